Background: an optimization exercise with open tools, aiming at small area. Do not read the settings as production practice. Function was checked by simulation only, so behaviour that the tests miss may differ from the original. The runs stand in the order in which they began. Some may have run side by side, so a run need not build on the results above it, and the first need not be the original design. The series may have gaps, and a smaller design here may also do less where the tests do not look. Power figures rest on the tool's default switching activity, not on a simulated workload.

File: design/flow/config.mk
export PLATFORM = sky130hd
export DESIGN_NAME = sync_event_ctrl
export DESIGN_NICKNAME = sync_event_ctrl
export VERILOG_FILES = /design/flow/design.v
export SDC_FILE = /design/flow/constraint.sdc
export NUM_CORES = 4
export LEC_CHECK = 0
export CAP_MARGIN = 20
export CORE_MARGIN = 2
export CORE_UTILIZATION = 40
export SLEW_MARGIN = 20
File: design/flow/constraint.sdc
create_clock -name core_clock -period 8.0 [get_ports {clk}]
set_input_delay 1.6000 -clock core_clock [delete_from_list [all_inputs] [get_ports {clk}]]
set_output_delay 1.6000 -clock core_clock [all_outputs]
set_load 0.01 [all_outputs]
File: design/flow/design.v
`timescale 1ns/1ps
package sync_pkg;
	typedef logic [64-1:0]  data_word_t;
	typedef logic [8-1:0]  ctrl_byte_t;
	typedef logic [64-1:0]  time_t;
	typedef logic [4-1:0] port_mask_t;  
	typedef enum logic [8-1:0] {
		CTRL_SOF  = 8'hFF,
		CTRL_BODY = 8'h00,
		CTRL_EOF  = 8'h01
	} ctrl_code_t;
	typedef enum logic [1:0] {
		RX_IDLE,
		RX_WAIT_SOF,
		RX_BODY,
		RX_DONE
	} rx_state_t;
	typedef enum logic {
		TX_IDLE,
		TX_SEND
	} tx_state_t;
endpackage
`timescale 1ns/1ps
module sync_event_ctrl (
	input  logic                                  clk,
	input  logic                                  rst,
	input  logic                                  master_mode,
	input  logic                                  slave_mode,
	input  sync_pkg::port_mask_t                  sync_rx_valid,
	input  logic [16-1:0]       sync_interval,
	input  logic [16-1:0]        sync_timeout,
	input  logic [32-1:0]          link_delay,
	input  sync_pkg::data_word_t                  sync_data,
	input  sync_pkg::ctrl_byte_t                  sync_ctrl,
	input  sync_pkg::port_mask_t                  sync_wr,
	input  sync_pkg::port_mask_t                  udp_rdy,
	output wire  [4*64-1:0]   udp_data,
	output wire  [4*8-1:0]   udp_ctrl,
	output wire  sync_pkg::port_mask_t            udp_wr,
	output sync_pkg::port_mask_t                  sync_rdy,
	output sync_pkg::time_t                       local_clk_counter,
	output sync_pkg::time_t                       global_time,
	output logic                                  sync_state
);
	localparam logic [1:0] ST_IDLE = 2'd0;
	localparam logic [1:0] ST_WAIT = 2'd1;
	localparam logic [1:0] ST_BODY = 2'd2;
	localparam logic [1:0] ST_OUT  = 2'd3;
	localparam logic [79:0] PORT_ID = 80'h0000_FF05_2345_6789_ABCD;
	localparam logic [47:0] MAC_DST = 48'h011B_1900_0000;
	localparam logic [47:0] MAC_SRC = 48'h3C97_0E0F_6857;
	logic [1:0]  st;
	logic [3:0]  cnt;
	sync_pkg::port_mask_t ingress_port;
	sync_pkg::port_mask_t wr_q;
	logic free, rx_done, word_valid, sof, granted, grant, mstart, tx_wr;
	assign free       = (st == ST_IDLE) || (st == ST_OUT && cnt == 4'd10);
	assign rx_done    = (st == ST_BODY) && (cnt == 4'd9);
	assign word_valid = |(sync_wr & ingress_port);
	assign sof        = word_valid && (sync_ctrl == sync_pkg::CTRL_SOF);
	assign granted    = (st == ST_WAIT) || (st == ST_BODY && cnt != 4'd9);
	assign grant      = slave_mode && free && (sync_rx_valid != '0);
	assign tx_wr      = (st == ST_OUT) && (cnt != 4'd10);
	logic sync_tick;
	assign mstart = master_mode && free && sync_tick;
	always_ff @(posedge clk or posedge rst) begin
		if (rst) begin
			st           <= ST_IDLE;
			cnt          <= '0;
			ingress_port <= '0;
		end else begin
			case (st)
				ST_WAIT: begin
					if (sof) begin
						st  <= ST_BODY;
						cnt <= 4'd1;
					end
				end
				ST_BODY: begin
					if (cnt == 4'd9) begin
						st  <= ST_OUT;
						cnt <= 4'd1;
					end else if (word_valid) begin
						cnt <= cnt + 1'b1;
					end
				end
				default: begin  
					if (st == ST_OUT && cnt != 4'd10)
						cnt <= cnt + 1'b1;
					else if (grant)
						st <= ST_WAIT;
					else if (mstart) begin
						st  <= ST_OUT;
						cnt <= 4'd1;
					end else
						st <= ST_IDLE;
				end
			endcase
			if (grant)
				ingress_port <= sync_rx_valid & (~sync_rx_valid + 1'b1);
		end
	end
	assign sync_rdy = granted ? ingress_port : '0;
	always_ff @(posedge clk or posedge rst) begin
		if (rst)
			wr_q <= '0;
		else
			wr_q <= udp_rdy & ~ingress_port & {4{tx_wr}};
	end
	assign udp_wr = wr_q;
	sync_pkg::data_word_t hdr;    
	sync_pkg::data_word_t w1;     
	logic [31:0]          w2;     
	logic [15:0]          c_hi;   
	logic [47:0]          c_lo;   
	logic                 c_carry;  
	logic                 mode_q;   
	sync_pkg::data_word_t w7;     
	sync_pkg::data_word_t w8;     
	logic body_wr;
	assign body_wr = (st == ST_BODY) && word_valid;
	always_ff @(posedge clk) begin
		if ((st == ST_WAIT && sof) || mstart)
			hdr <= master_mode ? local_clk_counter : sync_data;
		if (body_wr && cnt == 4'd1)
			w1 <= sync_data;
		if (body_wr && cnt == 4'd2)
			w2 <= sync_data[63:32];
		if (body_wr && cnt == 4'd3)
			c_hi <= sync_data[15:0];
		if (body_wr && cnt == 4'd4)
			{c_carry, c_lo} <= {1'b0, sync_data[63:16]} + {17'h0, link_delay};  
		mode_q <= master_mode;
		if (body_wr && cnt == 4'd7)
			w7[63:48] <= sync_data[63:48];
		if ((body_wr && cnt == 4'd7) || mstart)
			w7[47:0] <= master_mode ? global_time[63:16] : sync_data[47:0];
		if ((body_wr && cnt == 4'd8) || mstart)
			w8[63:48] <= master_mode ? global_time[15:0] : sync_data[63:48];
		if (body_wr && cnt == 4'd8)
			w8[47:0] <= sync_data[47:0];
	end
	sync_pkg::time_t corr_relay;
	assign corr_relay = {c_hi + {15'h0, c_carry}, c_lo};
	always_ff @(posedge clk or posedge rst) begin
		if (rst)
			local_clk_counter <= '0;
		else
			local_clk_counter <= local_clk_counter + 1'b1;
	end
	always_ff @(posedge clk or posedge rst) begin
		if (rst)
			global_time <= '0;
		else if (rx_done)
			global_time <= {w7[47:0], w8[63:48]} + corr_relay + 64'd5536;
		else
			global_time <= global_time + 64'd8;
	end
	logic [6:0]                      us_cnt;
	logic                            us_wrap;
	logic [16-1:0] interval_cnt;
	logic [16-1:0]  timeout_cnt;
	logic                            timeout_open;
	assign us_wrap = (us_cnt == 7'(125 - 1));
	always_ff @(posedge clk or posedge rst) begin
		if (rst) begin
			us_cnt       <= '0;
			interval_cnt <= '0;
			sync_tick    <= 1'b0;
		end else begin
			us_cnt <= us_wrap ? '0 : us_cnt + 1'b1;
			if (interval_cnt == sync_interval) begin
				interval_cnt <= '0;
				sync_tick    <= 1'b1;
			end else begin
				sync_tick <= 1'b0;
				if (us_wrap)
					interval_cnt <= interval_cnt + 1'b1;
			end
		end
	end
	assign timeout_open = (timeout_cnt != sync_timeout);
	always_ff @(posedge clk or posedge rst) begin
		if (rst)
			timeout_cnt <= '0;
		else if (rx_done)
			timeout_cnt <= '0;
		else if (sync_tick && timeout_open)
			timeout_cnt <= timeout_cnt + 1'b1;
	end
	always_ff @(posedge clk or posedge rst) begin
		if (rst)
			sync_state <= 1'b0;
		else
			sync_state <= master_mode || (slave_mode && timeout_open);
	end
	sync_pkg::data_word_t tx_data;
	sync_pkg::ctrl_byte_t tx_ctrl;
	always_comb begin
		case (cnt)
			4'd2: tx_data = hdr;
			4'd3: tx_data = mode_q ? {MAC_DST, MAC_SRC[47:32]} : w1;
			4'd4: tx_data = {mode_q ? MAC_SRC[31:0] : w2, 16'h88F7, 12'h000, 4'h2};
			4'd5: tx_data = {16'h002C, 8'h00, 8'h00, 16'h0000,
				mode_q ? 16'h0000 : corr_relay[63:48]};
			4'd6: tx_data = {mode_q ? 48'h0 : corr_relay[47:0], 16'h0000};
			4'd7: tx_data = {16'h0000, PORT_ID[79:32]};
			4'd8: tx_data = {PORT_ID[31:0], 16'h0000, 8'h00, 8'h7F};
			4'd9: tx_data = {mode_q ? 16'h0000 : w7[63:48], w7[47:0]};
			default: tx_data = {w8[63:48], mode_q ? 48'h0 : w8[47:0]};
		endcase
		if (cnt == 4'd2)
			tx_ctrl = sync_pkg::CTRL_SOF;
		else if (cnt == 4'd10)
			tx_ctrl = sync_pkg::CTRL_EOF;
		else
			tx_ctrl = sync_pkg::CTRL_BODY;
	end
	for (genvar p = 0; p < 4; p++) begin : g_port
		assign udp_data[p*64 +: 64] = tx_data;
		assign udp_ctrl[p*8 +: 8] = tx_ctrl;
	end
endmodule
File: design/flow/run.sh
#!/bin/bash
# synth_recipe.tcl (not shown) runs the flow's synth.tcl, then flattens the netlist and writes it again
# the make line also repeats each setting of config.mk as NAME=value (left out here)
make -C /OpenROAD-flow-scripts/flow DESIGN_CONFIG=/design/flow/config.mk WORK_HOME=/design/flow/orfs CLKGATE_MAP_FILE= SYNTH_SCRIPT=/design/flow/synth_recipe.tcl finish
==> results of run 1 <==
cell families after synthesis:
kind of cell	Yosys count	synth area share
simple gates	1158	0.169
compound gates	593	0.124
flops	537	0.477
buf+inv	414	0.0752
xor+xnor	303	0.0833
fa+ha+maj	175	0.0692
mux	8	0.00263
Yosys cell counts, drive strengths merged, types with 6 or more instances:
master,instances,area [um^2]
inv,66,248
a22oi,64,480
o21ai,152,764
a21boi,6,45.1
dfrtp,183,4580
nor4,19,119
a31oi,17,106
and3,56,350
buf,233,1710
nand3,115,576
nor2,164,618
nand4,73,457
o21a,14,105
a21oi,137,689
edfxtp,353,10600
clkbuf,115,433
xnor2,177,1550
nor2b,18,113
a221o,19,190
o21bai,18,135
xor2,126,1100
a211oi,15,123
a221oi,29,254
and2,17,106
nor3,28,150
or2,7,43.8
nand2,546,2050
a21o,56,420
a222oi,12,120
nand2b,72,450
and4,21,184
ha,173,2160
or3,11,68.8
flip-flops by register name, summed over array words and instances (netlist names), 2 cells and up:
| name | count |
|---|---|
| global_time | 64 |
| hdr | 64 |
| local_clk_counter | 64 |
| w1 | 64 |
| w7 | 64 |
| w8 | 64 |
| c_lo | 48 |
| w2 | 32 |
| c_hi | 16 |
| interval_cnt | 16 |
| timeout_cnt | 16 |
| us_cnt | 7 |
| cnt | 4 |
| ingress_port | 4 |
| wr_q | 4 |
| st | 2 |
area by class of cell:
class                           instances  area (um^2)
Clock inverter                         41          579
Timing Repair Buffer                  608         6010
Clock buffer                           73         1590
Fill cell                            7292        39600
Sequential cell                       537        15200
Tap cell                             1050         1310
Antenna cell                            1         2.50
Inverter                               66          255
Multi-Input combinational cell       2237        14400
routing by layer:
metal	wire length, um	GRT usage
met5	55	0
met4	4120	0.0919
met3	8890	0.0491
met2	54600	0.453
met1	48000	0.367
power by group through the flow:
stage	sequential [mW]	clock (mW)	combinational, mW
CTS	3.73	3.09	4.53
global route	3.77	3.20	4.79
finish	3.74	3.06	4.49
global placement	3.78	0	4.48
floorplan	3.69	0	2.60
detailed placement	3.78	0	4.50
path summary, 6_finish.rpt:
kind                                 from               endpoint  slack [ps]  cells after the start
worst max-delay path               cnt[3]          udp_data[253]        1800                      6
worst min-delay path            us_cnt[6]              us_cnt[6]         490                      1
worst max register to register     w8[49]        global_time[63]        3750                     12
worst min register to register  us_cnt[6]              us_cnt[6]         490                      1
max in group asynchronous             rst  local_clk_counter[40]        4880                      3
min in group asynchronous             rst        timeout_cnt[14]        1560                      2
through the flow:
step | util | power (mW)
5_1_grt | 0.498 | 11.8
3_5_place_dp | 0.471 | 8.28
4_1_cts | 0.498 | 11.3
2_1_floorplan | - | 6.29
3_3_place_gp | 0.471 | 8.26
6_report | 0.498 | 11.3
==> results.json, run 1 <==
{
  "clk_latency_ps": 660,
  "grtUsageTotal": 0.275,
  "critPathTopFamily": "buffers and inverters",
  "power_density_nw_per_um2": 287,
  "switching_share": 0.347,
  "tightestPinTransition_ps": 1030,
  "drive_above_1_share": 0.0491,
  "mostFrequentLayoutCells": "clkdlybuf4s50_1 (575), nand2_1 (544), edfxtp_1 (353)",
  "globalplace.congestion": 0.930,
  "min_period_over_period": 0.775,
  "antenna_found_initial": 6,
  "stdcell_count": 4613,
  "drt_wl_total_um": 116000,
  "avgViaCountPerCell": 5.59,
  "min_path_type": "register to register",
  "clockPowerShare": 0.271,
  "num_rows": 103,
  "fin_crit_ps": 6200,
  "final_common_cell": "clkdlybuf4s50_1",
  "place_area_um2": 37100,
  "drc": 0,
  "critical_path_class": "register to output pin",
  "ys_seq_area_frac": 0.477,
  "clk_path_buf_depth": 3,
  "fp.dieH_um": 286,
  "peakVddDrop_v": 0.000207,
  "status": "complete, no violations",
  "ys_ff_latch": 537,
  "yosysWarnings": 1,
  "fin_skew_ps": 38.3,
  "dieArea_um2": 81900,
  "setup_viol_count_final": 0,
  "htreeDepth": 2,
  "num_vias": 25795,
  "synth_edf_count": 353,
  "overflow": 0,
  "cts_tree": "done",
  "grt_pass1_wl_um": 167000,
  "area_growth_pct": 23.4,
  "maxCapViolCount": 0,
  "wl_per_cell_um": 25.1,
  "synth_area_um2": 31800,
  "grt_pass1_vias": 24582,
  "portBuffers": 576,
  "dp_worst_setup_slack_ps": 2530,
  "path_clk_slew_ps": 60,
  "postRouteAntennaNets": 0,
  "syn_nets": 3515,
  "leakage_nw": 15.5,
  "first_pass_iters": 6,
  "critPathLaunchType": "register",
  "grt_max_degree": 117,
  "p_comb_frac": 0.398,
  "rsz0062_at_grt": "false",
  "setup.worst_path.end_class": "output pin",
  "postCtsResizedCells": 0,
  "placed_cells": 4498,
  "hpwl_um": 86800,
  "cts-root-buf": "clkbuf_16",
  "worst_hold_slack_ps": 486,
  "report.final.slew_viol_count": 0,
  "crit_path_max_fanout": 42,
  "crit_buf_inv": 2,
  "async_reset_ff_frac": 0.341,
  "setup-tns-final_ps": 0,
  "hold_buffers": 0,
  "cp.required_ps": 6400,
  "max_stage_delay_ps": 840,
  "cp_cell_sequence": "nor2b_1 > and2_2 > buf_4 > a221oi_1 > o21ai_0 > clkdlybuf4s50_1",
  "arrival_ps": 4600,
  "cts_sinks": 537,
  "die_width_um": 286,
  "slew_headroom": 0.303,
  "netlist_instances": 3188,
  "cts_setup_buffers": 0,
  "synth.avg_cell_area_um2": 9.99,
  "p_sw_mw": 3.92,
  "drt_iter0_markers": 2588,
  "fin_ws_ps": 1800,
  "start_util": 0.404,
  "p_seq_frac": 0.331,
  "final_area_um2": 39300,
  "core_um2": 78900,
  "critPathSlowestCell": "o21ai_0",
  "cts_buffers": 60,
  "finalNetCount": 3837,
  "synth_ff_type": "edfxtp_1",
  "p_int_mw": 7.38,
  "hold_violations": 0,
  "pin_count": 577,
  "ys_types": 82,
  "fmax_mhz": 161
}
==> run 2, diff against run 1 <==
--- a/design/flow/design.v
+++ b/design/flow/design.v
@@ -22,2 +22,59 @@
 endpackage
+`timescale 1ns/1ps
+module sync_inc #(parameter int W = 64, parameter int B = 8) (
+	input  logic [W-1:0] a,
+	input  logic         cin,
+	output logic [W-1:0] s
+);
+	localparam int NB = (W + B - 1) / B;
+	logic [NB:0] c;
+	assign c[0] = cin;
+	for (genvar j = 0; j < NB; j++) begin : g_blk
+		localparam int LO = j * B;
+		localparam int HI = (LO + B > W) ? W - 1 : LO + B - 1;
+		logic [HI-LO+1:0] r;
+		assign r[0] = c[j];
+		for (genvar i = LO; i <= HI; i++) begin : g_bit
+			assign s[i]      = a[i] ^ r[i-LO];
+			assign r[i-LO+1] = a[i] & r[i-LO];
+		end
+		assign c[j+1] = c[j] & (&a[HI:LO]);
+	end
+endmodule
+module sync_add #(parameter int W = 64, parameter int B = 8) (
+	input  logic [W-1:0] a,
+	input  logic [W-1:0] b,
+	input  logic         cin,
+	output logic [W-1:0] s,
+	output logic         cout
+);
+	localparam int NB = (W + B - 1) / B;
+	logic [NB:0] c;
+	assign c[0] = cin;
+	assign cout = c[NB];
+	for (genvar j = 0; j < NB; j++) begin : g_blk
+		localparam int LO = j * B;
+		localparam int HI = (LO + B > W) ? W - 1 : LO + B - 1;
+		localparam int N  = HI - LO + 1;
+		logic [N:0]   k;
+		logic [N-1:0] s0;
+		assign k[0] = (j == 0) ? cin : 1'b0;
+		for (genvar i = 0; i < N; i++) begin : g_bit
+			assign s0[i]  = a[LO+i] ^ b[LO+i] ^ k[i];
+			assign k[i+1] = (a[LO+i] & b[LO+i]) | (k[i] & (a[LO+i] ^ b[LO+i]));
+		end
+		if (j == 0) begin : g_first
+			assign s[HI:LO] = s0;
+			assign c[j+1]   = k[N];
+		end else begin : g_rest
+			logic [N:0] r;
+			assign r[0] = c[j];
+			for (genvar i = 0; i < N; i++) begin : g_fix
+				assign s[LO+i] = s0[i] ^ r[i];
+				assign r[i+1]  = s0[i] & r[i];
+			end
+			assign c[j+1] = k[N] | (c[j] & (&s0));
+		end
+	end
+endmodule
 `timescale 1ns/1ps
@@ -57,6 +114,7 @@
 	assign free       = (st == ST_IDLE) || (st == ST_OUT && cnt == 4'd10);
-	assign rx_done    = (st == ST_BODY) && (cnt == 4'd9);
+	logic  done_q;      
+	assign rx_done    = done_q;
 	assign word_valid = |(sync_wr & ingress_port);
 	assign sof        = word_valid && (sync_ctrl == sync_pkg::CTRL_SOF);
-	assign granted    = (st == ST_WAIT) || (st == ST_BODY && cnt != 4'd9);
+	assign granted    = (st == ST_WAIT) || (st == ST_BODY && !done_q);
 	assign grant      = slave_mode && free && (sync_rx_valid != '0);
@@ -70,3 +128,5 @@
 			ingress_port <= '0;
+			done_q       <= 1'b0;
 		end else begin
+			done_q <= (st == ST_BODY) && word_valid && (cnt == 4'd8);
 			case (st)
@@ -79,3 +139,3 @@
 				ST_BODY: begin
-					if (cnt == 4'd9) begin
+					if (done_q) begin
 						st  <= ST_OUT;
@@ -110,36 +170,74 @@
 	assign udp_wr = wr_q;
-	sync_pkg::data_word_t hdr;    
-	sync_pkg::data_word_t w1;     
-	logic [31:0]          w2;     
-	logic [15:0]          c_hi;   
-	logic [47:0]          c_lo;   
-	logic                 c_carry;  
-	logic                 mode_q;   
-	sync_pkg::data_word_t w7;     
-	sync_pkg::data_word_t w8;     
-	logic body_wr;
+	logic [31:0] a1, a2, a3, a4, a5, a6;
+	logic [15:0] b1, b2, b3, b4, b5;
+	logic [15:0] c1, c2, c3, c4, c5;
+	logic        c_carry;  
+	logic        mode_q;   
+	logic sof_wr, body_wr, sh_a, sh_b, sh_c;
+	assign sof_wr  = (st == ST_WAIT) && sof;
 	assign body_wr = (st == ST_BODY) && word_valid;
+	assign sh_a = sof_wr ||
+		(body_wr && (cnt == 4'd1 || cnt == 4'd2 || cnt == 4'd4 || cnt == 4'd7 || cnt == 4'd8)) ||
+		(st == ST_OUT && (cnt == 4'd2 || cnt == 4'd3 || cnt == 4'd4 || cnt == 4'd6 || cnt == 4'd9));
+	assign sh_b = sof_wr ||
+		(body_wr && (cnt == 4'd1 || cnt == 4'd4 || cnt == 4'd7 || cnt == 4'd8)) ||
+		(st == ST_OUT && (cnt == 4'd2 || cnt == 4'd3 || cnt == 4'd6 || cnt == 4'd9));
+	assign sh_c = sof_wr ||
+		(body_wr && (cnt == 4'd1 || cnt == 4'd3 || cnt == 4'd7 || cnt == 4'd8)) ||
+		(st == ST_OUT && (cnt == 4'd2 || cnt == 4'd3 || cnt == 4'd5 || cnt == 4'd9));
+	logic [47:0] hop_s;
+	logic        hop_co, is_w7;
+	assign is_w7 = (st == ST_BODY) && (cnt == 4'd7);
+	sync_add #(.W(48), .B(5)) i_hop_add (
+		.a({a6, b5}), .b({16'h0, is_w7 ? link_delay : 32'h0}), .cin(1'b0),
+		.s(hop_s), .cout(hop_co)
+	);
 	always_ff @(posedge clk) begin
-		if ((st == ST_WAIT && sof) || mstart)
-			hdr <= master_mode ? local_clk_counter : sync_data;
-		if (body_wr && cnt == 4'd1)
-			w1 <= sync_data;
-		if (body_wr && cnt == 4'd2)
-			w2 <= sync_data[63:32];
-		if (body_wr && cnt == 4'd3)
-			c_hi <= sync_data[15:0];
-		if (body_wr && cnt == 4'd4)
-			{c_carry, c_lo} <= {1'b0, sync_data[63:16]} + {17'h0, link_delay};  
 		mode_q <= master_mode;
-		if (body_wr && cnt == 4'd7)
-			w7[63:48] <= sync_data[63:48];
-		if ((body_wr && cnt == 4'd7) || mstart)
-			w7[47:0] <= master_mode ? global_time[63:16] : sync_data[47:0];
-		if ((body_wr && cnt == 4'd8) || mstart)
-			w8[63:48] <= master_mode ? global_time[15:0] : sync_data[63:48];
-		if (body_wr && cnt == 4'd8)
-			w8[47:0] <= sync_data[47:0];
-	end
-	sync_pkg::time_t corr_relay;
-	assign corr_relay = {c_hi + {15'h0, c_carry}, c_lo};
+		if (body_wr && is_w7)
+			c_carry <= hop_co;
+		if (sh_a || mstart) begin
+			a1 <= mstart ? local_clk_counter[63:32] : a2;
+			a5[15:0] <= mstart ? global_time[63:48] : hop_s[31:16];
+			a6[31:16] <= mstart ? global_time[15:0] : sync_data[63:48];
+		end
+		if (sh_a) begin
+			a2 <= a3;
+			a3 <= a4;
+			a4 <= a5;
+			a5[31:16] <= hop_s[47:32];
+			a6[15:0]  <= sync_data[47:32];
+		end
+		if (sh_b || mstart) begin
+			b1 <= mstart ? local_clk_counter[31:16] : b2;
+			b4 <= mstart ? global_time[47:32] : hop_s[15:0];
+		end
+		if (sh_b) begin
+			b2 <= b3;
+			b3 <= b4;
+			b5 <= sync_data[31:16];
+		end
+		if (sh_c || mstart) begin
+			c1 <= mstart ? local_clk_counter[15:0] : c2;
+			c4 <= mstart ? global_time[31:16] : c5;
+		end
+		if (sh_c) begin
+			c2 <= c3;
+			c3 <= c4;
+			c5 <= sync_data[15:0];
+		end
+	end
+	logic [15:0] c1_inc;
+	sync_inc #(.W(16)) i_chi_inc (.a(c1), .cin(c_carry), .s(c1_inc));
+	localparam sync_pkg::time_t RX_K = 64'd5536;
+	sync_pkg::time_t gt_x, gt_y, gt_z, gt_s, gt_c, gt_next, cnt_inc;
+	assign gt_x = rx_done ? {a5[15:0], b4, c4, a6[31:16]} : global_time;  
+	assign gt_y = rx_done ? {c3, a4, b3} : '0;   
+	assign gt_z = rx_done ? (RX_K | {15'h0, c_carry, 48'h0}) : 64'd8;
+	assign gt_s = gt_x ^ gt_y ^ gt_z;
+	assign gt_c = (gt_x & gt_y) | (gt_z & (gt_x ^ gt_y));
+	sync_add #(.W(64), .B(5)) i_gt_add (
+		.a(gt_s), .b({gt_c[62:0], 1'b0}), .cin(1'b0), .s(gt_next), .cout()
+	);
+	sync_inc #(.W(64)) i_cnt_inc (.a(local_clk_counter), .cin(1'b1), .s(cnt_inc));
 	always_ff @(posedge clk or posedge rst) begin
@@ -148,3 +246,3 @@
 		else
-			local_clk_counter <= local_clk_counter + 1'b1;
+			local_clk_counter <= cnt_inc;
 	end
@@ -153,6 +251,4 @@
 			global_time <= '0;
-		else if (rx_done)
-			global_time <= {w7[47:0], w8[63:48]} + corr_relay + 64'd5536;
-		else
-			global_time <= global_time + 64'd8;
+		else
+			global_time <= gt_next;
 	end
@@ -196,3 +292,4 @@
 	end
-	sync_pkg::data_word_t tx_data;
+	logic [31:0] out_a;
+	logic [15:0] out_b, out_c;
 	sync_pkg::ctrl_byte_t tx_ctrl;
@@ -200,12 +297,33 @@
 		case (cnt)
-			4'd2: tx_data = hdr;
-			4'd3: tx_data = mode_q ? {MAC_DST, MAC_SRC[47:32]} : w1;
-			4'd4: tx_data = {mode_q ? MAC_SRC[31:0] : w2, 16'h88F7, 12'h000, 4'h2};
-			4'd5: tx_data = {16'h002C, 8'h00, 8'h00, 16'h0000,
-				mode_q ? 16'h0000 : corr_relay[63:48]};
-			4'd6: tx_data = {mode_q ? 48'h0 : corr_relay[47:0], 16'h0000};
-			4'd7: tx_data = {16'h0000, PORT_ID[79:32]};
-			4'd8: tx_data = {PORT_ID[31:0], 16'h0000, 8'h00, 8'h7F};
-			4'd9: tx_data = {mode_q ? 16'h0000 : w7[63:48], w7[47:0]};
-			default: tx_data = {w8[63:48], mode_q ? 48'h0 : w8[47:0]};
+			4'd2: out_a = a1;
+			4'd3: out_a = mode_q ? MAC_DST[47:16] : a1;
+			4'd4: out_a = mode_q ? MAC_SRC[31:0] : a1;
+			4'd5: out_a = {16'h002C, 16'h0000};
+			4'd6: out_a = mode_q ? 32'h0 : a1;
+			4'd7: out_a = {16'h0000, PORT_ID[79:64]};
+			4'd8: out_a = PORT_ID[31:0];
+			4'd9: out_a = {mode_q ? 16'h0000 : a1[31:16], a1[15:0]};
+			default: out_a = {a1[31:16], mode_q ? 16'h0000 : a1[15:0]};
+		endcase
+		case (cnt)
+			4'd2: out_b = b1;
+			4'd3: out_b = mode_q ? MAC_DST[15:0] : b1;
+			4'd4: out_b = 16'h88F7;
+			4'd5: out_b = 16'h0000;
+			4'd6: out_b = mode_q ? 16'h0000 : b1;
+			4'd7: out_b = PORT_ID[63:48];
+			4'd8: out_b = 16'h0000;
+			4'd9: out_b = b1;
+			default: out_b = mode_q ? 16'h0000 : b1;
+		endcase
+		case (cnt)
+			4'd2: out_c = c1;
+			4'd3: out_c = mode_q ? MAC_SRC[47:32] : c1;
+			4'd4: out_c = {12'h000, 4'h2};
+			4'd5: out_c = mode_q ? 16'h0000 : c1_inc;
+			4'd6: out_c = 16'h0000;
+			4'd7: out_c = PORT_ID[47:32];
+			4'd8: out_c = {8'h00, 8'h7F};
+			4'd9: out_c = c1;
+			default: out_c = mode_q ? 16'h0000 : c1;
 		endcase
@@ -218,2 +336,4 @@
 	end
+	sync_pkg::data_word_t tx_data;
+	assign tx_data = {out_a, out_b, out_c};
 	for (genvar p = 0; p < 4; p++) begin : g_port
--- a/design/flow/config.mk
+++ b/design/flow/config.mk
@@ -9,3 +9,3 @@
 export CORE_MARGIN = 2
-export CORE_UTILIZATION = 40
+export CORE_UTILIZATION = 55
 export SLEW_MARGIN = 20
==> run 2 against run 1 <==
  * Synthesized area is 10% lower
  * Core utilization is 19 points higher
  * Global-route usage is 2.5 points higher
  * Critical endpoint is now a5[28]
  * Largest power group is now registers
  * Non-clock buffer count is 8 lower
  * Synthesized cell count is 25% lower
  * Sequential power hardly changed
  * Wire length is 30% lower
  * Critical path type is now register to register
  * Critical path depth is 16 higher
  * Sequential share of layout area is 4.5 points higher
  * Largest cell class unchanged
  * Count of clock-buffer cells in the layout is 1 higher
==> results.json, run 2 <==
{
  "use_met1": 0.384,
  "core_um2": 51400,
  "power_density_nw_per_um2": 255,
  "pin_count": 577,
  "area_growth_pct": 23.3,
  "num_rows": 83,
  "drc": 0,
  "grt_max_degree": 112,
  "final_common_cell": "clkdlybuf4s50_1",
  "placed_cells": 3391,
  "slew_headroom": 0.241,
  "synth_ff_type": "edfxtp_1",
  "fin_crit_ps": 6910,
  "netlist.area_leader.share": 0.371,
  "finalNetCount": 3243,
  "stdcell_count": 3498,
  "wl_per_cell_um": 23.0,
  "tightestPinTransition_ps": 1130,
  "rsz0062_at_grt": "false",
  "synth_edf_count": 353,
  "place_area_um2": 33500,
  "min_path_type": "register to register",
  "setup.worst_path.end_class": "register",
  "grtUsageTotal": 0.300,
  "final_area_um2": 35300,
  "synth-compound-area-share": 0.0370,
  "grt_pass1_wl_um": 120000,
  "critical_path_class": "register to register",
  "die_width_um": 232,
  "ys_ff_latch": 538,
  "report.final.slew_viol_count": 0,
  "clk_latency_ps": 610,
  "yosysTopAreaCell": "edfxtp_1",
  "final_util": 0.686,
  "portBuffers": 576,
  "netlist_instances": 2396,
  "setup-tns-final_ps": 0,
  "antenna_found_initial": 3,
  "met3_usage": 0.0481,
  "fin_skew_ps": 17.8,
  "fillerInstances": 3747,
  "ys_seq_area_frac": 0.532,
  "cts_tree": "done",
  "fp.dieH_um": 232,
  "globalplace.congestion": 0.919,
  "fmax_mhz": 145,
  "maxCapViolCount": 0,
  "yosys-mux-area-fraction": 0.0254,
  "clk_path_buf_depth": 3,
  "synthTopCellsByCount": "nand2_1 (485), edfxtp_1 (353), ha_1 (241)",
  "yosys.area_share.simple": 0.127,
  "synth_comb_area_leader": "adder cells",
  "status": "complete, no violations",
  "path_clk_slew_ps": 60,
  "cts_buffers": 56,
  "drt_iter0_markers": 1546,
  "syn_nets": 2870,
  "arrival_ps": 7260,
  "min_period_over_period": 0.864,
  "reg_top3": "global_time x64, local_clk_counter x64",
  "cts_sinks": 538,
  "start_util": 0.557,
  "leakage_nw": 15.9,
  "mostFrequentLayoutCells": "clkdlybuf4s50_1 (576), nand2_1 (485), edfxtp_1 (353)",
  "hold_violations": 0,
  "hpwl_um": 61500,
  "postCtsResizedCells": 0,
  "avgViaCountPerCell": 5.40,
  "synth_area_um2": 28600,
  "synth.most_common_cell": "nand2_1",
  "regArea_um2": 15200,
  "first_pass_iters": 6,
  "num_vias": 18897,
  "synthAdderAreaFrac": 0.162,
  "grt_busiest_layer": "met2",
  "grt_pass1_vias": 19029,
  "cp.required_ps": 8350,
  "drive_above_1_share": 0.0725,
  "crit_path_max_fanout": 11,
  "htreeDepth": 2,
  "dieArea_um2": 53900,
  "synth_xor_area_frac": 0.0294,
  "synth.avg_cell_area_um2": 11.9,
  "drt_wl_total_um": 80500,
  "postRouteAntennaNets": 0,
  "async_reset_ff_frac": 0.342,
  "peakVddDrop_v": 0.000228,
  "ys_types": 75,
  "yosysWarnings": 1,
  "critPathLaunchType": "register",
  "synth.area.top_cells": "edfxtp_1 (37%), dfrtp_1 (16%), ha_1 (11%), nand2_1 (6.4%), buf_4 (5.9%)",
  "overflow": 0,
  "cts-root-buf": "clkbuf_16",
  "met2_usage": 0.519,
  "setup_viol_count_final": 0,
  "cts_setup_buffers": 0,
  "hold_buffers": 0,
  "multi_input_area_um2": 10900
}
## run 2: cells by family (layout without fill, tap and decap cells)
| family | Yosys count | count (layout) |
|---|---|---|
| multiplexers | 65 | 65 |
| XOR/XNOR | 96 | 96 |
| other | 0 | 3 |
| adder cells (fa/ha/maj) | 322 | 322 |
| buffers and inverters | 433 | 852 |
| AO/OA/AOI/OAI | 145 | 145 |
| flip-flops | 538 | 538 |
| AND/OR/NAND/NOR | 797 | 797 |
## run 2: per-layer routing
layer  vias to the layer above  part of all wire
met5                         -                 0
met4                         0             0.035
met3                       129             0.059
met2                       662              0.51
met1                      9413              0.40
li1                       8693                 -
## run 2: area by class of cell
type                    count  area share
clock inverters            30     0.00603
multi-input cells        1425       0.310
repair buffers            600       0.169
diodes                      3    0.000213
clock buffers              74      0.0437
flip-flops and latches    538       0.432
inverters                 148      0.0160
well taps                 680      0.0241
## run 2: path summary, 6_finish.rpt
kind | start | endpoint | slack [ps] | cells past startpoint
max reg2reg | cnt[0] | a5[28] | 1090 | 22
max | cnt[0] | a5[28] | 1090 | 22
max in group asynchronous | rst | global_time[49] | 5130 | 3
min | a3[5] | a2[5] | 410 | 0
min in group asynchronous | rst | interval_cnt[15] | 1540 | 2
min reg2reg | a3[5] | a2[5] | 410 | 0
## run 2: stage by stage
step,hold WS (ps),worst slack (ps),power [mW]
detailed placement,405,656,6.52
floorplan,400,979,5.37
global placement,403,787,6.48
global route,415,822,9.35
finish,413,1090,8.98
CTS,412,804,9.03
## run 2: power breakdown
part	internal (mW)	switching [mW]
logic	1.23	1.49
clock network	1.42	1.10
registers	3.54	0.193
## run 2: critical path: stages, from the launching register on
cell and delay (ps):
dfrtp_1 400, ha_1 320, nand2b_1 200, nor2_2 590, and3_1 250, ha_1 130
inv_1 60, fa_1 430, fa_1 440, fa_1 410, inv_1 90, fa_1 450
nor4b_2 190, a311oi_1 670, o31ai_1 270, a31o_2 360, a21oi_1 350, inv_1 90
ha_1 210, ha_1 210, ha_1 200, ha_1 200, xor2_1 130
==> run 3, diff against run 2 <==
==> design/flow/flow/run.sh (new file) <==
#!/bin/bash
# Standard layout, with every port buffered by the smallest buffer cell
# instead of the 10 um2 delay buffer that buffer_ports picks by itself.
set -euo pipefail
export BUFFER_PORTS_ARGS="-buffer_cell sky130_fd_sc_hd__buf_1"
bash standard.sh > make_flow.log 2>&1
==> design/flow/standard.sh (new file) <==
#!/bin/bash
# synth_recipe.tcl (not shown) runs the flow's synth.tcl, then flattens the netlist and writes it again
# the make line also repeats each setting of config.mk as NAME=value (left out here)
make -C /OpenROAD-flow-scripts/flow DESIGN_CONFIG=/design/flow/config.mk WORK_HOME=/design/flow/orfs CLKGATE_MAP_FILE= SYNTH_SCRIPT=/design/flow/synth_recipe.tcl "${@:-finish}"
removed: design/flow/run.sh
==> run 3 against run 2 <==
  * Still clean on timing, DRC and antenna
  * Critical path depth fell by 1
  * Sequential power is essentially flat
  * Count of clock-buffer cells in the layout grew 10
  * Sequential share of layout area increased by 4.6 points
  * Cell count about the same
  * Clock power grew 11%
  * Critical endpoint unchanged
  * Largest cell class unchanged
==> results.json, run 3 <==
{
  "status": "complete, no violations",
  "num_rows": 83,
  "cts_buffers": 58,
  "worst_path_most_repeated_cell": "ha_1",
  "clk_latency_ps": 620,
  "setup_viol_count_final": 0,
  "finalNetCount": 3237,
  "yosysWarnings": 1,
  "report.final.slew_viol_count": 0,
  "regArea_um2": 15200,
  "fp.dieH_um": 232,
  "cp_num_cells": 21,
  "critPathSlowestCell": "dfrtp_1",
  "cts_setup_buffers": 0,
  "htreeDepth": 2,
  "max_stage_delay_ps": 630,
  "async_reset_ff_frac": 0.342,
  "mostFrequentLayoutCells": "buf_1 (576), nand2_1 (485), edfxtp_1 (353)",
  "total_power_mw": 8.53,
  "first_pass_iters": 5,
  "fin_skew_ps": 22.7,
  "antenna_found_initial": 6,
  "worst_r2r_path_depth": 21,
  "synth_area_um2": 28600,
  "grt_pass1_wl_um": 115000,
  "whs_path_depth": 0,
  "syn_nets": 2870,
  "p_comb_frac": 0.233,
  "clockPowerShare": 0.327,
  "drive_above_1_share": 0.0707,
  "postRouteAntennaNets": 0,
  "grtUsageTotal": 0.292,
  "ys_types": 75,
  "fmax_mhz": 148,
  "start_util": 0.557,
  "cp_cell_sequence": "inv_1 > nor2_2 > and3_1 > ha_1 > inv_1 > fa_1 > fa_1 > fa_1 > inv_1 > fa_1 > nor4b_2 > a311oi_1 > o31ai_1 > a31o_2 > a21oi_1 > inv_1 > ha_1 > ha_1 > ha_1 > ha_1 > xor2_1",
  "cts-root-buf": "clkbuf_16",
  "tightestPinTransition_ps": 1190,
  "synthTopCellsByCount": "nand2_1 (485), edfxtp_1 (353), ha_1 (241)",
  "hpwl_um": 59500,
  "cts_sinks": 538,
  "clk_path_buf_depth": 3,
  "hold_violations": 0,
  "netlist_instances": 2396,
  "synth_ff_type": "edfxtp_1",
  "hold_buffers": 0,
  "postCtsResizedCells": 0,
  "crit_path_max_fanout": 16,
  "core_um2": 51400,
  "switching_share": 0.327,
  "fillerInstances": 4196,
  "avgViaCountPerCell": 5.30,
  "drt_iter0_markers": 1377,
  "grt_pass1_vias": 18421,
  "critPathTopFamily": "adder cells",
  "cts_tree": "done",
  "drc": 0,
  "p_sw_mw": 2.79,
  "overflow": 0,
  "peakVddDrop_v": 0.000172,
  "crit_buf_inv": 4,
  "die_width_um": 232,
  "num_vias": 18528,
  "netlist.area_leader.share": 0.371,
  "pin_count": 577,
  "grt_max_degree": 131,
  "min_period_over_period": 0.846,
  "slew_headroom": 0.201,
  "setup.worst_path.end_class": "register",
  "synth_edf_count": 353,
  "dieArea_um2": 53900,
  "synth.most_common_cell": "nand2_1",
  "cp.required_ps": 8360,
  "min_path_type": "register to register",
  "area_growth_pct": 11.4,
  "yosysTopAreaCell": "edfxtp_1",
  "setup-tns-final_ps": 0,
  "final_common_cell": "buf_1",
  "multi_input_area_um2": 10900,
  "p_int_mw": 5.74,
  "critical_path_class": "register to register",
  "globalplace.congestion": 0.871,
  "reg_top3": "global_time x64, local_clk_counter x64",
  "synth.area.top_cells": "edfxtp_1 (37%), dfrtp_1 (16%), ha_1 (11%), nand2_1 (6.4%), buf_4 (5.9%)",
  "path_clk_slew_ps": 60,
  "ys_seq_area_frac": 0.532,
  "fin_crit_ps": 6770,
  "synth.avg_cell_area_um2": 11.9,
  "maxCapViolCount": 0,
  "leakage_nw": 14.5,
  "rsz0062_at_grt": "false",
  "power_density_nw_per_um2": 268,
  "wl_per_cell_um": 22.3,
  "p_seq_frac": 0.440,
  "drt_wl_total_um": 78000,
  "ys_ff_latch": 538,
  "arrival_ps": 7120,
  "critPathLaunchType": "register",
  "portBuffers": 576
}
## run 3: cell counts after synthesis
Identical to the previous run, type by type.
## run 3: final cells by class
type                       instances  area share
sequential                       538       0.478
multi-input combinational       1425       0.343
timing repair buffer             592      0.0724
clock buffer                      84      0.0525
tap                              680      0.0267
inverter                         148      0.0177
clock inverter                    26     0.00974
antenna                            3    0.000236
## run 3: final timing paths
path / from / end / slack, ps
max reg2reg: cnt[2] / a5[28] / 1230
min reg2reg: a5[25] / a4[25] / 410
max: cnt[2] / a5[28] / 1230
max in group asynchronous: rst / local_clk_counter[12] / 5590
min: a5[25] / a4[25] / 410
min in group asynchronous: rst / sync_state / 1080
## run 3: per-layer routing
| layer | GRT usage | vias up | routed length (um) |
|---|---|---|---|
| met2 | 0.478 | 617 | 37700 |
| li1 | - | 8690 | - |
| met5 | 0 | - | 0 |
| met1 | 0.388 | 9077 | 32400 |
| met3 | 0.0451 | 144 | 4240 |
| met4 | 0.125 | 0 | 3680 |
## run 3: logic make-up after synthesis
logic type	share of synthesized area
AND/OR/NAND/NOR	0.127
flip-flops	0.532
buffers and inverters	0.0873
adder cells (fa/ha/maj)	0.162
AO/OA/AOI/OAI	0.0370
XOR/XNOR	0.0294
multiplexers	0.0254
## run 3: worst register-to-register path, stage by stage, from the launching register on
cell and delay [ps]:
dfrtp_1 630, inv_1 240, nor2_2 610, and3_1 260, ha_1 140, inv_1 50
fa_1 420, fa_1 440, fa_1 410, inv_1 80, fa_1 450, nor4b_2 190
a311oi_1 590, o31ai_1 240, a31o_2 340, a21oi_1 380, inv_1 90, ha_1 220
ha_1 200, ha_1 200, ha_1 200, xor2_1 130
## run 3: power groups by stage
stage          sequential (mW)  clock [mW]  combinational [mW]
2_1_floorplan             3.74           0                1.63
3_5_place_dp              3.81           0                2.00
5_1_grt                   3.79        2.95                2.18
6_report                  3.75        2.79                1.99
3_3_place_gp              3.80           0                1.99
4_1_cts                   3.76        2.84                2.01
## run 3: through the flow
step | instance area [um^2] | util | setup WS [ps] | hold WS, ps | instances
after floorplan | 28600 | - | 979 | 400 | 2396
after global placement | 29900 | 0.581 | 1000 | 402 | 3383
after detailed placement | 29900 | 0.581 | 881 | 405 | 3383
after CTS | 31900 | 0.620 | 863 | 417 | 3493
after global routing | 31900 | 0.620 | 876 | 419 | 3494
final | 31900 | 0.620 | 1230 | 414 | 3496
==> run 4, diff against run 3 <==
--- a/design/flow/design.v
+++ b/design/flow/design.v
@@ -126,3 +126,2 @@
 			st           <= ST_IDLE;
-			cnt          <= '0;
 			ingress_port <= '0;
@@ -132,25 +131,12 @@
 			case (st)
-				ST_WAIT: begin
-					if (sof) begin
-						st  <= ST_BODY;
-						cnt <= 4'd1;
-					end
-				end
-				ST_BODY: begin
-					if (done_q) begin
-						st  <= ST_OUT;
-						cnt <= 4'd1;
-					end else if (word_valid) begin
-						cnt <= cnt + 1'b1;
-					end
-				end
+				ST_WAIT: if (sof) st <= ST_BODY;
+				ST_BODY: if (done_q) st <= ST_OUT;
 				default: begin  
 					if (st == ST_OUT && cnt != 4'd10)
-						cnt <= cnt + 1'b1;
+						st <= ST_OUT;
 					else if (grant)
 						st <= ST_WAIT;
-					else if (mstart) begin
-						st  <= ST_OUT;
-						cnt <= 4'd1;
-					end else
+					else if (mstart)
+						st <= ST_OUT;
+					else
 						st <= ST_IDLE;
@@ -162,2 +148,8 @@
 	end
+	always_ff @(posedge clk) begin
+		if ((st == ST_WAIT && sof) || (st == ST_BODY && done_q) || mstart)
+			cnt <= 4'd1;
+		else if ((st == ST_BODY && word_valid) || (st == ST_OUT && cnt != 4'd10))
+			cnt <= cnt + 1'b1;
+	end
 	assign sync_rdy = granted ? ingress_port : '0;
@@ -260,24 +252,16 @@
 	assign us_wrap = (us_cnt == 7'(125 - 1));
-	always_ff @(posedge clk or posedge rst) begin
-		if (rst) begin
-			us_cnt       <= '0;
+	always_ff @(posedge clk) begin
+		if (rst || us_wrap)
+			us_cnt <= '0;
+		else
+			us_cnt <= us_cnt + 1'b1;
+		if (rst || interval_cnt == sync_interval)
 			interval_cnt <= '0;
-			sync_tick    <= 1'b0;
-		end else begin
-			us_cnt <= us_wrap ? '0 : us_cnt + 1'b1;
-			if (interval_cnt == sync_interval) begin
-				interval_cnt <= '0;
-				sync_tick    <= 1'b1;
-			end else begin
-				sync_tick <= 1'b0;
-				if (us_wrap)
-					interval_cnt <= interval_cnt + 1'b1;
-			end
-		end
+		else if (us_wrap)
+			interval_cnt <= interval_cnt + 1'b1;
+		sync_tick <= !rst && (interval_cnt == sync_interval);
 	end
 	assign timeout_open = (timeout_cnt != sync_timeout);
-	always_ff @(posedge clk or posedge rst) begin
-		if (rst)
-			timeout_cnt <= '0;
-		else if (rx_done)
+	always_ff @(posedge clk) begin
+		if (rst || rx_done)
 			timeout_cnt <= '0;
==> design/flow/flow/run.sh (replaced) <==
#!/bin/bash
# Standard layout with two changes that only affect area:
# - every port is buffered by the smallest buffer cell instead of the
#   10 um2 delay buffer that buffer_ports picks by itself;
# - clock tree synthesis builds from small clock buffers and leaves out
#   the dummy loads it adds to balance leaf nets.
set -euo pipefail
export BUFFER_PORTS_ARGS="-buffer_cell sky130_fd_sc_hd__buf_1"
export CTS_ARGS="-sink_clustering_enable -repair_clock_nets -dont_use_dummy_load -buf_list {sky130_fd_sc_hd__clkbuf_2 sky130_fd_sc_hd__clkbuf_4 sky130_fd_sc_hd__clkbuf_8}"
bash standard.sh > make_flow.log 2>&1
==> run 4 against run 3 <==
  * Still clean
  * Global-route usage decreased by 0.45 points
  * Count of clock-buffer cells in the layout rose by 7
  * First-iteration DRC count down 7.6%
  * Critical path depth fell by 1
  * Synthesized cell count up 0.88%
  * Via count rose by 1.1%
  * Cell count down 0.26%
  * Final area decreased by 3.0%
  * Clock power down 28%
  * Power rose by 43%
  * Fmax down 0.61%
  * Wire length down 0.98%
  * Largest cell class unchanged
  * Largest power group unchanged
==> results.json, run 4 <==
{
  "status": "complete, no violations",
  "yosysTopAreaCell": "edfxtp_1",
  "placed_cells": 3395,
  "overflow": 0,
  "postCtsResizedCells": 0,
  "num_vias": 18731,
  "synth_edf_count": 353,
  "synth.avg_cell_area_um2": 11.8,
  "pin_count": 577,
  "postRouteAntennaNets": 0,
  "synth_xor_area_frac": 0.0302,
  "synthAdderAreaFrac": 0.163,
  "p_comb_frac": 0.417,
  "synth_comb_area_leader": "adder cells",
  "synth-compound-area-share": 0.0323,
  "setup.worst_path.end_class": "register",
  "cts_sinks": 538,
  "portBuffers": 576,
  "clk_path_buf_depth": 3,
  "drt_iter0_markers": 1273,
  "cts_tree": "done",
  "path_clk_slew_ps": 60,
  "critPathLaunchType": "register",
  "stdcell_count": 3487,
  "cts_setup_buffers": 0,
  "yosys.area_share.simple": 0.131,
  "ys_ff_latch": 538,
  "power_density_nw_per_um2": 395,
  "start_util": 0.555,
  "htreeDepth": 3,
  "drc": 0,
  "switching_share": 0.428,
  "leakage_nw": 13.6,
  "min_period_over_period": 0.851,
  "synth_area_um2": 28400,
  "peakVddDrop_v": 0.000256,
  "finalNetCount": 3282,
  "netlist_instances": 2417,
  "first_pass_iters": 5,
  "clockPowerShare": 0.164,
  "clk_latency_ps": 670,
  "grtUsageTotal": 0.287,
  "critical_path_class": "register to register",
  "ys_seq_area_frac": 0.528,
  "area_growth_pct": 8.76,
  "arrival_ps": 7230,
  "fmax_mhz": 147,
  "rsz0062_at_grt": "false",
  "cts-root-buf": "clkbuf_8",
  "grt_pass1_wl_um": 113000,
  "cp.required_ps": 8420,
  "async_reset_ff_frac": 0.260,
  "hpwl_um": 59000,
  "maxCapViolCount": 0,
  "antenna_found_initial": 0,
  "num_rows": 83,
  "report.final.slew_viol_count": 0,
  "drt_wl_total_um": 77200,
  "ys_types": 70,
  "fin_skew_ps": 58.5,
  "fp.dieH_um": 231,
  "grt_max_degree": 81,
  "hold_buffers": 0,
  "setup_viol_count_final": 0,
  "p_sw_mw": 5.22,
  "crit_path_max_fanout": 32,
  "p_seq_frac": 0.419,
  "grt_pass1_vias": 18459,
  "avgViaCountPerCell": 5.37,
  "mostFrequentLayoutCells": "buf_1 (576), nand2_1 (498), edfxtp_1 (353)",
  "yosys-mux-area-fraction": 0.0260,
  "globalplace.congestion": 0.913,
  "reg_top3": "global_time x64, local_clk_counter x64",
  "synth.area.top_cells": "edfxtp_1 (37%), dfrtp_1 (12%), ha_1 (11%), nand2_1 (6.6%), buf_4 (5.9%)",
  "drive_above_1_share": 0.0727,
  "core_um2": 51200,
  "cts_buffers": 91,
  "p_int_mw": 6.99,
  "synthTopCellsByCount": "nand2_1 (499), edfxtp_1 (353), ha_1 (241)",
  "min_path_type": "register to register",
  "synth_ff_type": "edfxtp_1",
  "wl_per_cell_um": 22.1,
  "final_common_cell": "buf_1",
  "hold_violations": 0,
  "dieArea_um2": 53500,
  "fin_crit_ps": 6810,
  "tightestPinTransition_ps": 1070,
  "synth.most_common_cell": "nand2_1",
  "slew_headroom": 0.281,
  "yosysWarnings": 1,
  "syn_nets": 2891,
  "die_width_um": 231,
  "setup-tns-final_ps": 0,
  "netlist.area_leader.share": 0.373
}
==> run 4: power groups by stage <==
stage	Sequential, mW	Combinational (mW)	Clock, mW
CTS	5.11	5.13	2.05
global placement	5.15	5.04	0
detailed placement	5.16	5.10	0
global route	5.22	5.57	2.16
finish	5.11	5.09	2.00
floorplan	4.97	3.92	0
==> run 4: logic make-up after synthesis <==
kind of cell / count (synthesis)
adders and majority gates: 322
xor gates and xnor gates: 98
buffers and inverters: 444
AOI/OAI and AO/OA: 129
muxes: 66
DFF: 538
and+or+nand+nor: 820
==> run 4: final timing paths <==
path	from	endpoint	slack (ps)	cells after the start
worst max-delay path	cnt[2]	a5[28]	1190	20
worst max register to register	cnt[2]	a5[28]	1190	20
worst min-delay path	a3[22]	a2[22]	420	0
worst min register to register	a3[22]	a2[22]	420	0
min in group asynchronous	rst	local_clk_counter[63]	1310	2
max in group asynchronous	rst	global_time[46]	5240	3
==> run 4: metrics by stage <==
stage	setup WS (ps)	instance area, um^2	hold WS [ps]	power [mW]	util
global placement	1310	29600	402	10.2	0.579
finish	1190	30900	416	12.2	0.604
CTS	1170	30900	416	12.3	0.604
floorplan	904	28400	400	8.90	-
global route	855	30900	423	13.0	0.604
detailed placement	1140	29700	405	10.3	0.579
==> run 4: final cells by class <==
class	instances	area, um^2
fill	4296	20300
sequential	538	15000
multi-input combinational	1435	11000
timing repair buffer	590	2280
clock buffer	91	1250
tap	680	851
inverter	152	577
antenna	1	2.50
==> run 4: critical path, stage by stage, from the launching register on <==
cell and delay, ps:
dfxtp_1 570, nor2b_2 560, and3_1 490, buf_4 360
nand2_1 110, fa_1 410, fa_1 430, fa_1 400
inv_1 80, fa_1 460, nor4b_2 190, a311oi_1 530
o31ai_1 230, a31o_2 340, a21oi_1 360, inv_1 90
ha_1 210, ha_1 190, ha_1 200, ha_1 210
xor2_1 140
==> run 4: layer usage <==
layer / vias to the layer above / global-route usage / part of all wire
li1: 8669 / - / -
met1: 9225 / 0.381 / 0.42
met2: 712 / 0.484 / 0.49
met3: 125 / 0.0470 / 0.058
met4: 0 / 0.0903 / 0.030
met5: - / 0 / 0
==> run 5, diff against run 4 <==
--- a/design/flow/design.v
+++ b/design/flow/design.v
@@ -172,9 +172,9 @@
 		(body_wr && (cnt == 4'd1 || cnt == 4'd2 || cnt == 4'd4 || cnt == 4'd7 || cnt == 4'd8)) ||
-		(st == ST_OUT && (cnt == 4'd2 || cnt == 4'd3 || cnt == 4'd4 || cnt == 4'd6 || cnt == 4'd9));
+		(st == ST_OUT && !master_mode && (cnt == 4'd2 || cnt == 4'd3 || cnt == 4'd4 || cnt == 4'd6 || cnt == 4'd9));
 	assign sh_b = sof_wr ||
 		(body_wr && (cnt == 4'd1 || cnt == 4'd4 || cnt == 4'd7 || cnt == 4'd8)) ||
-		(st == ST_OUT && (cnt == 4'd2 || cnt == 4'd3 || cnt == 4'd6 || cnt == 4'd9));
+		(st == ST_OUT && !master_mode && (cnt == 4'd2 || cnt == 4'd3 || cnt == 4'd6 || cnt == 4'd9));
 	assign sh_c = sof_wr ||
 		(body_wr && (cnt == 4'd1 || cnt == 4'd3 || cnt == 4'd7 || cnt == 4'd8)) ||
-		(st == ST_OUT && (cnt == 4'd2 || cnt == 4'd3 || cnt == 4'd5 || cnt == 4'd9));
+		(st == ST_OUT && !master_mode && (cnt == 4'd2 || cnt == 4'd3 || cnt == 4'd5 || cnt == 4'd9));
 	logic [47:0] hop_s;
@@ -182,3 +182,3 @@
 	assign is_w7 = (st == ST_BODY) && (cnt == 4'd7);
-	sync_add #(.W(48), .B(5)) i_hop_add (
+	sync_add #(.W(48), .B(6)) i_hop_add (
 		.a({a6, b5}), .b({16'h0, is_w7 ? link_delay : 32'h0}), .cin(1'b0),
@@ -190,7 +190,4 @@
 			c_carry <= hop_co;
-		if (sh_a || mstart) begin
-			a1 <= mstart ? local_clk_counter[63:32] : a2;
-			a5[15:0] <= mstart ? global_time[63:48] : hop_s[31:16];
-			a6[31:16] <= mstart ? global_time[15:0] : sync_data[63:48];
-		end
+		if (sh_a || mstart)
+			a1 <= master_mode ? local_clk_counter[63:32] : a2;
 		if (sh_a) begin
@@ -199,9 +196,7 @@
 			a4 <= a5;
-			a5[31:16] <= hop_s[47:32];
-			a6[15:0]  <= sync_data[47:32];
-		end
-		if (sh_b || mstart) begin
-			b1 <= mstart ? local_clk_counter[31:16] : b2;
-			b4 <= mstart ? global_time[47:32] : hop_s[15:0];
+			a5 <= hop_s[47:16];
+			a6 <= sync_data[63:32];
 		end
+		if (sh_b || mstart)
+			b1 <= master_mode ? local_clk_counter[31:16] : b2;
 		if (sh_b) begin
@@ -209,8 +204,7 @@
 			b3 <= b4;
+			b4 <= hop_s[15:0];
 			b5 <= sync_data[31:16];
 		end
-		if (sh_c || mstart) begin
-			c1 <= mstart ? local_clk_counter[15:0] : c2;
-			c4 <= mstart ? global_time[31:16] : c5;
-		end
+		if (sh_c || mstart)
+			c1 <= master_mode ? local_clk_counter[15:0] : c2;
 		if (sh_c) begin
@@ -218,2 +212,3 @@
 			c3 <= c4;
+			c4 <= c5;
 			c5 <= sync_data[15:0];
@@ -276,38 +271,16 @@
 	end
-	logic [31:0] out_a;
-	logic [15:0] out_b, out_c;
+	sync_pkg::data_word_t hd, tx_data;
 	sync_pkg::ctrl_byte_t tx_ctrl;
+	assign hd = {a1, b1, c1};
 	always_comb begin
 		case (cnt)
-			4'd2: out_a = a1;
-			4'd3: out_a = mode_q ? MAC_DST[47:16] : a1;
-			4'd4: out_a = mode_q ? MAC_SRC[31:0] : a1;
-			4'd5: out_a = {16'h002C, 16'h0000};
-			4'd6: out_a = mode_q ? 32'h0 : a1;
-			4'd7: out_a = {16'h0000, PORT_ID[79:64]};
-			4'd8: out_a = PORT_ID[31:0];
-			4'd9: out_a = {mode_q ? 16'h0000 : a1[31:16], a1[15:0]};
-			default: out_a = {a1[31:16], mode_q ? 16'h0000 : a1[15:0]};
-		endcase
-		case (cnt)
-			4'd2: out_b = b1;
-			4'd3: out_b = mode_q ? MAC_DST[15:0] : b1;
-			4'd4: out_b = 16'h88F7;
-			4'd5: out_b = 16'h0000;
-			4'd6: out_b = mode_q ? 16'h0000 : b1;
-			4'd7: out_b = PORT_ID[63:48];
-			4'd8: out_b = 16'h0000;
-			4'd9: out_b = b1;
-			default: out_b = mode_q ? 16'h0000 : b1;
-		endcase
-		case (cnt)
-			4'd2: out_c = c1;
-			4'd3: out_c = mode_q ? MAC_SRC[47:32] : c1;
-			4'd4: out_c = {12'h000, 4'h2};
-			4'd5: out_c = mode_q ? 16'h0000 : c1_inc;
-			4'd6: out_c = 16'h0000;
-			4'd7: out_c = PORT_ID[47:32];
-			4'd8: out_c = {8'h00, 8'h7F};
-			4'd9: out_c = c1;
-			default: out_c = mode_q ? 16'h0000 : c1;
+			4'd2: tx_data = hd;
+			4'd3: tx_data = mode_q ? {MAC_DST, MAC_SRC[47:32]} : hd;
+			4'd4: tx_data = {mode_q ? MAC_SRC[31:0] : hd[63:32], 16'h88F7, 12'h000, 4'h2};
+			4'd5: tx_data = {16'h002C, 8'h00, 8'h00, 16'h0000, mode_q ? 16'h0000 : c1_inc};
+			4'd6: tx_data = {mode_q ? 48'h0 : hd[63:16], 16'h0000};
+			4'd7: tx_data = {16'h0000, PORT_ID[79:32]};
+			4'd8: tx_data = {PORT_ID[31:0], 16'h0000, 8'h00, 8'h7F};
+			4'd9: tx_data = mode_q ? {16'h0000, hd[60:13]} : hd;
+			default: tx_data = mode_q ? {hd[12:0], 51'h0} : hd;
 		endcase
@@ -320,4 +293,2 @@
 	end
-	sync_pkg::data_word_t tx_data;
-	assign tx_data = {out_a, out_b, out_c};
 	for (genvar p = 0; p < 4; p++) begin : g_port
==> run 5 against run 4 <==
  * Synthesized area is 1.7% lower
  * Wire length is 2.2% higher
  * Final area is 1.5% lower
  * Largest power group unchanged
  * Sequential share of layout area is 0.73 points higher
  * First-iteration DRC count is 0.55% higher
  * Critical endpoint is now a5[31]
  * Hold slack worse by 12 ps
  * Synthesized cell count is 13% lower
  * Power is 6.0% lower
  * Core utilization is 0.33 points higher
  * Still clean on timing, DRC and antenna
==> results.json, run 5 <==
{
  "status": "complete, no violations",
  "yosysWarnings": 1,
  "globalplace.congestion": 0.929,
  "yosysTopAreaCell": "edfxtp_1",
  "synth.avg_cell_area_um2": 13.3,
  "yosys.area_share.simple": 0.0791,
  "synth_edf_count": 353,
  "ys_types": 85,
  "arrival_ps": 7580,
  "leakage_nw": 12.8,
  "rr_endpoint": "a5[31]",
  "synth_comb_area_leader": "adder cells",
  "final_area_um2": 30500,
  "num_rows": 82,
  "num_vias": 17525,
  "grt_pass1_vias": 17698,
  "clk_latency_ps": 660,
  "hold_violations": 0,
  "crit_path_max_fanout": 32,
  "htreeDepth": 3,
  "cts_sinks": 538,
  "worst_r2r_path_depth": 23,
  "drt_iter0_markers": 1280,
  "critPathSlowestCell": "nor3_2",
  "first_pass_iters": 7,
  "synth-compound-area-share": 0.0445,
  "reg_top3": "global_time x64, local_clk_counter x64",
  "final_common_cell": "buf_1",
  "synth.area.top_cells": "edfxtp_1 (38%), dfrtp_1 (13%), ha_1 (11%), buf_4 (6.0%), fa_1 (5.9%)",
  "peakVddDrop_v": 0.000187,
  "r2r_start": "cnt[0]",
  "regArea_um2": 15000,
  "antenna-diode-count": 0,
  "grtUsageTotal": 0.300,
  "async_reset_ff_frac": 0.260,
  "setup.worst_path.end_class": "register",
  "multi_input_area_um2": 10500,
  "antenna_found_initial": 0,
  "cts_tree": "done",
  "path_clk_slew_ps": 60,
  "pin_count": 577,
  "start_util": 0.557,
  "fmax_mhz": 139,
  "grt_pass1_wl_um": 114000,
  "hpwl_um": 61900,
  "cp_cell_sequence": "ha_1 > inv_1 > nor3_2 > buf_4 > nand2_1 > fa_1 > fa_1 > fa_1 > fa_1 > inv_1 > fa_1 > and4bb_1 > a41o_1 > a41o_1 > a41oi_2 > o21ai_1 > nor2b_1 > ha_1 > ha_1 > ha_1 > ha_1 > ha_1 > xor2_1",
  "postCtsResizedCells": 0,
  "setup-tns-final_ps": 0,
  "drive_above_1_share": 0.109,
  "r2r_slack_ps": 820,
  "clk_path_buf_depth": 3,
  "postRouteAntennaNets": 0,
  "grt_max_degree": 86,
  "place_area_um2": 29200,
  "synth.most_common_cell": "edfxtp_1",
  "fin_skew_ps": 58.2,
  "avgViaCountPerCell": 5.52,
  "cp.required_ps": 8400,
  "min_delay_worst_endpoint": "a4[28]",
  "cts_setup_buffers": 0,
  "dieArea_um2": 52600,
  "synth_xor_area_frac": 0.0307,
  "finalNetCount": 2978,
  "synth_ff_type": "edfxtp_1",
  "tightestPinTransition_ps": 1210,
  "die_width_um": 229,
  "power_density_nw_per_um2": 376,
  "worst_hold_slack_ps": 404,
  "drc": 0,
  "fp.dieH_um": 229,
  "rsz0062_at_grt": "false",
  "fin_crit_ps": 7180,
  "critical_path_class": "register to register",
  "fillerInstances": 4068,
  "ys_ff_latch": 538,
  "netlist.area_leader.share": 0.379,
  "setup_viol_count_final": 0,
  "portBuffers": 576,
  "cts-root-buf": "clkbuf_8",
  "maxCapViolCount": 0,
  "ys_seq_area_frac": 0.537,
  "mostFrequentLayoutCells": "buf_1 (575), edfxtp_1 (353), ha_1 (242)",
  "area_growth_pct": 9.05,
  "min_from": "a5[28]",
  "wl_per_cell_um": 24.9,
  "min_period_over_period": 0.898,
  "max_stage_delay_ps": 690,
  "critPathLaunchType": "register",
  "synth_area_um2": 27900,
  "core_um2": 50200,
  "worst_path_most_repeated_cell": "ha_1",
  "syn_nets": 2570,
  "report.final.slew_viol_count": 0,
  "placed_cells": 3082,
  "whs_path_depth": 0,
  "synthAdderAreaFrac": 0.167,
  "synthTopCellsByCount": "edfxtp_1 (353), ha_1 (242), buf_4 (225)",
  "yosys-mux-area-fraction": 0.0519,
  "cts_buffers": 90,
  "hold_buffers": 0,
  "netlist_instances": 2094,
  "overflow": 0,
  "drt_wl_total_um": 78900,
  "min_path_type": "register to register",
  "stdcell_count": 3172,
  "slew_headroom": 0.185
}
==> run 5: through the flow <==
stage	setup slack, ps	total power [mW]	util
finish	818	11.5	0.607
global route	461	12.0	0.607
CTS	792	11.5	0.607
detailed placement	747	9.55	0.582
global placement	922	9.49	0.582
floorplan	1550	8.21	-
==> run 5: cells by family after synthesis <==
family                   after synthesis
AO/OA/AOI/OAI                        162
flip-flops                           538
buffers and inverters                436
XOR/XNOR                              98
multiplexers                         129
adder cells (fa/ha/maj)              324
AND/OR/NAND/NOR                      407
==> run 5: worst max-delay path: cells and delay by family (launching register included) <==
kind                     cells  cell delay, ps
flip-flops                   1             420
buffers and inverters        3             690
AND/OR/NAND/NOR              4            1240
adder cells (fa/ha/maj)     11            3380
AO/OA/AOI/OAI                4            1090
XOR/XNOR                     1             130
==> run 5: layout make-up <==
type | count | area share
clock buffer | 90 | 0.0407
sequential | 538 | 0.493
multi-input combinational | 1120 | 0.343
inverter | 158 | 0.0196
tap | 672 | 0.0276
timing repair buffer | 594 | 0.0761
==> run 5: how the worst max path moves through the flow <==
stage / from / end / slack (ps) / depth (start not counted)
global route: cnt[0] / a5[31] / 460 / 23
detailed placement: cnt[0] / a5[31] / 750 / 23
floorplan: sync_wr[0] / a2[0] / 1550 / 6
finish: cnt[0] / a5[31] / 820 / 23
global placement: cnt[0] / a5[31] / 920 / 23
CTS: cnt[0] / a5[31] / 790 / 23
==> run 5: routing by layer <==
metal | part of all wire | routed length, um | vias up | GRT usage
met2 | 0.51 | 40000 | 672 | 0.518
met3 | 0.051 | 4000 | 144 | 0.0472
met4 | 0.045 | 3520 | 0 | 0.124
li1 | - | - | 7927 | -
met1 | 0.40 | 31500 | 8782 | 0.377
met5 | 0 | 0 | - | 0
==> run 5: report_power, final <==
group / switching (mW) / internal (mW) / leakage, nW
Sequential: 0.632 / 4.22 / 5.41
Combinational: 3.23 / 1.43 / 6.71
Clock: 0.968 / 0.986 / 0.647
Total: 4.83 / 6.64 / 12.8
==> run 6, diff against run 5 <==
--- a/design/flow/design.v
+++ b/design/flow/design.v
@@ -246,8 +246,8 @@
 	logic                            timeout_open;
-	assign us_wrap = (us_cnt == 7'(125 - 1));
+	assign us_wrap = (us_cnt == 7'h70);
 	always_ff @(posedge clk) begin
 		if (rst || us_wrap)
-			us_cnt <= '0;
-		else
-			us_cnt <= us_cnt + 1'b1;
+			us_cnt <= 7'h01;
+		else
+			us_cnt <= {us_cnt[5:0], us_cnt[6] ^ us_cnt[5]};
 		if (rst || interval_cnt == sync_interval)
==> design/flow/flow/run.sh (replaced) <==
#!/bin/bash
# Standard layout with two changes that only affect area:
# - every port is buffered by the smallest buffer cell instead of the
#   10 um2 delay buffer that buffer_ports picks by itself;
# - clock tree synthesis builds from small clock buffers, each driving up
#   to 8 flip-flops, and leaves out the dummy loads it adds to balance
#   leaf nets.
set -euo pipefail
export BUFFER_PORTS_ARGS="-buffer_cell sky130_fd_sc_hd__buf_1"
export CTS_ARGS="-sink_clustering_enable -repair_clock_nets -dont_use_dummy_load -buf_list {sky130_fd_sc_hd__clkbuf_4} -sink_clustering_size 8 -sink_clustering_max_diameter 60"
bash standard.sh > make_flow.log 2>&1
==> run 6 against run 5 <==
  * Global-route usage is 0.17 points higher
  * Hold slack better by 10 ps
  * Clock power fell by 31%
  * Die area is 0.56% lower
  * Non-clock buffer count down 3
  * Synthesized cell count down 1.1%
  * Sequential share of layout area up 1.4 points
  * Power decreased by 4.7%
  * Synthesized area shrank 0.57%
  * Sequential power about the same
  * Final area fell by 2.8%
==> results.json, run 6 <==
{
  "status": "complete, no violations",
  "final_common_cell": "buf_1",
  "synthTopCellsByCount": "edfxtp_1 (353), ha_1 (240), buf_4 (223)",
  "critPathTopFamily": "adder cells",
  "maxCapViolCount": 0,
  "setup_viol_count_final": 0,
  "cts-root-buf": "clkbuf_4",
  "start_util": 0.556,
  "clk_path_buf_depth": 3,
  "antenna_found_initial": 4,
  "hold_buffers": 0,
  "total_power_mw": 10.9,
  "power_density_nw_per_um2": 369,
  "clk_latency_ps": 800,
  "drc": 0,
  "drive_above_1_share": 0.0990,
  "arrival_ps": 7570,
  "hpwl_um": 62200,
  "crit_path_max_fanout": 15,
  "yosysWarnings": 1,
  "first_pass_iters": 5,
  "hold_violations": 0,
  "dieArea_um2": 52300,
  "cts_setup_buffers": 0,
  "pin_count": 577,
  "min_period_over_period": 0.880,
  "drt_wl_total_um": 79100,
  "synth.area.top_cells": "edfxtp_1 (38%), dfrtp_1 (13%), ha_1 (11%), buf_4 (6.0%), fa_1 (5.9%)",
  "fmax_mhz": 142,
  "worst_path_most_repeated_cell": "ha_1",
  "overflow": 0,
  "cts_sinks": 538,
  "report.final.slew_viol_count": 0,
  "peakVddDrop_v": 0.000230,
  "grtUsageTotal": 0.302,
  "yosysTopAreaCell": "edfxtp_1",
  "avgViaCountPerCell": 5.56,
  "postCtsResizedCells": 0,
  "multi_input_area_um2": 10300,
  "reg_top3": "global_time x64, local_clk_counter x64",
  "stdcell_count": 3140,
  "regArea_um2": 15000,
  "cts_tree": "done",
  "final_util": 0.593,
  "portBuffers": 576,
  "num_rows": 82,
  "r2r_start": "cnt[2]",
  "setup-tns-final_ps": 0,
  "core_um2": 50000,
  "setup.worst_path.end_class": "register",
  "tightestPinTransition_ps": 1110,
  "fin_ws_ps": 963,
  "fp.dieH_um": 229,
  "path_clk_slew_ps": 110,
  "dp_worst_setup_slack_ps": 752,
  "synth.avg_cell_area_um2": 13.4,
  "die_width_um": 229,
  "ys_ff_latch": 538,
  "slew_headroom": 0.259,
  "min_path_type": "register to register",
  "min_from": "a5[27]",
  "critical_path_class": "register to register",
  "htreeDepth": 3,
  "mostFrequentLayoutCells": "buf_1 (575), edfxtp_1 (353), ha_1 (240)",
  "wl_per_cell_um": 25.2,
  "cts_buffers": 79,
  "netlist.area_leader.share": 0.382,
  "synth_ff_type": "edfxtp_1",
  "syn_nets": 2546,
  "cp.required_ps": 8540,
  "critPathSlowestCell": "dfxtp_1",
  "ys_types": 71,
  "globalplace.congestion": 0.952,
  "synth.most_common_cell": "edfxtp_1",
  "leakage_nw": 12.4,
  "fin_crit_ps": 7040,
  "netlist_instances": 2072,
  "crit_buf_inv": 2,
  "grt_pass1_wl_um": 114000,
  "synth_area_um2": 27800,
  "grt_pass1_vias": 17277,
  "critPathLaunchType": "register",
  "ys_seq_area_frac": 0.540,
  "rsz0062_at_grt": "false",
  "startpoint": "cnt[2]",
  "placed_cells": 3057,
  "grt_max_degree": 88,
  "fillerInstances": 4151,
  "synth_edf_count": 353,
  "max_stage_delay_ps": 600,
  "cp_cell_sequence": "nor2b_1 > and3_1 > and2_1 > ha_1 > inv_1 > fa_1 > fa_1 > fa_1 > fa_1 > inv_1 > fa_1 > and4bb_2 > a41o_1 > a31oi_1 > o41ai_2 > a41oi_1 > nor2_1 > ha_1 > ha_1 > ha_1 > ha_1 > ha_1 > xor2_1",
  "num_vias": 17446,
  "finalNetCount": 2940,
  "fin_skew_ps": 130,
  "area_growth_pct": 6.63,
  "postRouteAntennaNets": 0,
  "async_reset_ff_frac": 0.260,
  "drt_iter0_markers": 1190
}
-- run 6: changes by cell type after synthesis, sizes merged, moves of 7 or more --
cell   change
xnor2     -10
a31oi      +8
nor3       -8
nor2      -18
and3       +7
-- run 6: worst reg2reg max path: stages (launching register included) --
cell and delay, ps:
dfxtp_1 600, nor2b_1 390, and3_1 500, and2_1 210, ha_1 140, inv_1 50
fa_1 410, fa_1 420, fa_1 430, fa_1 400, inv_1 90, fa_1 450
and4bb_2 240, a41o_1 330, a31oi_1 390, o41ai_2 230, a41oi_1 410, nor2_1 110
ha_1 200, ha_1 180, ha_1 180, ha_1 180, ha_1 180, xor2_1 140
-- run 6: cells by family after synthesis --
family | after synthesis | share of synthesized area
flops | 538 | 0.540
compound gates | 161 | 0.0447
fa+ha+maj | 322 | 0.167
simple gates | 394 | 0.0759
buf+inv | 433 | 0.0899
xor+xnor | 93 | 0.0293
mux | 131 | 0.0529
-- run 6: final timing paths --
| kind | endpoint | slack [ps] | depth (start not counted) |
|---|---|---|---|
| worst max-delay path | a5[31] | 960 | 23 |
| worst min-delay path | a4[27] | 410 | 0 |
| worst max register to register | a5[31] | 960 | 23 |
| worst min register to register | a4[27] | 410 | 0 |
| max in group asynchronous | done_q | 5610 | 3 |
| min in group asynchronous | local_clk_counter[63] | 1070 | 2 |
-- run 6: power breakdown --
group	internal, mW	leakage, nW	total (mW)	switching (mW)
logic	1.46	6.67	4.76	3.30
registers	4.20	5.41	4.82	0.616
clock network	0.454	0.363	1.35	0.892
-- run 6: final cells by class --
class | instances | share of cell area
inverters | 155 | 0.0198
repair buffers | 591 | 0.0775
well taps | 672 | 0.0284
multi-input cells | 1101 | 0.347
flip-flops and latches | 538 | 0.507
clock buffers | 79 | 0.0200
diodes | 4 | 0.000338
-- run 6: per-stage QoR --
stage               area, um^2  hold WS (ps)
CTS                      29600           395
floorplan                27800           400
detailed placement       29000           405
global placement         29000           402
finish                   29600           414
global route             29600           415
-- run 6: metal layers --
layer  global-route usage  routed length [um]
met5                    0                   0
met4                0.111                3040
met3               0.0554                4760
met2                0.517               39900
met1                0.383               31400
==> run 7, diff against run 6 <==
--- a/design/flow/design.v
+++ b/design/flow/design.v
@@ -63,3 +63,3 @@
 			assign s0[i]  = a[LO+i] ^ b[LO+i] ^ k[i];
-			assign k[i+1] = (a[LO+i] & b[LO+i]) | (k[i] & (a[LO+i] ^ b[LO+i]));
+			assign k[i+1] = (a[LO+i] & b[LO+i]) | (a[LO+i] & k[i]) | (b[LO+i] & k[i]);
 		end
@@ -165,3 +165,2 @@
 	logic [15:0] c1, c2, c3, c4, c5;
-	logic        c_carry;  
 	logic        mode_q;   
@@ -179,8 +178,8 @@
 		(st == ST_OUT && !master_mode && (cnt == 4'd2 || cnt == 4'd3 || cnt == 4'd5 || cnt == 4'd9));
-	logic [47:0] hop_s;
-	logic        hop_co, is_w7;
+	logic [63:0] hop_s;
+	logic        is_w7;
 	assign is_w7 = (st == ST_BODY) && (cnt == 4'd7);
-	sync_add #(.W(48), .B(6)) i_hop_add (
-		.a({a6, b5}), .b({16'h0, is_w7 ? link_delay : 32'h0}), .cin(1'b0),
-		.s(hop_s), .cout(hop_co)
+	sync_add #(.W(64), .B(6)) i_hop_add (
+		.a({c5, a6, b5}), .b({32'h0, is_w7 ? link_delay : 32'h0}), .cin(1'b0),
+		.s(hop_s), .cout()
 	);
@@ -188,4 +187,2 @@
 		mode_q <= master_mode;
-		if (body_wr && is_w7)
-			c_carry <= hop_co;
 		if (sh_a || mstart)
@@ -212,3 +209,3 @@
 			c3 <= c4;
-			c4 <= c5;
+			c4 <= hop_s[63:48];
 			c5 <= sync_data[15:0];
@@ -216,4 +213,2 @@
 	end
-	logic [15:0] c1_inc;
-	sync_inc #(.W(16)) i_chi_inc (.a(c1), .cin(c_carry), .s(c1_inc));
 	localparam sync_pkg::time_t RX_K = 64'd5536;
@@ -222,3 +217,3 @@
 	assign gt_y = rx_done ? {c3, a4, b3} : '0;   
-	assign gt_z = rx_done ? (RX_K | {15'h0, c_carry, 48'h0}) : 64'd8;
+	assign gt_z = rx_done ? RX_K : 64'd8;
 	assign gt_s = gt_x ^ gt_y ^ gt_z;
@@ -279,3 +274,3 @@
 			4'd4: tx_data = {mode_q ? MAC_SRC[31:0] : hd[63:32], 16'h88F7, 12'h000, 4'h2};
-			4'd5: tx_data = {16'h002C, 8'h00, 8'h00, 16'h0000, mode_q ? 16'h0000 : c1_inc};
+			4'd5: tx_data = {16'h002C, 8'h00, 8'h00, 16'h0000, mode_q ? 16'h0000 : c1};
 			4'd6: tx_data = {mode_q ? 48'h0 : hd[63:16], 16'h0000};
==> run 7 against run 6 <==
  * Power fell by 6.2%
  * Critical endpoint is now c4[11]
  * Wire length grew 7.0%
  * Critical path depth down 1
  * Synthesized area decreased by 0.93%
  * Worst setup slack better by 200 ps
  * Register-to-register slack gained 200 ps
  * Cell count shrank 1.3%
==> results.json, run 7 <==
{
  "status": "complete, no violations",
  "multi_input_area_um2": 10200,
  "min_path_type": "register to register",
  "drive_above_1_share": 0.0987,
  "mostFrequentLayoutCells": "buf_1 (575), edfxtp_1 (352), ha_1 (240)",
  "setup_viol_count_final": 0,
  "fin_skew_ps": 73.7,
  "core_um2": 49200,
  "yosysTopAreaCell": "edfxtp_1",
  "arrival_ps": 7420,
  "report.final.slew_viol_count": 0,
  "num_vias": 17576,
  "netlist.area_leader.share": 0.384,
  "cts_buffers": 77,
  "place_area_um2": 28900,
  "cts_setup_buffers": 0,
  "crit_buf_inv": 3,
  "slew_headroom": 0.296,
  "clk_path_buf_depth": 3,
  "grt_pass1_vias": 17189,
  "crit_path_max_fanout": 6,
  "critPathTopFamily": "adder cells",
  "stdcell_count": 3099,
  "start_util": 0.560,
  "synth_xor_area_frac": 0.0280,
  "rr_endpoint": "c4[11]",
  "setup.worst_path.end_class": "register",
  "die_width_um": 228,
  "area_growth_pct": 7.08,
  "peakVddDrop_v": 0.000321,
  "path_clk_slew_ps": 90,
  "netlist_instances": 2030,
  "reg_top3": "global_time x64, local_clk_counter x64",
  "synth-compound-area-share": 0.0453,
  "power_density_nw_per_um2": 348,
  "endpoint": "c4[11]",
  "regArea_um2": 15000,
  "critPathSlowestCell": "or4b_4",
  "fin_crit_ps": 6840,
  "yosys-mux-area-fraction": 0.0544,
  "min_period_over_period": 0.855,
  "fin_ws_ps": 1160,
  "grtUsageTotal": 0.325,
  "cts_tree": "done",
  "wl_met3_um": 6270,
  "overflow": 0,
  "synth.avg_cell_area_um2": 13.6,
  "cp.required_ps": 8580,
  "maxCapViolCount": 0,
  "num_rows": 81,
  "hold_violations": 0,
  "ys_seq_area_frac": 0.544,
  "cp_num_cells": 22,
  "synthAdderAreaFrac": 0.168,
  "yosysWarnings": 1,
  "yosys.area_share.simple": 0.0735,
  "placed_cells": 3017,
  "postRouteAntennaNets": 0,
  "fillerInstances": 4065,
  "r2r_start": "st[0]",
  "drt_wl_total_um": 84600,
  "grt_pass1_wl_um": 117000,
  "rsz0062_at_grt": "false",
  "r2r_slack_ps": 1160,
  "globalplace.congestion": 0.939,
  "cp_cell_sequence": "inv_1 > ha_1 > inv_1 > nor2_2 > nand2_1 > fa_1 > fa_1 > fa_1 > fa_1 > fa_1 > or4b_4 > o41ai_4 > a21oi_2 > o31ai_2 > buf_4 > and3_1 > ha_1 > ha_1 > ha_1 > ha_1 > ha_1 > xor2_1",
  "synth_area_um2": 27500,
  "wl_met2_um": 41500,
  "antenna_found_initial": 8,
  "pin_count": 577,
  "final_area_um2": 29500,
  "max_stage_delay_ps": 570,
  "total_power_mw": 10.2,
  "synthTopCellsByCount": "edfxtp_1 (352), ha_1 (240), buf_4 (222)",
  "setup-tns-final_ps": 0,
  "top_layer_used": "met5",
  "leakage_nw": 12.4,
  "postCtsResizedCells": 0,
  "drt_iter0_markers": 1318,
  "wl_per_cell_um": 27.3,
  "dp_worst_setup_slack_ps": 769,
  "synth.most_common_cell": "edfxtp_1",
  "cts-root-buf": "clkbuf_4",
  "grt_max_degree": 69,
  "drc": 0,
  "final_util": 0.600,
  "hpwl_um": 66700,
  "worst_r2r_path_depth": 22,
  "dieArea_um2": 51800,
  "synth_edf_count": 352,
  "tightestPinTransition_ps": 1060,
  "critical_path_class": "register to register",
  "first_pass_iters": 6,
  "hold_buffers": 0,
  "critPathLaunchType": "register",
  "synth_ff_type": "edfxtp_1",
  "worst_hold_slack_ps": 385,
  "met1Wirelength_um": 32600,
  "synth_comb_area_leader": "adder cells",
  "async_reset_ff_frac": 0.261,
  "fp.dieH_um": 228,
  "worst_path_most_repeated_cell": "ha_1",
  "portBuffers": 576,
  "fmax_mhz": 146,
  "final_common_cell": "buf_1",
  "syn_nets": 2503,
  "htreeDepth": 3,
  "synth.area.top_cells": "edfxtp_1 (38%), dfrtp_1 (13%), ha_1 (11%), buf_4 (6.1%), fa_1 (5.9%)",
  "finalNetCount": 2906,
  "ys_types": 65,
  "clk_latency_ps": 840,
  "ys_ff_latch": 537,
  "startpoint": "st[0]",
  "avgViaCountPerCell": 5.67,
  "cts_sinks": 537
}
-- run 7: changes by cell type in the layout (fill, tap and decap cells not counted), sizes merged, moves of 7 or more --
cell	previous run	this run
nand4	30	39
nand3	31	22
and2	87	68
a21oi	24	35
inv	155	141
o21ai	29	21
nand2	85	74
and3	17	25
a221o	37	44
a22oi	7	0
-- run 7: cell families (layout without fill, tap and decap cells) --
kind of cell,count (synthesis),count (layout)
fa+ha+maj,321,321
xor+xnor,88,88
simple gates,375,375
buf+inv,413,814
compound gates,162,162
mux,134,134
other cells,0,4
flops,537,537
-- run 7: cell type report --
cell class / count / area share
timing repair buffer: 595 / 0.0788
inverter: 142 / 0.0183
multi-input combinational: 1080 / 0.347
sequential: 537 / 0.508
tap: 664 / 0.0282
antenna: 4 / 0.000340
clock buffer: 77 / 0.0196
-- run 7: power breakdown --
| part | internal (mW) | leakage [nW] | switching, mW | total, mW |
|---|---|---|---|---|
| combinational | 1.34 | 6.64 | 3.13 | 4.47 |
| sequential | 3.96 | 5.39 | 0.476 | 4.44 |
| clock | 0.443 | 0.354 | 0.891 | 1.33 |
-- run 7: how the worst min path moves through the flow --
stage | startpoint | endpoint | slack (ps) | depth (start not counted)
final | a3[19] | a2[19] | 380 | 0
after global routing | a3[19] | a2[19] | 380 | 0
after CTS | a3[19] | a2[19] | 380 | 0
after detailed placement | a3[18] | a2[18] | 400 | 0
after global placement | a5[18] | a4[18] | 400 | 0
after floorplan | a3[0] | a2[0] | 400 | 0
-- run 7: per-layer routing --
| layer | GRT usage | vias to the layer above |
|---|---|---|
| met4 | 0.162 | 8 |
| met3 | 0.0776 | 160 |
| met2 | 0.532 | 761 |
| met1 | 0.406 | 8842 |
| met5 | 0 | - |
| li1 | - | 7805 |
==> run 8, diff against run 7 <==
--- a/design/flow/flow/run.sh
+++ b/design/flow/flow/run.sh
@@ -9,3 +9,3 @@
 export BUFFER_PORTS_ARGS="-buffer_cell sky130_fd_sc_hd__buf_1"
-export CTS_ARGS="-sink_clustering_enable -repair_clock_nets -dont_use_dummy_load -buf_list {sky130_fd_sc_hd__clkbuf_4} -sink_clustering_size 8 -sink_clustering_max_diameter 60"
+export CTS_ARGS="-sink_clustering_enable -repair_clock_nets -dont_use_dummy_load -buf_list {sky130_fd_sc_hd__clkbuf_4} -sink_clustering_size 8 -sink_clustering_max_diameter 50"
 bash standard.sh > make_flow.log 2>&1
==> run 8 against run 7 <==
  * Still clean
  * Clock power about the same
  * Synthesized area unchanged
  * Die area unchanged
  * Critical path type unchanged
  * Highest routed layer unchanged
==> results.json, run 8 <==
{
  "synth.area.top_cells": "edfxtp_1 (38%), dfrtp_1 (13%), ha_1 (11%), buf_4 (6.1%), fa_1 (5.9%)",
  "syn_nets": 2503,
  "status": "complete, no violations",
  "maxCapViolCount": 0,
  "min_delay_worst_endpoint": "a4[20]",
  "grt_pass1_vias": 17259,
  "avgViaCountPerCell": 5.67,
  "synth_area_um2": 27500,
  "hold_buffers": 0,
  "portBuffers": 576,
  "r2r_slack_ps": 1050,
  "final_common_cell": "buf_1",
  "synth.avg_cell_area_um2": 13.6,
  "first_pass_iters": 7,
  "whs_path_depth": 0,
  "min_from": "a5[20]",
  "ys_seq_area_frac": 0.544,
  "min_path_type": "register to register",
  "fp.dieH_um": 228,
  "overflow": 0,
  "async_reset_ff_frac": 0.261,
  "netlist.area_leader.share": 0.384,
  "drc": 0,
  "peakVddDrop_v": 0.000320,
  "antenna_found_initial": 6,
  "setup.worst_path.end_class": "register",
  "num_vias": 17572,
  "critical_path_class": "register to register",
  "slew_headroom": 0.235,
  "critPathSlowestCell": "or4b_4",
  "fin_crit_ps": 6960,
  "grtUsageTotal": 0.326,
  "fmax_mhz": 144,
  "cts_sinks": 537,
  "top_layer_used": "met5",
  "grt_max_degree": 69,
  "cts-root-buf": "clkbuf_4",
  "path_clk_slew_ps": 100,
  "wl_met3_um": 6310,
  "hold_violations": 0,
  "cp.required_ps": 8570,
  "rr_endpoint": "c4[11]",
  "clk_path_buf_depth": 3,
  "drt_wl_total_um": 84500,
  "setup-tns-final_ps": 0,
  "setup_viol_count_final": 0,
  "cp_num_cells": 22,
  "worst_path_most_repeated_cell": "ha_1",
  "netlist_instances": 2030,
  "yosysTopAreaCell": "edfxtp_1",
  "critPathTopFamily": "adder cells",
  "die_width_um": 228,
  "worst_hold_slack_ps": 384,
  "cts_buffers": 79,
  "crit_buf_inv": 3,
  "report.final.slew_viol_count": 0,
  "start_util": 0.560,
  "ys_types": 65,
  "min_period_over_period": 0.869,
  "max_stage_delay_ps": 570,
  "ys_ff_latch": 537,
  "yosysWarnings": 1,
  "worst_r2r_path_depth": 22,
  "htreeDepth": 3,
  "rsz0062_at_grt": "false",
  "globalplace.congestion": 0.939,
  "hpwl_um": 66700,
  "reg_top3": "global_time x64, local_clk_counter x64",
  "fin_skew_ps": 68.8,
  "core_um2": 49200,
  "postRouteAntennaNets": 0,
  "r2r_start": "st[0]",
  "mostFrequentLayoutCells": "buf_1 (575), edfxtp_1 (352), ha_1 (240)",
  "synth.most_common_cell": "edfxtp_1",
  "pin_count": 577,
  "drive_above_1_share": 0.0991,
  "dieArea_um2": 51800,
  "wl_met2_um": 40700,
  "postCtsResizedCells": 0,
  "crit_path_max_fanout": 6,
  "arrival_ps": 7520,
  "cp_cell_sequence": "inv_1 > ha_1 > inv_1 > nor2_2 > nand2_1 > fa_1 > fa_1 > fa_1 > fa_1 > fa_1 > or4b_4 > o41ai_4 > a21oi_2 > o31ai_2 > buf_4 > and3_1 > ha_1 > ha_1 > ha_1 > ha_1 > ha_1 > xor2_1",
  "drt_iter0_markers": 1234,
  "leakage_nw": 12.4,
  "cts_setup_buffers": 0,
  "critPathLaunchType": "register",
  "power_density_nw_per_um2": 348,
  "clk_latency_ps": 850,
  "tightestPinTransition_ps": 1140,
  "cts_tree": "done",
  "num_rows": 81,
  "grt_pass1_wl_um": 117000,
  "area_growth_pct": 7.08,
  "finalNetCount": 2907,
  "synth_ff_type": "edfxtp_1",
  "wl_per_cell_um": 27.3,
  "synthTopCellsByCount": "edfxtp_1 (352), ha_1 (240), buf_4 (222)",
  "met1Wirelength_um": 32400,
  "synth_edf_count": 352
}
==> run 8: worst max-delay path by stage <==
stage / start / end / slack, ps
floorplan: sync_wr[2] / a2[0] / 210
CTS: st[0] / c4[11] / 1040
global route: st[0] / c4[11] / 780
detailed placement: link_delay[6] / c4[11] / 770
global placement: link_delay[6] / c4[10] / 920
finish: st[0] / c4[11] / 1050
==> run 8: cells by family after synthesis <==
logic type      Yosys count  synth area share
buf+inv                 413            0.0866
mux                     134            0.0544
fa+ha+maj               321             0.168
simple gates            375            0.0735
compound gates          162            0.0453
flops                   537             0.544
xor+xnor                 88            0.0280
==> run 8: area by class of cell <==
type | count | area (um^2)
Clock buffer | 79 | 593
Inverter | 142 | 538
Multi-Input combinational cell | 1080 | 10200
Tap cell | 664 | 831
Antenna cell | 3 | 7.51
Timing Repair Buffer | 594 | 2310
Fill cell | 4058 | 19700
Sequential cell | 537 | 15000
==> run 8: power breakdown <==
group	internal, mW	leakage (nW)	switching [mW]
sequential	3.96	5.39	0.476
clock	0.454	0.363	0.900
combinational	1.33	6.64	3.13
total	5.75	12.4	4.50
==> run 8: worst reg2reg max path: stages, from the launching register on <==
cell,delay [ps]
dfrtp_1,420
inv_1,120
ha_1,550
inv_1,210
nor2_2,350
nand2_1,140
fa_1,460
fa_1,450
fa_1,440
fa_1,420
fa_1,510
or4b_4,570
o41ai_4,370
a21oi_2,180
o31ai_2,270
buf_4,200
and3_1,200
ha_1,160
ha_1,150
ha_1,150
ha_1,150
ha_1,160
xor2_1,70
==> run 8: per-stage QoR <==
| step | instance area, um^2 | power (mW) | utilization | worst slack, ps | std cells |
|---|---|---|---|---|---|
| CTS | 29500 | 10.3 | 0.599 | 1040 | 3096 |
| detailed placement | 28900 | 8.92 | 0.587 | 769 | 3017 |
| floorplan | 27500 | 7.60 | - | 208 | 2030 |
| global placement | 28900 | 8.87 | 0.587 | 924 | 3017 |
| global route | 29500 | 10.8 | 0.599 | 778 | 3098 |
| finish | 29500 | 10.3 | 0.600 | 1050 | 3099 |
==> run 8: metal layers <==
| layer | global-route usage | vias up |
|---|---|---|
| met4 | 0.179 | 4 |
| met5 | 0 | - |
| met1 | 0.405 | 8785 |
| met3 | 0.0812 | 210 |
| met2 | 0.525 | 765 |
| li1 | - | 7808 |
==> run 9, diff against run 8 <==
--- a/design/flow/design.v
+++ b/design/flow/design.v
@@ -223,3 +223,3 @@
 	);
-	sync_inc #(.W(64)) i_cnt_inc (.a(local_clk_counter), .cin(1'b1), .s(cnt_inc));
+	sync_inc #(.W(64), .B(12)) i_cnt_inc (.a(local_clk_counter), .cin(1'b1), .s(cnt_inc));
 	always_ff @(posedge clk or posedge rst) begin
==> run 9 against run 8 <==
  * Worst setup slack got worse by 170 ps
  * Synthesized area rose by 0.41%
  * Global-route usage is 1.1 points lower
  * Sequential cell count did not move
  * Critical path depth stayed put
  * Critical endpoint is now a5[25]
  * Largest cell class unchanged
==> results.json, run 9 <==
{
  "drt_iter0_markers": 1558,
  "rr_endpoint": "a5[25]",
  "yosysTopAreaCell": "edfxtp_1",
  "fin_crit_ps": 7130,
  "fin_skew_ps": 80.8,
  "cp_cell_sequence": "ha_1 > and3_1 > buf_4 > and2_1 > ha_1 > inv_1 > fa_1 > fa_1 > fa_1 > fa_1 > fa_1 > nand2b_1 > nor4b_2 > a21oi_1 > o31ai_1 > a21o_1 > ha_1 > ha_1 > ha_1 > ha_1 > ha_1 > xor2_1",
  "critPathTopFamily": "adder cells",
  "worst_r2r_path_depth": 22,
  "min_from": "c4[5]",
  "report.final.slew_viol_count": 0,
  "wl_per_cell_um": 26.3,
  "synth_xor_area_frac": 0.0282,
  "crit_buf_inv": 2,
  "setup-tns-final_ps": 0,
  "rsz0062_at_grt": "false",
  "fmax_mhz": 140,
  "synth.area.top_cells": "edfxtp_1 (38%), dfrtp_1 (13%), ha_1 (11%), buf_4 (6.1%), fa_1 (5.9%)",
  "cts_setup_buffers": 0,
  "core_um2": 49900,
  "start_util": 0.554,
  "stdcell_count": 3112,
  "whs_path_depth": 0,
  "min_period_over_period": 0.891,
  "worst_path_most_repeated_cell": "ha_1",
  "hold_violations": 0,
  "cts_sinks": 537,
  "ys_ff_latch": 537,
  "first_pass_iters": 5,
  "ys_types": 72,
  "critical_path_class": "register to register",
  "drive_above_1_share": 0.101,
  "grt_pass1_vias": 17707,
  "dieArea_um2": 52100,
  "htreeDepth": 3,
  "area_growth_pct": 7.04,
  "peakVddDrop_v": 0.000286,
  "portBuffers": 576,
  "num_vias": 17670,
  "synth-compound-area-share": 0.0455,
  "reg_top3": "global_time x64, local_clk_counter x64",
  "grtUsageTotal": 0.315,
  "num_rows": 82,
  "maxCapViolCount": 0,
  "async_reset_ff_frac": 0.261,
  "hold_buffers": 0,
  "synthTopCellsByCount": "edfxtp_1 (352), ha_1 (242), buf_4 (223)",
  "globalplace.congestion": 0.950,
  "grt_pass1_wl_um": 118000,
  "pin_count": 577,
  "overflow": 0,
  "postCtsResizedCells": 0,
  "fp.dieH_um": 228,
  "antenna_found_initial": 3,
  "final_common_cell": "buf_1",
  "yosys-mux-area-fraction": 0.0535,
  "cts_buffers": 81,
  "syn_nets": 2511,
  "synth_comb_area_leader": "adder cells",
  "synth_ff_type": "edfxtp_1",
  "hpwl_um": 64200,
  "power_density_nw_per_um2": 354,
  "setup_viol_count_final": 0,
  "cts_tree": "done",
  "synth.avg_cell_area_um2": 13.6,
  "arrival_ps": 7700,
  "critPathSlowestCell": "and3_1",
  "crit_path_max_fanout": 21,
  "status": "complete, no violations",
  "min_delay_worst_endpoint": "c3[5]",
  "r2r_slack_ps": 870,
  "clk_latency_ps": 840,
  "yosysWarnings": 1,
  "r2r_start": "cnt[0]",
  "yosys.area_share.simple": 0.0762,
  "ys_seq_area_frac": 0.542,
  "synth_area_um2": 27600,
  "avgViaCountPerCell": 5.68,
  "synth.most_common_cell": "edfxtp_1",
  "synth_edf_count": 352,
  "setup.worst_path.end_class": "register",
  "grt_max_degree": 77,
  "clk_path_buf_depth": 3,
  "max_stage_delay_ps": 730,
  "drc": 0,
  "path_clk_slew_ps": 100,
  "netlist_instances": 2036,
  "drt_wl_total_um": 81900,
  "placed_cells": 3026,
  "finalNetCount": 2913,
  "synthAdderAreaFrac": 0.168,
  "die_width_um": 228,
  "tightestPinTransition_ps": 1040,
  "netlist.area_leader.share": 0.383,
  "cp.required_ps": 8570,
  "postRouteAntennaNets": 0,
  "critPathLaunchType": "register",
  "min_path_type": "register to register",
  "leakage_nw": 12.4,
  "cts-root-buf": "clkbuf_4",
  "slew_headroom": 0.309,
  "mostFrequentLayoutCells": "buf_1 (575), edfxtp_1 (352), ha_1 (242)"
}
-- run 9: cell types whose count changed in the layout (fill, tap and decap cells not counted), moves of 4 or more --
cell	before	now
nor2_1	67	58
and2_1	67	88
or2_2	0	6
o21bai_1	5	1
o21ai_0	20	24
and3_1	25	11
a22oi_1	0	4
a22o_1	13	8
a21oi_1	34	22
or3_1	9	4
-- run 9: layout make-up --
type / count / area (um^2)
inverters: 139 / 527
flip-flops and latches: 537 / 15000
clock buffers: 81 / 608
diodes: 4 / 10.0
fillers: 4094 / 20300
well taps: 672 / 841
multi-input cells: 1087 / 10300
repair buffers: 592 / 2300
-- run 9: logic make-up after synthesis --
family,count (synthesis)
buffers and inverters,412
AND/OR/NAND/NOR,381
XOR/XNOR,89
multiplexers,132
flip-flops,537
AO/OA/AOI/OAI,162
adder cells (fa/ha/maj),323
-- run 9: routing by layer --
layer | vias to the layer above | share of wire | track usage
li1 | 7830 | - | -
met1 | 8842 | 0.42 | 0.420
met2 | 808 | 0.46 | 0.497
met3 | 186 | 0.072 | 0.0731
met4 | 4 | 0.044 | 0.137
met5 | - | 0.0013 | 0
-- run 9: power by group --
| group | total [mW] | internal [mW] | switching [mW] |
|---|---|---|---|
| logic | 4.47 | 1.37 | 3.10 |
| registers | 4.64 | 4.07 | 0.575 |
| clock network | 1.36 | 0.465 | 0.898 |
| total | 10.5 | 5.91 | 4.57 |
-- run 9: worst max-delay path by stage --
stage,from,to,slack (ps),cells past startpoint
3_5_place_dp,cnt[0],a5[24],870,20
3_3_place_gp,cnt[0],c4[11],1110,22
6_report,cnt[0],a5[25],870,22
5_1_grt,cnt[0],a5[25],460,21
4_1_cts,cnt[0],a5[24],830,20
2_1_floorplan,sync_wr[0],a2[0],530,5
-- run 9: metrics by stage --
step | util | power [mW] | instance area, um^2 | hold slack [ps] | setup slack (ps)
floorplan | - | 7.81 | 27600 | 400 | 528
global route | 0.593 | 11.0 | 29600 | 425 | 460
CTS | 0.592 | 10.5 | 29500 | 412 | 826
global placement | 0.580 | 9.05 | 28900 | 402 | 1110
finish | 0.593 | 10.5 | 29600 | 407 | 871
detailed placement | 0.580 | 9.07 | 28900 | 405 | 869
==> run 10, diff against run 9 <==
--- a/design/flow/config.mk
+++ b/design/flow/config.mk
@@ -9,3 +9,4 @@
 export CORE_MARGIN = 2
-export CORE_UTILIZATION = 55
+export CORE_UTILIZATION = 65
+export PLACE_DENSITY = 0.75
 export SLEW_MARGIN = 20
==> run 10 against run 9 <==
  * Register-to-register slack improved by 90 ps
  * Core utilization rose by 11 points
  * Cell count shrank 4.2%
  * Hold slack worse by 2.8 ps
  * Sequential power barely moved
  * Via count rose by 3.2%
  * Power grew 1.5%
  * First-iteration DRC count up 22%
  * Sequential cell count is the same
  * Die area is 15% lower
  * Largest cell class unchanged
  * Largest power group unchanged
  * Highest routed layer is now met4
==> results.json, run 10 <==
{
  "power_density_nw_per_um2": 362,
  "path_clk_slew_ps": 90,
  "area_growth_pct": 6.42,
  "status": "complete, no violations",
  "synth.avg_cell_area_um2": 13.6,
  "synth.most_common_cell": "edfxtp_1",
  "min_path_type": "register to register",
  "max_stage_delay_ps": 630,
  "fillerInstances": 3058,
  "placed_cells": 2895,
  "hold_buffers": 0,
  "yosysTopAreaCell": "edfxtp_1",
  "synth_ff_type": "edfxtp_1",
  "crit_buf_inv": 3,
  "clk_latency_ps": 800,
  "top_layer_used": "met4",
  "min_period_over_period": 0.880,
  "ys_types": 72,
  "switching_share": 0.445,
  "grtUsageTotal": 0.375,
  "wl_met2_um": 36600,
  "setup.worst_path.end_class": "register",
  "wl_per_cell_um": 27.8,
  "tightestPinTransition_ps": 966,
  "critPathSlowestCell": "and3_1",
  "avgViaCountPerCell": 6.12,
  "fmax_mhz": 142,
  "synth.area.top_cells": "edfxtp_1 (38%), dfrtp_1 (13%), ha_1 (11%), buf_4 (6.1%), fa_1 (5.9%)",
  "maxCapViolCount": 0,
  "setup_viol_count_final": 0,
  "met1Wirelength_um": 32200,
  "p_int_mw": 5.90,
  "die_width_um": 210,
  "cts_tree": "done",
  "fp.dieH_um": 210,
  "drt_iter0_markers": 1901,
  "clk_path_buf_depth": 3,
  "async_reset_ff_frac": 0.261,
  "total_power_mw": 10.6,
  "first_pass_iters": 5,
  "wl_met3_um": 9800,
  "cts-root-buf": "clkbuf_4",
  "synth_area_um2": 27600,
  "crit_path_max_fanout": 20,
  "p_seq_frac": 0.439,
  "syn_nets": 2511,
  "netlist_instances": 2036,
  "p_sw_mw": 4.74,
  "synthTopCellsByCount": "edfxtp_1 (352), ha_1 (242), buf_4 (223)",
  "postRouteAntennaNets": 0,
  "ys_seq_area_frac": 0.542,
  "clockPowerShare": 0.125,
  "pin_count": 577,
  "critPathLaunchType": "register",
  "start_util": 0.659,
  "hold_violations": 0,
  "globalplace.congestion": 0.983,
  "drt_wl_total_um": 82700,
  "final_common_cell": "buf_1",
  "cts_setup_buffers": 0,
  "grt_pass1_wl_um": 117000,
  "ys_ff_latch": 537,
  "drc": 0,
  "grt_pass1_vias": 17757,
  "rsz0062_at_grt": "false",
  "dieArea_um2": 44200,
  "arrival_ps": 7530,
  "critical_path_class": "register to register",
  "num_rows": 75,
  "core_um2": 41900,
  "cts_sinks": 537,
  "finalNetCount": 2912,
  "hpwl_um": 64800,
  "fin_skew_ps": 104,
  "peakVddDrop_v": 0.000213,
  "cts_buffers": 78,
  "grt_max_degree": 86,
  "fin_crit_ps": 7040,
  "worst_hold_slack_ps": 405,
  "synth_edf_count": 352,
  "leakage_nw": 12.4,
  "slew_headroom": 0.353,
  "final_util": 0.701,
  "htreeDepth": 3,
  "netlist.area_leader.share": 0.383,
  "p_comb_frac": 0.436,
  "reg_top3": "global_time x64, local_clk_counter x64",
  "cp_cell_sequence": "buf_4 > nor2b_1 > and3_1 > buf_4 > and2_1 > ha_1 > inv_1 > fa_1 > fa_1 > fa_1 > fa_1 > fa_1 > nand2b_1 > nor4b_2 > a21oi_1 > o21ai_2 > and3_1 > ha_1 > ha_1 > ha_1 > ha_1 > ha_1 > xor2_1",
  "portBuffers": 576,
  "setup-tns-final_ps": 0,
  "mostFrequentLayoutCells": "buf_1 (575), edfxtp_1 (352), ha_1 (242)",
  "stdcell_count": 2980,
  "overflow": 0,
  "critPathTopFamily": "adder cells",
  "cp.required_ps": 8490,
  "yosysWarnings": 1,
  "antenna_found_initial": 5,
  "worst_path_most_repeated_cell": "ha_1",
  "num_vias": 18228,
  "drive_above_1_share": 0.101,
  "report.final.slew_viol_count": 0,
  "postCtsResizedCells": 0
}
[run 10: layout make-up]
class | count | area (um^2) | area share
flip-flops and latches | 537 | 15000 | 0.509
multi-input cells | 1087 | 10300 | 0.350
repair buffers | 594 | 2320 | 0.0790
well taps | 539 | 674 | 0.0229
clock buffers | 78 | 586 | 0.0199
inverters | 139 | 527 | 0.0179
diodes | 6 | 15.0 | 0.000511
[run 10: layer usage]
metal  global-route usage  vias up
met3                0.125      214
met2                0.555     1088
met4                0.181        0
met1                0.502     9100
met5                    0        -
li1                     -     7826
[run 10: metrics by stage]
step / area [um^2] / worst slack [ps]
after floorplan: 27600 / 528
after global placement: 28800 / 1150
after detailed placement: 28800 / 1030
after CTS: 29400 / 927
after global routing: 29400 / 589
final: 29400 / 963
[run 10: power by group through the flow]
stage | combinational [mW] | clock (mW) | sequential [mW]
floorplan | 3.28 | 0 | 4.53
detailed placement | 4.47 | 0 | 4.71
global route | 4.90 | 1.45 | 4.71
finish | 4.64 | 1.33 | 4.67
CTS | 4.50 | 1.35 | 4.65
global placement | 4.41 | 0 | 4.70
[run 10: worst paths after layout]
kind	endpoint	slack, ps	depth (start not counted)	start
worst max-delay path	c4[11]	960	23	cnt[3]
worst min-delay path	a3[9]	400	0	a4[9]
worst max register to register	c4[11]	960	23	cnt[3]
worst min register to register	a3[9]	400	0	a4[9]
max in group asynchronous	global_time[29]	5310	3	rst
min in group asynchronous	local_clk_counter[57]	1200	2	rst
[run 10: cell families (layout without fill, tap and decap cells)]
logic type               after synthesis  count (layout)  share of synthesized area
flip-flops                           537             537                      0.542
buffers and inverters                412             811                     0.0865
AND/OR/NAND/NOR                      381             381                     0.0762
adder cells (fa/ha/maj)              323             323                      0.168
AO/OA/AOI/OAI                        162             162                     0.0455
multiplexers                         132             132                     0.0535
XOR/XNOR                              89              89                     0.0282
other                                  0               6                          0
[run 10: worst register-to-register path, cell delays in order (launching register included)]
cell	delay, ps
dfxtp_1	300
buf_4	190
nor2b_1	480
and3_1	630
buf_4	350
and2_1	170
ha_1	140
inv_1	50
fa_1	410
fa_1	420
fa_1	430
fa_1	440
fa_1	570
nand2b_1	140
nor4b_2	50
a21oi_1	380
o21ai_2	200
and3_1	210
ha_1	200
ha_1	200
ha_1	200
ha_1	200
ha_1	200
xor2_1	160
==> run 11, diff against run 10 <==
--- a/design/flow/design.v
+++ b/design/flow/design.v
@@ -223,3 +223,3 @@
 	);
-	sync_inc #(.W(64), .B(12)) i_cnt_inc (.a(local_clk_counter), .cin(1'b1), .s(cnt_inc));
+	sync_inc #(.W(64)) i_cnt_inc (.a(local_clk_counter), .cin(1'b1), .s(cnt_inc));
 	always_ff @(posedge clk or posedge rst) begin
--- a/design/flow/config.mk
+++ b/design/flow/config.mk
@@ -9,4 +9,3 @@
 export CORE_MARGIN = 2
-export CORE_UTILIZATION = 65
-export PLACE_DENSITY = 0.75
+export CORE_UTILIZATION = 45
 export SLEW_MARGIN = 20
==> run 11 against run 10 <==
  * Clock skew rose by 19 ps
  * Still clean on timing, DRC and antenna
  * Worst setup slack gained 270 ps
  * Sequential share of layout area shrank 0.54 points
  * Via count fell by 4.0%
  * Count of clock-buffer cells in the layout increased by 7
  * Non-clock buffer count is 6 higher
  * Hold slack worse by 1.2 ps
  * First-iteration DRC count decreased by 32%
  * Register-to-register slack better by 270 ps
  * Clock power is 7% higher
  * Largest power group is now combinational cells
  * Sequential power fell by 4.5%
==> results.json, run 11 <==
{
  "status": "complete, no violations",
  "drt_wl_total_um": 89200,
  "cts_sinks": 537,
  "r2r_start": "st[0]",
  "synth_edf_count": 352,
  "synth_area_um2": 27500,
  "multi_input_area_um2": 10200,
  "crit_buf_inv": 3,
  "setup.worst_path.end_class": "register",
  "clk_path_buf_depth": 3,
  "hpwl_um": 71300,
  "postCtsResizedCells": 0,
  "cts_tree": "done",
  "cts-root-buf": "clkbuf_4",
  "critical_path_class": "register to register",
  "portBuffers": 576,
  "max_stage_delay_ps": 560,
  "arrival_ps": 7340,
  "worst_path_most_repeated_cell": "ha_1",
  "reg_top3": "global_time x64, local_clk_counter x64",
  "hold_violations": 0,
  "grt_max_degree": 73,
  "critPathSlowestCell": "or4b_4",
  "mostFrequentLayoutCells": "buf_1 (575), edfxtp_1 (352), ha_1 (240)",
  "num_vias": 17503,
  "min_path_type": "register to register",
  "startpoint": "st[0]",
  "min_from": "a5[27]",
  "netlist.area_leader.share": 0.384,
  "clk_latency_ps": 870,
  "synth_ff_type": "edfxtp_1",
  "cp_cell_sequence": "inv_1 > ha_1 > inv_1 > nor2_1 > buf_4 > nand2_1 > fa_1 > fa_1 > fa_1 > fa_1 > fa_1 > or4b_4 > o41ai_4 > a21oi_2 > o31ai_2 > and3_1 > ha_1 > ha_1 > ha_1 > ha_1 > ha_1 > xor2_1",
  "die_width_um": 251,
  "start_util": 0.456,
  "fillerInstances": 5424,
  "fin_crit_ps": 6770,
  "setup_viol_count_final": 0,
  "setup-tns-final_ps": 0,
  "drc": 0,
  "pin_count": 577,
  "syn_nets": 2503,
  "synth.area.top_cells": "edfxtp_1 (38%), dfrtp_1 (13%), ha_1 (11%), buf_4 (6.1%), fa_1 (5.9%)",
  "total_power_mw": 10.4,
  "antenna_found_initial": 4,
  "drt_iter0_markers": 1293,
  "fin_skew_ps": 123,
  "rsz0062_at_grt": "false",
  "ys_seq_area_frac": 0.544,
  "crit_path_max_fanout": 5,
  "ys_ff_latch": 537,
  "globalplace.congestion": 0.929,
  "avgViaCountPerCell": 5.41,
  "synth.avg_cell_area_um2": 13.6,
  "ys_types": 65,
  "yosysTopAreaCell": "edfxtp_1",
  "postRouteAntennaNets": 0,
  "area_growth_pct": 8.01,
  "cp.required_ps": 8570,
  "core_um2": 60400,
  "drive_above_1_share": 0.103,
  "hold_buffers": 0,
  "fin_ws_ps": 1230,
  "overflow": 0,
  "first_pass_iters": 6,
  "yosysWarnings": 1,
  "dieArea_um2": 63100,
  "finalNetCount": 2919,
  "htreeDepth": 3,
  "synth.most_common_cell": "edfxtp_1",
  "leakage_nw": 12.4,
  "critPathLaunchType": "register",
  "final_util": 0.492,
  "fp.dieH_um": 251,
  "report.final.slew_viol_count": 0,
  "regArea_um2": 15000,
  "netlist_instances": 2030,
  "synthTopCellsByCount": "edfxtp_1 (352), ha_1 (240), buf_4 (222)",
  "cts_buffers": 85,
  "peakVddDrop_v": 0.000183,
  "critPathTopFamily": "adder cells",
  "min_period_over_period": 0.846,
  "slew_headroom": 0.258,
  "wl_per_cell_um": 27.6,
  "cts_setup_buffers": 0,
  "path_clk_slew_ps": 90,
  "maxCapViolCount": 0,
  "async_reset_ff_frac": 0.261,
  "power_density_nw_per_um2": 350,
  "num_rows": 90,
  "grtUsageTotal": 0.281,
  "grt_pass1_vias": 17710,
  "worst_hold_slack_ps": 403,
  "dp_worst_setup_slack_ps": 773,
  "fmax_mhz": 148,
  "tightestPinTransition_ps": 1100,
  "final_common_cell": "buf_1",
  "grt_pass1_wl_um": 125000
}
## run 11: cell types whose count changed after synthesis, sizes merged, moves of 6 or more
cell,before,now
and2,88,68
and3,11,25
a21oi,22,35
nor2,60,68
or2,8,0
o21ai,28,21
buf,239,233
## run 11: power by group
group / leakage, nW / switching, mW / internal [mW] / total [mW]
Clock: 0.391 / 0.931 / 0.486 / 1.42
Sequential: 5.39 / 0.503 / 3.96 / 4.46
Combinational: 6.67 / 3.18 / 1.36 / 4.54
Total: 12.4 / 4.61 / 5.80 / 10.4
## run 11: layout make-up
cell class	instances	area share
Antenna cell	7	0.000589
Clock buffer	85	0.0215
Inverter	142	0.0181
Multi-Input combinational cell	1080	0.343
Sequential cell	537	0.504
Tap cell	782	0.0329
Timing Repair Buffer	600	0.0799
## run 11: path summary, 6_finish.rpt
kind | end | slack, ps | depth (start not counted)
setup / recovery | c4[11] | 1230 | 22
hold / removal | a4[27] | 400 | 0
setup reg to reg | c4[11] | 1230 | 22
hold reg to reg | a4[27] | 400 | 0
max in group asynchronous | local_clk_counter[21] | 5840 | 3
min in group asynchronous | local_clk_counter[34] | 940 | 2
## run 11: stage by stage
stage          instance area (um^2)  std cells
5_1_grt                       29700       3231
3_5_place_dp                  29000       3140
3_3_place_gp                  29000       3140
6_report                      29700       3233
2_1_floorplan                 27500       2030
4_1_cts                       29700       3225
## run 11: routing by layer
layer	global-route usage	up-vias	part of all wire
met5	0	-	0
met3	0.0639	167	0.064
met1	0.327	8806	0.38
li1	-	7837	-
met4	0.130	0	0.053
met2	0.494	693	0.51
## run 11: logic make-up (layout without fill, tap and decap cells)
family                   count (synthesis)  count (layout)  synth area share
XOR/XNOR                                88              88            0.0280
AO/OA/AOI/OAI                          162             162            0.0453
other                                    0               7                 0
adder cells (fa/ha/maj)                321             321             0.168
multiplexers                           134             134            0.0544
AND/OR/NAND/NOR                        375             375            0.0735
flip-flops                             537             537             0.544
buffers and inverters                  413             827            0.0866
## run 11: worst reg2reg max path: cells and delay by family (launching register included)
kind / cells / cell delay (ps)
AOI/OAI and AO/OA: 3 / 950
xor gates and xnor gates: 1 / 70
adders and majority gates: 11 / 3540
buffers and inverters: 3 / 510
DFF: 1 / 400
and+or+nand+nor: 4 / 1100

## static timing again, ports no longer ideal
Ports are ideal in the flow. The routed layouts listed here were re-timed in OpenROAD.
Step 1 (the two cells are an assumption about what drives the block):
set clk [get_ports {clk}]
set_driving_cell -lib_cell sky130_fd_sc_hd__clkbuf_16 $clk
set_driving_cell -lib_cell sky130_fd_sc_hd__buf_2 [delete_from_list [all_inputs] $clk]
Step 2 moves the port delays by t, midway between the first and last clock arrival at a register: inputs arrive t later, outputs are due t later. That takes back most of the time a late clock gives input paths.
Three values: no drivers, after step 1, after step 2; two values: the first two.
run | shift t [ns] | slack for setup (ns) | worst slew at a driven data input, ns | pins driven straight from the clock port
run 1 | 0.703 | 1.800 / 1.739 / 2.442 | 0.12 | 1
run 2 | 0.659 | 1.087 / 1.087 / 0.644 | 0.10 | 1
run 3 | 0.668 | 1.234 / 1.234 / 1.124 | 0.11 | 1
run 4 | 0.701 | 1.192 / 1.192 / 1.192 | 0.06 | 1
run 5 | 0.684 | 0.818 / 0.818 / 0.818 | 0.06 | 1
run 6 | 0.794 | 0.963 / 0.963 / 0.820 | 0.07 | 1
run 7 | 0.863 | 1.162 / 1.162 / 0.842 | 0.12 | 1
run 8 | 0.877 | 1.045 / 1.045 / 0.788 | 0.13 | 1
run 9 | 0.859 | 0.871 / 0.871 / 0.871 | 0.08 | 1
run 10 | 0.808 | 0.963 / 0.963 / 0.963 | 0.08 | 1
run 11 | 0.858 | 1.232 / 1.232 / 0.860 | 0.06 | 1
After both steps every run listed still meets setup and hold. For run 2, which loses most, drivers alone change the setup slack by 0.000 ns; drivers and shift together by -0.443 ns.
